This design comes from an exercise in tuning for small area and a short achievable clock period on the open sky130 flow, not from production work.
Only simulation tests tie the RTL to the original design; equivalence was not proved.
Runs are listed by start time; runs that overlapped did not see each other's results, and the first one shown may already differ from the original design.
Some runs may be left out. An edit can pass the tests and still lose a function that they never use.
No driver is modelled on the clock port, so clocking that relies on it looks cheaper here than on a real chip.
Power figures rest on the tool's default switching activity, not on a simulated workload.

==> design/flow/design.v <==
`default_nettype none
package arf_pkg;
  parameter int num_arch_regs = 32;
  parameter int reg_sel_w     = 5;
  parameter int data_w        = 32;
  parameter int rrf_tag_w     = 6;
  parameter int max_spec      = 8;   
  typedef logic [reg_sel_w-1:0] reg_idx_t;
  typedef logic [rrf_tag_w-1:0] rrf_tag_t;
  typedef logic [max_spec-1:0]  spec_vec_t;
  typedef enum logic [2:0] {
    br_none    = 3'd0,
    br_success = 3'd1,
    br_miss    = 3'd2
  } br_kind_e;
  typedef struct packed {
    br_kind_e  kind;
    spec_vec_t tag;     
  } branch_res_t;
  typedef struct packed {
    logic     busy;
    rrf_tag_t tag;
  } map_entry_t;
  parameter int map_entry_w = 1 + rrf_tag_w;
  typedef logic [num_arch_regs*map_entry_w-1:0] map_state_t;
  typedef struct packed {
    reg_idx_t rs1_1;
    reg_idx_t rs2_1;
    reg_idx_t rs1_2;
    reg_idx_t rs2_2;
  } read_addrs_t;
  typedef struct packed {
    logic [data_w-1:0] data;
    rrf_tag_t          tag;
    logic              busy;
  } operand_t;
  typedef struct packed {
    logic              valid;
    reg_idx_t          dst;       
    logic [data_w-1:0] data;
    rrf_tag_t          rrf_tag;
  } commit_t;
  typedef struct packed {
    logic      valid;
    reg_idx_t  dst;
    rrf_tag_t  rrf_tag;
    spec_vec_t mpft_valid;   
  } dispatch_t;
endpackage
`default_nettype wire
`default_nettype none
module reg_file (
  input  wire                        clk,
  input  wire  [31:0]                rsel1,    
  input  wire  [31:0]                rsel2,
  input  wire  [31:0]                rsel3,
  input  wire  [31:0]                rsel4,
  input  wire  [31:0]                wsel1,    
  input  wire  [31:0]                wsel2,
  input  wire  [arf_pkg::data_w-1:0] wdata1,
  input  wire  [arf_pkg::data_w-1:0] wdata2,
  output logic [arf_pkg::data_w-1:0] rdata1,
  output logic [arf_pkg::data_w-1:0] rdata2,
  output logic [arf_pkg::data_w-1:0] rdata3,
  output logic [arf_pkg::data_w-1:0] rdata4
);
  localparam int W = arf_pkg::data_w;
  logic [W-1:0] q [32];
  assign q[0] = '0;
  for (genvar r = 1; r < 32; r++) begin : g_reg
    logic s1;
    logic s2;
    logic h;
    logic [W-1:0] row;
    assign s2 = wsel2[r];
    assign s1 = wsel1[r] & ~wsel2[r];   
    assign h  = ~(wsel1[r] | wsel2[r]);
    always_ff @(posedge clk) begin
      row <= ({W{s2}} & wdata2) | ({W{s1}} & wdata1) | ({W{h}} & row);
    end
    assign q[r] = row;
  end
  always_comb begin
    rdata1 = '0;
    rdata2 = '0;
    rdata3 = '0;
    rdata4 = '0;
    for (int r = 1; r < 32; r++) begin
      rdata1 = rdata1 | ({W{rsel1[r]}} & q[r]);
      rdata2 = rdata2 | ({W{rsel2[r]}} & q[r]);
      rdata3 = rdata3 | ({W{rsel3[r]}} & q[r]);
      rdata4 = rdata4 | ({W{rsel4[r]}} & q[r]);
    end
  end
endmodule
`default_nettype wire
`default_nettype none
module rename_copy (
  input  wire                        clk,
  input  wire                        reset,
  input  wire  [31:0]                set1,      
  input  wire  [31:0]                set2,
  input  wire  [arf_pkg::rrf_tag_w-1:0] stag1,
  input  wire  [arf_pkg::rrf_tag_w-1:0] stag2,
  input  wire  [31:0]                clr,       
  input  wire                        copy,      
  input  wire  [31:0]                copy_busy,
  input  wire  [32*arf_pkg::rrf_tag_w-1:0] copy_tag,
  output logic [31:0]                busy,
  output logic [32*arf_pkg::rrf_tag_w-1:0] tag
);
  localparam int TW = arf_pkg::rrf_tag_w;
  for (genvar r = 0; r < 32; r++) begin : g_ent
    logic t2;
    logic t1;
    logic tc;
    logic th;
    assign tc = copy;
    assign t2 = ~copy & set2[r];
    assign t1 = ~copy & set1[r] & ~set2[r];
    assign th = ~copy & ~set1[r] & ~set2[r];
    always_ff @(posedge clk) begin
      if (reset) begin
        busy[r] <= 1'b0;
      end else begin
        busy[r] <= (copy & copy_busy[r]) |
                   (~copy & (set1[r] | set2[r] | (busy[r] & ~clr[r])));
      end
      tag[r*TW +: TW] <= ({TW{tc}} & copy_tag[r*TW +: TW]) |
                         ({TW{t2}} & stag2) |
                         ({TW{t1}} & stag1) |
                         ({TW{th}} & tag[r*TW +: TW]);
    end
  end
endmodule
`default_nettype wire
`default_nettype none
module rename_table #(
  parameter int num_spec = 5
) (
  input  wire                         clk,
  input  wire                         reset,
  input  wire  [31:0]                 rsel1,     
  input  wire  [31:0]                 rsel2,
  input  wire  [31:0]                 rsel3,
  input  wire  [31:0]                 rsel4,
  input  wire  [31:0]                 ddec1,     
  input  wire  [31:0]                 ddec2,
  input  wire  arf_pkg::dispatch_t    dispatch1,
  input  wire  arf_pkg::dispatch_t    dispatch2,
  input  wire  [31:0]                 cdec1,     
  input  wire  [31:0]                 cdec2,
  input  wire  arf_pkg::commit_t      commit1,
  input  wire  arf_pkg::commit_t      commit2,
  input  wire  arf_pkg::branch_res_t  branch,
  output arf_pkg::rrf_tag_t           tag1,
  output arf_pkg::rrf_tag_t           tag2,
  output arf_pkg::rrf_tag_t           tag3,
  output arf_pkg::rrf_tag_t           tag4,
  output logic                        busy1,
  output logic                        busy2,
  output logic                        busy3,
  output logic                        busy4
);
  localparam int TW = arf_pkg::rrf_tag_w;
  localparam int NC = num_spec + 1;   
  logic no_branch;
  logic is_success;
  logic is_miss;
  assign no_branch  = branch.kind == arf_pkg::br_none;
  assign is_success = branch.kind == arf_pkg::br_success;
  assign is_miss    = branch.kind == arf_pkg::br_miss;
  logic [31:0]    busy [NC];
  logic [32*TW-1:0] tag [NC];
  logic [31:0]    clr  [NC];
  for (genvar i = 0; i < NC; i++) begin : g_clr
    logic [TW-1:0] ct1;
    logic [TW-1:0] ct2;
    logic          hit1;
    logic          hit2;
    always_comb begin
      ct1 = '0;
      ct2 = '0;
      for (int r = 0; r < 32; r++) begin
        ct1 = ct1 | ({TW{cdec1[r]}} & tag[i][r*TW +: TW]);
        ct2 = ct2 | ({TW{cdec2[r]}} & tag[i][r*TW +: TW]);
      end
    end
    assign hit1 = commit1.valid && (ct1 == commit1.rrf_tag);
    assign hit2 = commit2.valid && (ct2 == commit2.rrf_tag);
    assign clr[i] = ({32{hit1}} & cdec1) | ({32{hit2}} & cdec2);
  end
  logic [31:0]      miss_busy;
  logic [32*TW-1:0] miss_tag;
  always_comb begin
    miss_busy = '0;
    miss_tag  = '0;
    for (int j = 0; j < num_spec; j++) begin
      miss_busy = miss_busy | ({32{branch.tag[j]}} & busy[j+1]);
      miss_tag  = miss_tag  | ({(32*TW){branch.tag[j]}} & tag[j+1]);
    end
  end
  logic [31:0]      ck_busy;
  logic [32*TW-1:0] ck_tag;
  assign ck_busy = is_miss ? miss_busy : (busy[0] & ~clr[0]);
  assign ck_tag  = is_miss ? miss_tag  : tag[0];
  for (genvar i = 0; i < NC; i++) begin : g_copy
    logic [31:0] set1;
    logic [31:0] set2;
    logic        copy;
    if (i == 0) begin : g_master
      assign set1 = {32{no_branch}} & ddec1;
      assign set2 = {32{no_branch}} & ddec2;
      assign copy = is_miss;
      rename_copy i_map (
        .clk      (clk),
        .reset    (reset),
        .set1     (set1),
        .set2     (set2),
        .stag1    (dispatch1.rrf_tag),
        .stag2    (dispatch2.rrf_tag),
        .clr      (clr[i]),
        .copy     (copy),
        .copy_busy(miss_busy),
        .copy_tag (miss_tag),
        .busy     (busy[i]),
        .tag      (tag[i])
      );
    end else begin : g_ckpt
      assign set1 = {32{no_branch & ~dispatch1.mpft_valid[i-1]}} & ddec1;
      assign set2 = {32{no_branch & ~dispatch2.mpft_valid[i-1]}} & ddec2;
      assign copy = is_miss | (is_success & branch.tag[i-1]);
      rename_copy i_map (
        .clk      (clk),
        .reset    (reset),
        .set1     (set1),
        .set2     (set2),
        .stag1    (dispatch1.rrf_tag),
        .stag2    (dispatch2.rrf_tag),
        .clr      (clr[i]),
        .copy     (copy),
        .copy_busy(ck_busy),
        .copy_tag (ck_tag),
        .busy     (busy[i]),
        .tag      (tag[i])
      );
    end
  end
  always_comb begin
    tag1 = '0;
    tag2 = '0;
    tag3 = '0;
    tag4 = '0;
    busy1 = 1'b0;
    busy2 = 1'b0;
    busy3 = 1'b0;
    busy4 = 1'b0;
    for (int r = 0; r < 32; r++) begin
      tag1  = tag1 | ({TW{rsel1[r]}} & tag[0][r*TW +: TW]);
      tag2  = tag2 | ({TW{rsel2[r]}} & tag[0][r*TW +: TW]);
      tag3  = tag3 | ({TW{rsel3[r]}} & tag[0][r*TW +: TW]);
      tag4  = tag4 | ({TW{rsel4[r]}} & tag[0][r*TW +: TW]);
      busy1 = busy1 | (rsel1[r] & busy[0][r]);
      busy2 = busy2 | (rsel2[r] & busy[0][r]);
      busy3 = busy3 | (rsel3[r] & busy[0][r]);
      busy4 = busy4 | (rsel4[r] & busy[0][r]);
    end
  end
endmodule
`default_nettype wire
`default_nettype none
module arf_top #(
  parameter int num_spec = 5   
) (
  input  wire         clk,
  input  wire         reset,
  input  wire  [19:0] read_addrs_i,    
  input  wire  [43:0] commit1_i,       
  input  wire  [43:0] commit2_i,       
  input  wire  [19:0] dispatch1_i,     
  input  wire  [19:0] dispatch2_i,     
  input  wire  [10:0] branch_i,        
  output wire  [38:0] op_rs1_1,        
  output wire  [38:0] op_rs2_1,
  output wire  [38:0] op_rs1_2,
  output wire  [38:0] op_rs2_2
);
  arf_pkg::read_addrs_t read_addrs;
  arf_pkg::commit_t     commit1;
  arf_pkg::commit_t     commit2;
  arf_pkg::dispatch_t   dispatch1;
  arf_pkg::dispatch_t   dispatch2;
  arf_pkg::branch_res_t branch;
  assign read_addrs = read_addrs_i;
  assign commit1    = commit1_i;
  assign commit2    = commit2_i;
  assign dispatch1  = dispatch1_i;
  assign dispatch2  = dispatch2_i;
  assign branch     = branch_i;
  logic [31:0] rsel1;
  logic [31:0] rsel2;
  logic [31:0] rsel3;
  logic [31:0] rsel4;
  logic [31:0] cdec1;
  logic [31:0] cdec2;
  logic [31:0] wsel1;
  logic [31:0] wsel2;
  logic [31:0] ddec1;
  logic [31:0] ddec2;
  for (genvar r = 0; r < 32; r++) begin : g_dec
    assign rsel1[r] = read_addrs.rs1_1 == 5'(r);
    assign rsel2[r] = read_addrs.rs2_1 == 5'(r);
    assign rsel3[r] = read_addrs.rs1_2 == 5'(r);
    assign rsel4[r] = read_addrs.rs2_2 == 5'(r);
    assign cdec1[r] = commit1.dst == 5'(r);
    assign cdec2[r] = commit2.dst == 5'(r);
    assign wsel1[r] = commit1.valid && cdec1[r];
    assign wsel2[r] = commit2.valid && cdec2[r];
    assign ddec1[r] = dispatch1.valid && (dispatch1.dst == 5'(r));
    assign ddec2[r] = dispatch2.valid && (dispatch2.dst == 5'(r));
  end
  wire [arf_pkg::data_w-1:0] rdata1;
  wire [arf_pkg::data_w-1:0] rdata2;
  wire [arf_pkg::data_w-1:0] rdata3;
  wire [arf_pkg::data_w-1:0] rdata4;
  wire arf_pkg::rrf_tag_t tag1;
  wire arf_pkg::rrf_tag_t tag2;
  wire arf_pkg::rrf_tag_t tag3;
  wire arf_pkg::rrf_tag_t tag4;
  wire busy1;
  wire busy2;
  wire busy3;
  wire busy4;
  reg_file i_reg_file (
    .clk   (clk),
    .rsel1 (rsel1),
    .rsel2 (rsel2),
    .rsel3 (rsel3),
    .rsel4 (rsel4),
    .wsel1 (wsel1),
    .wsel2 (wsel2),
    .wdata1(commit1.data),
    .wdata2(commit2.data),
    .rdata1(rdata1),
    .rdata2(rdata2),
    .rdata3(rdata3),
    .rdata4(rdata4)
  );
  rename_table #(
    .num_spec(num_spec)
  ) i_rename_table (
    .clk      (clk),
    .reset    (reset),
    .rsel1    (rsel1),
    .rsel2    (rsel2),
    .rsel3    (rsel3),
    .rsel4    (rsel4),
    .ddec1    (ddec1),
    .ddec2    (ddec2),
    .dispatch1(dispatch1),
    .dispatch2(dispatch2),
    .cdec1    (cdec1),
    .cdec2    (cdec2),
    .commit1  (commit1),
    .commit2  (commit2),
    .branch   (branch),
    .tag1     (tag1),
    .tag2     (tag2),
    .tag3     (tag3),
    .tag4     (tag4),
    .busy1    (busy1),
    .busy2    (busy2),
    .busy3    (busy3),
    .busy4    (busy4)
  );
  assign op_rs1_1 = {rdata1, tag1, busy1};
  assign op_rs2_1 = {rdata2, tag2, busy2};
  assign op_rs1_2 = {rdata3, tag3, busy3};
  assign op_rs2_2 = {rdata4, tag4, busy4};
endmodule
`default_nettype wire
==> design/flow/run.sh <==
#!/bin/bash
# synth_recipe.tcl (not shown) runs the flow's synth.tcl, then flattens the netlist and writes it again
# the make line also repeats each setting of config.mk as NAME=value (left out here)
make -C /OpenROAD-flow-scripts/flow DESIGN_CONFIG=/design/flow/config.mk WORK_HOME=/design/flow/orfs CLKGATE_MAP_FILE= SYNTH_SCRIPT=/design/flow/synth_recipe.tcl finish
==> design/flow/config.mk <==
export PLATFORM = sky130hd
export DESIGN_NAME = arf_top
export DESIGN_NICKNAME = arf_top
export VERILOG_FILES = /design/flow/design.v
export SDC_FILE = /design/flow/constraint.sdc
export NUM_CORES = 8
export LEC_CHECK = 0
export CAP_MARGIN = 20
export CELL_PAD_IN_SITES_DETAIL_PLACEMENT = 1
export CELL_PAD_IN_SITES_GLOBAL_PLACEMENT = 2
export CORE_MARGIN = 2
export CORE_UTILIZATION = 30
export PLACE_DENSITY = 0.5
export SLEW_MARGIN = 20
==> design/flow/constraint.sdc <==
create_clock -name core_clock -period 6.0 [get_ports {clk}]
set_input_delay 1.2000 -clock core_clock [delete_from_list [all_inputs] [get_ports {clk}]]
set_output_delay 1.2000 -clock core_clock [all_outputs]
set_load 0.01 [all_outputs]
==> flow_summary.ini, run 1 <==
[status]
status = did not finish
stop_stage = 5_1_grt
error = [ERROR GRT-0116] Global routing finished with congestion. Check the congestion regions in the DRC Viewer.

[yosys]
synth_top_area_share_pct = 31.1
synthAdderAreaFrac_pct = 0
synth_simple_gate_area_share_pct = 17.1
yosys_warnings = 8
syn_avg_cell_area_um2 = 7.88
ys_types = 94
synth_edf_count = 0
ys_seq_area_share_pct = 31.1
synth-compound-area-share_pct = 40.1
ys_top_cells_by_area = dfxtp_1 31%, a22oi_1 11%, a221o_1 7.5%
ys_ff_latch = 2336
syn-instance-count = 19100
synth_comb_area_leader = compound AO/OA/AOI/OAI gates
synth_top_area_cell = dfxtp_1
ys.flop_type = dfxtp_1
ys_async_sr_fraction_pct = 0
syn_area_um2 = 151000
muxShareOfSynthArea_pct = 5.70
synth-xor-area-share_pct = 0.297

[floorplanning]
rows = 260
initial_core_util_pct = 30.1
chipWidth_um = 713
ioPinCount = 317
die_y_um = 713

[clock_tree]
cts.repair.resized = 0
cts_buffer_depth = 4
root_buffer = clkbuf_16
h-tree-depth = 5
cts_sinks = 2336
cts_made_buffers = 296

[global_route]
grt_pass1_vias = 251000
track_usage_pct = 84.8
overflow = 3398
grt_max_degree = 105
grt_pass1_wl_mm = 2990

[placed_design]
port_buffers = 307
dp_slack_ps = -168
gp_congestion = 1.37
dp.cells = 26600
dpl.hpwl_mm = 1470
place_area_um2 = 182000
[kinds of logic after synthesis]
family,after synthesis
DFF,2336
muxes,846
buffers and inverters,2187
AOI/OAI and AO/OA,8076
xor gates and xnor gates,51
and+or+nand+nor,5606
[how the worst max path moves through the flow]
stage	cells past startpoint	endpoint	slack [ps]	startpoint
after detailed placement	9	op_rs2_1[5]	-170	read_addrs_i[13]
after floorplan	13	i_rename_table.g_copy[1].g_ckpt.i_map.busy[24]	1840	commit1_i[40]
after global placement	16	i_rename_table.g_copy[2].g_ckpt.i_map.busy[13]	-890	commit2_i[39]
after CTS	10	op_rs2_1[5]	10	read_addrs_i[13]
[power by group through the flow]
stage	combinational (W)	sequential [W]	clock, W
after CTS	0.0302	0.0381	0.0188
after detailed placement	0.0301	0.0384	0
after global placement	0.0297	0.0384	0
after floorplan	0.0106	0.0260	0
[metal layers]
layer / GRT usage [%] / overflow
met1: 86.6 / 130
met2: 95.3 / 1744
met3: 74.9 / 196
met4: 82.3 / 1296
met5: 46.2 / 32
[through the flow]
| step | TNS [ps] | power (W) |
|---|---|---|
| 2_1_floorplan | 0 | 0.0366 |
| 3_3_place_gp | -48320 | 0.0681 |
| 3_5_place_dp | -3100 | 0.0685 |
| 4_1_cts | 0 | 0.0872 |
[timing repair]
| item | CTS |
|---|---|
| hold buffers | 0 |
| endpoints found under the setup margin | 2 |
| setup buffers | 6 |
| pin swaps | 2 |
[Yosys cell counts, types with 15 or more instances]
| master | count |
|---|---|
| nand2_1 | 2652 |
| dfxtp_1 | 2336 |
| a22oi_1 | 2254 |
| o21ai_0 | 1776 |
| clkbuf_1 | 1733 |
| a221o_1 | 1130 |
| mux2i_1 | 815 |
| nor2_1 | 805 |
| a221oi_1 | 572 |
| a21oi_1 | 514 |
| a22o_1 | 497 |
| nor3_1 | 468 |
| nand3_1 | 455 |
| nand4_1 | 407 |
| a222oi_1 | 389 |
| a31oi_1 | 341 |
| and3_1 | 311 |
| buf_1 | 190 |
| buf_2 | 188 |
| a211oi_1 | 135 |
| or4_1 | 115 |
| or3_1 | 85 |
| a2111oi_0 | 73 |
| a31o_2 | 64 |
| nor4_1 | 50 |
| o32ai_1 | 49 |
| nand2b_1 | 45 |
| or2_2 | 43 |
| nand3b_1 | 38 |
| o2111ai_1 | 38 |
| xnor2_1 | 38 |
| a211o_1 | 34 |
| buf_4 | 33 |
| a32oi_1 | 32 |
| inv_1 | 31 |
| nor2b_1 | 26 |
| mux2_2 | 23 |
| a221oi_2 | 20 |
| a21oi_4 | 18 |
| or3b_2 | 18 |
| nor3b_1 | 17 |
| o41ai_1 | 17 |
| and3b_1 | 16 |
| o22ai_1 | 15 |
==> inputs of run 2 (changes only) <==
--- a/design/flow/design.v
+++ b/design/flow/design.v
@@ -60,80 +60,189 @@
   input  wire  [arf_pkg::data_w-1:0] wdata1,
   input  wire  [arf_pkg::data_w-1:0] wdata2,
-  output logic [arf_pkg::data_w-1:0] rdata1,
-  output logic [arf_pkg::data_w-1:0] rdata2,
-  output logic [arf_pkg::data_w-1:0] rdata3,
-  output logic [arf_pkg::data_w-1:0] rdata4
+  output wire  [arf_pkg::data_w-1:0] rdata1,
+  output wire  [arf_pkg::data_w-1:0] rdata2,
+  output wire  [arf_pkg::data_w-1:0] rdata3,
+  output wire  [arf_pkg::data_w-1:0] rdata4
 );
   localparam int W = arf_pkg::data_w;
-  logic [W-1:0] q [32];
-  assign q[0] = '0;
+  wire [31:1] col [W];
   for (genvar r = 1; r < 32; r++) begin : g_reg
-    logic s1;
-    logic s2;
-    logic h;
-    logic [W-1:0] row;
+    wire s1;
+    wire s2;
+    wire h;
     assign s2 = wsel2[r];
     assign s1 = wsel1[r] & ~wsel2[r];   
     assign h  = ~(wsel1[r] | wsel2[r]);
-    always_ff @(posedge clk) begin
-      row <= ({W{s2}} & wdata2) | ({W{s1}} & wdata1) | ({W{h}} & row);
+    for (genvar k = 0; k < W; k++) begin : g_bit
+      rf_bit u (
+        .clk(clk), .s1(s1), .s2(s2), .h(h),
+        .d1(wdata1[k]), .d2(wdata2[k]), .q(col[k][r])
+      );
     end
-    assign q[r] = row;
   end
-  always_comb begin
-    rdata1 = '0;
-    rdata2 = '0;
-    rdata3 = '0;
-    rdata4 = '0;
-    for (int r = 1; r < 32; r++) begin
-      rdata1 = rdata1 | ({W{rsel1[r]}} & q[r]);
-      rdata2 = rdata2 | ({W{rsel2[r]}} & q[r]);
-      rdata3 = rdata3 | ({W{rsel3[r]}} & q[r]);
-      rdata4 = rdata4 | ({W{rsel4[r]}} & q[r]);
-    end
+  for (genvar k = 0; k < W; k++) begin : g_rd
+    sel31 u1 (.s(rsel1[31:1]), .d(col[k]), .y(rdata1[k]));
+    sel31 u2 (.s(rsel2[31:1]), .d(col[k]), .y(rdata2[k]));
+    sel31 u3 (.s(rsel3[31:1]), .d(col[k]), .y(rdata3[k]));
+    sel31 u4 (.s(rsel4[31:1]), .d(col[k]), .y(rdata4[k]));
   end
 endmodule
 `default_nettype wire
 `default_nettype none
-module rename_copy (
-  input  wire                        clk,
-  input  wire                        reset,
-  input  wire  [31:0]                set1,      
-  input  wire  [31:0]                set2,
-  input  wire  [arf_pkg::rrf_tag_w-1:0] stag1,
-  input  wire  [arf_pkg::rrf_tag_w-1:0] stag2,
-  input  wire  [31:0]                clr,       
-  input  wire                        copy,      
-  input  wire  [31:0]                copy_busy,
-  input  wire  [32*arf_pkg::rrf_tag_w-1:0] copy_tag,
-  output logic [31:0]                busy,
-  output logic [32*arf_pkg::rrf_tag_w-1:0] tag
+module g_aoi22 (
+  input  wire a1, b1, a2, b2,
+  output wire y
 );
-  localparam int TW = arf_pkg::rrf_tag_w;
-  for (genvar r = 0; r < 32; r++) begin : g_ent
-    logic t2;
-    logic t1;
-    logic tc;
-    logic th;
-    assign tc = copy;
-    assign t2 = ~copy & set2[r];
-    assign t1 = ~copy & set1[r] & ~set2[r];
-    assign th = ~copy & ~set1[r] & ~set2[r];
-    always_ff @(posedge clk) begin
-      if (reset) begin
-        busy[r] <= 1'b0;
-      end else begin
-        busy[r] <= (copy & copy_busy[r]) |
-                   (~copy & (set1[r] | set2[r] | (busy[r] & ~clr[r])));
-      end
-      tag[r*TW +: TW] <= ({TW{tc}} & copy_tag[r*TW +: TW]) |
-                         ({TW{t2}} & stag2) |
-                         ({TW{t1}} & stag1) |
-                         ({TW{th}} & tag[r*TW +: TW]);
+  assign y = ~((a1 & b1) | (a2 & b2));
+endmodule
+module g_nand2 (
+  input  wire a, b,
+  output wire y
+);
+  assign y = ~(a & b);
+endmodule
+module g_nand4 (
+  input  wire [3:0] x,
+  output wire       y
+);
+  assign y = ~(&x);
+endmodule
+module g_or4 (
+  input  wire [3:0] x,
+  output wire       y
+);
+  assign y = |x;
+endmodule
+module g_nand3 (
+  input  wire a, b, c,
+  output wire y
+);
+  assign y = ~(a & b & c);
+endmodule
+module sel32 (
+  input  wire [31:0] s,
+  input  wire [31:0] d,
+  output wire        y
+);
+  wire [15:0] t;
+  wire [3:0]  u;
+  for (genvar i = 0; i < 16; i++) begin : g_t
+    g_aoi22 a (.a1(s[2*i]), .b1(d[2*i]), .a2(s[2*i+1]), .b2(d[2*i+1]), .y(t[i]));
+  end
+  for (genvar i = 0; i < 4; i++) begin : g_u
+    g_nand4 n (.x(t[4*i +: 4]), .y(u[i]));
+  end
+  g_or4 o (.x(u), .y(y));
+endmodule
+module sel31 (
+  input  wire [31:1] s,
+  input  wire [31:1] d,
+  output wire        y
+);
+  wire [15:0] t;
+  wire [3:0]  u;
+  for (genvar i = 0; i < 15; i++) begin : g_t
+    g_aoi22 a (.a1(s[2*i+1]), .b1(d[2*i+1]), .a2(s[2*i+2]), .b2(d[2*i+2]), .y(t[i]));
+  end
+  g_nand2 l (.a(s[31]), .b(d[31]), .y(t[15]));
+  for (genvar i = 0; i < 4; i++) begin : g_u
+    g_nand4 n (.x(t[4*i +: 4]), .y(u[i]));
+  end
+  g_or4 o (.x(u), .y(y));
+endmodule
+module rf_bit (
+  input  wire clk,
+  input  wire s1, s2, h,
+  input  wire d1, d2,
+  output logic q
+);
+  wire n1;
+  wire n2;
+  wire d;
+  g_aoi22 u1 (.a1(s2), .b1(d2), .a2(s1), .b2(d1), .y(n1));
+  g_nand2 u2 (.a(h), .b(q), .y(n2));
+  g_nand2 u3 (.a(n1), .b(n2), .y(d));
+  always_ff @(posedge clk) begin
+    q <= d;
+  end
+endmodule
+module tag_bit (
+  input  wire clk,
+  input  wire c, s2, s1, h,
+  input  wire dc, d2, d1,
+  output logic q
+);
+  wire n1;
+  wire n2;
+  wire d;
+  g_aoi22 u1 (.a1(c), .b1(dc), .a2(s2), .b2(d2), .y(n1));
+  g_aoi22 u2 (.a1(s1), .b1(d1), .a2(h), .b2(q), .y(n2));
+  g_nand2  u3 (.a(n1), .b(n2), .y(d));
+  always_ff @(posedge clk) begin
+    q <= d;
+  end
+endmodule
+module map_entry (
+  input  wire                            clk,
+  input  wire                            reset,
+  input  wire                            copy,
+  input  wire                            copy_busy,
+  input  wire  [arf_pkg::rrf_tag_w-1:0]  copy_tag,
+  input  wire                            set1,
+  input  wire                            set2,
+  input  wire  [arf_pkg::rrf_tag_w-1:0]  stag1,
+  input  wire  [arf_pkg::rrf_tag_w-1:0]  stag2,
+  input  wire                            cd1,    
+  input  wire                            cd2,
+  input  wire                            hit1,   
+  input  wire                            hit2,
+  output logic                           busy,
+  output wire  [arf_pkg::rrf_tag_w-1:0]  tag
+);
+  wire s1;
+  wire s2;
+  wire h;
+  assign s2 = set2;
+  assign s1 = set1 & ~set2;
+  assign h  = ~(copy | set1 | set2);
+  always_ff @(posedge clk) begin
+    if (reset) begin
+      busy <= 1'b0;
+    end else if (copy) begin
+      busy <= copy_busy;
+    end else begin
+      busy <= set1 | set2 | (busy & ~((cd1 & hit1) | (cd2 & hit2)));
     end
   end
+  for (genvar k = 0; k < arf_pkg::rrf_tag_w; k++) begin : g_t
+    tag_bit u (
+      .clk(clk), .c(copy), .s2(s2), .s1(s1), .h(h),
+      .dc(copy_tag[k]), .d2(stag2[k]), .d1(stag1[k]), .q(tag[k])
+    );
+  end
 endmodule
 `default_nettype wire
 `default_nettype none
+module tag_hit (
+  input  wire                           valid,
+  input  wire [arf_pkg::rrf_tag_w-1:0]  a,
+  input  wire [arf_pkg::rrf_tag_w-1:0]  b,
+  output wire                           y
+);
+  assign y = valid && (a == b);
+endmodule
+module copy_bit (
+  input  wire [5:0] w,
+  input  wire [5:0] d,
+  output wire       y
+);
+  wire n1;
+  wire n2;
+  wire n3;
+  g_aoi22 u1 (.a1(w[0]), .b1(d[0]), .a2(w[1]), .b2(d[1]), .y(n1));
+  g_aoi22 u2 (.a1(w[2]), .b1(d[2]), .a2(w[3]), .b2(d[3]), .y(n2));
+  g_aoi22 u3 (.a1(w[4]), .b1(d[4]), .a2(w[5]), .b2(d[5]), .y(n3));
+  g_nand3 u4 (.a(n1), .b(n2), .c(n3), .y(y));
+endmodule
 module rename_table #(
   parameter int num_spec = 5
@@ -158,8 +267,8 @@
   output arf_pkg::rrf_tag_t           tag3,
   output arf_pkg::rrf_tag_t           tag4,
-  output logic                        busy1,
-  output logic                        busy2,
-  output logic                        busy3,
-  output logic                        busy4
+  output wire                         busy1,
+  output wire                         busy2,
+  output wire                         busy3,
+  output wire                         busy4
 );
   localparam int TW = arf_pkg::rrf_tag_w;
@@ -171,100 +280,97 @@
   assign is_success = branch.kind == arf_pkg::br_success;
   assign is_miss    = branch.kind == arf_pkg::br_miss;
-  logic [31:0]    busy [NC];
-  logic [32*TW-1:0] tag [NC];
-  logic [31:0]    clr  [NC];
+  wire [31:0] busy [NC];
+  wire [31:0] tagc [NC][TW];
+  wire        hit1 [NC];
+  wire        hit2 [NC];
   for (genvar i = 0; i < NC; i++) begin : g_clr
-    logic [TW-1:0] ct1;
-    logic [TW-1:0] ct2;
-    logic          hit1;
-    logic          hit2;
+    wire [TW-1:0] ct1;
+    wire [TW-1:0] ct2;
+    for (genvar k = 0; k < TW; k++) begin : g_k
+      sel32 u1 (.s(cdec1), .d(tagc[i][k]), .y(ct1[k]));
+      sel32 u2 (.s(cdec2), .d(tagc[i][k]), .y(ct2[k]));
+    end
+    tag_hit u_h1 (.valid(commit1.valid), .a(ct1), .b(commit1.rrf_tag), .y(hit1[i]));
+    tag_hit u_h2 (.valid(commit2.valid), .a(ct2), .b(commit2.rrf_tag), .y(hit2[i]));
+  end
+  wire [5:0] w;
+  assign w[0] = ~is_miss;
+  for (genvar j = 1; j <= 5; j++) begin : g_w
+    if (j <= num_spec) begin : g_live
+      assign w[j] = is_miss & branch.tag[j-1];
+    end else begin : g_dead
+      assign w[j] = 1'b0;
+    end
+  end
+  wire [31:0]   cp_busy;
+  wire [TW-1:0] cp_tag [32];
+  for (genvar r = 0; r < 32; r++) begin : g_cp
+    logic b;
     always_comb begin
-      ct1 = '0;
-      ct2 = '0;
-      for (int r = 0; r < 32; r++) begin
-        ct1 = ct1 | ({TW{cdec1[r]}} & tag[i][r*TW +: TW]);
-        ct2 = ct2 | ({TW{cdec2[r]}} & tag[i][r*TW +: TW]);
+      b = w[0] & busy[0][r] & ~((cdec1[r] & hit1[0]) | (cdec2[r] & hit2[0]));
+      for (int j = 1; j < NC; j++) begin
+        b = b | (w[j] & busy[j][r]);
+      end
+    end
+    assign cp_busy[r] = b;
+    for (genvar k = 0; k < TW; k++) begin : g_k
+      wire [5:0] d;
+      for (genvar j = 0; j < 6; j++) begin : g_j
+        if (j < NC) begin : g_live
+          assign d[j] = tagc[j][k][r];
+        end else begin : g_dead
+          assign d[j] = 1'b0;
+        end
       end
+      copy_bit u (.w(w), .d(d), .y(cp_tag[r][k]));
     end
-    assign hit1 = commit1.valid && (ct1 == commit1.rrf_tag);
-    assign hit2 = commit2.valid && (ct2 == commit2.rrf_tag);
-    assign clr[i] = ({32{hit1}} & cdec1) | ({32{hit2}} & cdec2);
-  end
-  logic [31:0]      miss_busy;
-  logic [32*TW-1:0] miss_tag;
-  always_comb begin
-    miss_busy = '0;
-    miss_tag  = '0;
-    for (int j = 0; j < num_spec; j++) begin
-      miss_busy = miss_busy | ({32{branch.tag[j]}} & busy[j+1]);
-      miss_tag  = miss_tag  | ({(32*TW){branch.tag[j]}} & tag[j+1]);
-    end
-  end
-  logic [31:0]      ck_busy;
-  logic [32*TW-1:0] ck_tag;
-  assign ck_busy = is_miss ? miss_busy : (busy[0] & ~clr[0]);
-  assign ck_tag  = is_miss ? miss_tag  : tag[0];
-  for (genvar i = 0; i < NC; i++) begin : g_copy
-    logic [31:0] set1;
-    logic [31:0] set2;
-    logic        copy;
+  end
+  for (genvar i = 0; i < NC; i++) begin : g_map
+    wire        en1;
+    wire        en2;
+    wire        copy;
     if (i == 0) begin : g_master
-      assign set1 = {32{no_branch}} & ddec1;
-      assign set2 = {32{no_branch}} & ddec2;
+      assign en1  = no_branch;
+      assign en2  = no_branch;
       assign copy = is_miss;
-      rename_copy i_map (
-        .clk      (clk),
-        .reset    (reset),
-        .set1     (set1),
-        .set2     (set2),
-        .stag1    (dispatch1.rrf_tag),
-        .stag2    (dispatch2.rrf_tag),
-        .clr      (clr[i]),
-        .copy     (copy),
-        .copy_busy(miss_busy),
-        .copy_tag (miss_tag),
-        .busy     (busy[i]),
-        .tag      (tag[i])
-      );
     end else begin : g_ckpt
-      assign set1 = {32{no_branch & ~dispatch1.mpft_valid[i-1]}} & ddec1;
-      assign set2 = {32{no_branch & ~dispatch2.mpft_valid[i-1]}} & ddec2;
+      assign en1  = no_branch & ~dispatch1.mpft_valid[i-1];
+      assign en2  = no_branch & ~dispatch2.mpft_valid[i-1];
       assign copy = is_miss | (is_success & branch.tag[i-1]);
-      rename_copy i_map (
+    end
+    for (genvar r = 0; r < 32; r++) begin : g_ent
+      wire [TW-1:0] t;
+      map_entry u (
         .clk      (clk),
         .reset    (reset),
-        .set1     (set1),
-        .set2     (set2),
+        .copy     (copy),
+        .copy_busy(cp_busy[r]),
+        .copy_tag (cp_tag[r]),
+        .set1     (en1 & ddec1[r]),
+        .set2     (en2 & ddec2[r]),
         .stag1    (dispatch1.rrf_tag),
         .stag2    (dispatch2.rrf_tag),
-        .clr      (clr[i]),
-        .copy     (copy),
-        .copy_busy(ck_busy),
-        .copy_tag (ck_tag),
-        .busy     (busy[i]),
-        .tag      (tag[i])
+        .cd1      (cdec1[r]),
+        .cd2      (cdec2[r]),
+        .hit1     (hit1[i]),
+        .hit2     (hit2[i]),
+        .busy     (busy[i][r]),
+        .tag      (t)
       );
+      for (genvar k = 0; k < TW; k++) begin : g_k
+        assign tagc[i][k][r] = t[k];
+      end
     end
   end
-  always_comb begin
-    tag1 = '0;
-    tag2 = '0;
-    tag3 = '0;
-    tag4 = '0;
-    busy1 = 1'b0;
-    busy2 = 1'b0;
-    busy3 = 1'b0;
-    busy4 = 1'b0;
-    for (int r = 0; r < 32; r++) begin
-      tag1  = tag1 | ({TW{rsel1[r]}} & tag[0][r*TW +: TW]);
-      tag2  = tag2 | ({TW{rsel2[r]}} & tag[0][r*TW +: TW]);
-      tag3  = tag3 | ({TW{rsel3[r]}} & tag[0][r*TW +: TW]);
-      tag4  = tag4 | ({TW{rsel4[r]}} & tag[0][r*TW +: TW]);
-      busy1 = busy1 | (rsel1[r] & busy[0][r]);
-      busy2 = busy2 | (rsel2[r] & busy[0][r]);
-      busy3 = busy3 | (rsel3[r] & busy[0][r]);
-      busy4 = busy4 | (rsel4[r] & busy[0][r]);
-    end
+  for (genvar k = 0; k < TW; k++) begin : g_rd
+    sel32 u1 (.s(rsel1), .d(tagc[0][k]), .y(tag1[k]));
+    sel32 u2 (.s(rsel2), .d(tagc[0][k]), .y(tag2[k]));
+    sel32 u3 (.s(rsel3), .d(tagc[0][k]), .y(tag3[k]));
+    sel32 u4 (.s(rsel4), .d(tagc[0][k]), .y(tag4[k]));
   end
+  sel32 u_b1 (.s(rsel1), .d(busy[0]), .y(busy1));
+  sel32 u_b2 (.s(rsel2), .d(busy[0]), .y(busy2));
+  sel32 u_b3 (.s(rsel3), .d(busy[0]), .y(busy3));
+  sel32 u_b4 (.s(rsel4), .d(busy[0]), .y(busy4));
 endmodule
 `default_nettype wire
==> design/flow/flow/run.sh (new file) <==
#!/bin/bash
# The standard ORFS layout (standard.sh) with these changes:
#  - buffer_ports puts plain buf_4 cells on the ports instead of delay cells;
#  - before floorplanning, flow/downsize.tcl sets the combinational cells
#    that synthesis sized up back to drive strength 1 (the repair steps
#    resize them where needed);
#  - the repair steps may not use buf_12/buf_16 (flow/small_bufs.tcl).
# make's full output goes to flow_make.log; ORFS keeps each step's log
# under orfs/logs/.
set -euo pipefail
FLOW_DIR="$(pwd)/flow"
bash standard.sh \
  "BUFFER_PORTS_ARGS=-buffer_cell sky130_fd_sc_hd__buf_4" \
  "PRE_FLOORPLAN_TCL=${FLOW_DIR}/pre_floorplan.tcl" \
  "PRE_RESIZE_TCL=${FLOW_DIR}/small_bufs.tcl" \
  "PRE_CTS_TCL=${FLOW_DIR}/small_bufs.tcl" \
  "PRE_GLOBAL_ROUTE_TCL=${FLOW_DIR}/small_bufs.tcl" \
  finish > flow_make.log 2>&1
==> design/flow/flow/downsize.tcl (new file) <==
# PRE_FLOORPLAN hook: synthesis maps each small leaf module on its own and
# sizes its gates for a load it cannot see. Put every combinational cell
# back to drive strength 1 of the same footprint; repair_design and
# repair_timing size up again where slew, capacitance or timing ask for it.
# Flip-flops are left as synthesis made them.
set db [ord::get_db]
set n_swapped 0
foreach inst [[ord::get_db_block] getInsts] {
  set master [$inst getMaster]
  set name [$master getName]
  if {![regexp {^(sky130_fd_sc_hd__[a-z0-9]+)_([0-9]+)$} $name -> base size]} {
    continue
  }
  if {$size eq "1"} {
    continue
  }
  if {[regexp {__(df|edf|sdf|sedf|dl|clk|conb|tap|fill|decap|diode)} $base]} {
    continue
  }
  set small [$db findMaster "${base}_1"]
  if {$small eq "NULL"} {
    continue
  }
  if {[$small getMTermCount] != [$master getMTermCount]} {
    continue
  }
  $inst swapMaster $small
  incr n_swapped
}
puts "downsize.tcl: $n_swapped cells set to drive strength 1"
==> design/flow/flow/pre_floorplan.tcl (new file) <==
source [file join [file dirname [info script]] downsize.tcl]
source [file join [file dirname [info script]] small_bufs.tcl]
==> design/flow/flow/small_bufs.tcl (new file) <==
# Repair steps (repair_design, repair_timing) otherwise buffer long or
# heavily loaded nets with buf_12/buf_16 cells; keep them to buf_8 and
# smaller, which are enough for the loads in this design.
set_dont_use [get_lib_cells {sky130_fd_sc_hd__buf_12 sky130_fd_sc_hd__buf_16 sky130_fd_sc_hd__bufbuf_8 sky130_fd_sc_hd__bufbuf_16 sky130_fd_sc_hd__bufinv_8 sky130_fd_sc_hd__bufinv_16}]
==> design/flow/standard.sh (new file) <==
#!/bin/bash
# synth_recipe.tcl (not shown) runs the flow's synth.tcl, then flattens the netlist and writes it again
# the make line also repeats each setting of config.mk as NAME=value (left out here)
make -C /OpenROAD-flow-scripts/flow DESIGN_CONFIG=/design/flow/config.mk WORK_HOME=/design/flow/orfs CLKGATE_MAP_FILE= SYNTH_SCRIPT=/design/flow/synth_recipe.tcl "${@:-finish}"
==> design/flow/config.mk (replaced) <==
export PLATFORM = sky130hd
export DESIGN_NAME = arf_top
export DESIGN_NICKNAME = arf_top
export VERILOG_FILES = /design/flow/design.v
export SDC_FILE = /design/flow/constraint.sdc
export NUM_CORES = 8
export LEC_CHECK = 0
export CAP_MARGIN = 5
export CELL_PAD_IN_SITES_DETAIL_PLACEMENT = 2
export CELL_PAD_IN_SITES_GLOBAL_PLACEMENT = 2
export CORE_MARGIN = 2
export CORE_UTILIZATION = 30
export GPL_TIMING_DRIVEN = 0
export PLACE_DENSITY = 0.5
export SETUP_SLACK_MARGIN = 1.5
export SLEW_MARGIN = 5
export SYNTH_HIERARCHICAL = 1
removed: design/flow/run.sh
==> flow_summary.ini, run 2 <==
[placed_design]
dpl.hpwl_mm = 971
gp_congestion = 1.06
dp_slack_ps = -2350
place_area_um2 = 160000
port_buffers = 302

[clock_tree]
cts_made_buffers = 320
cts_hold_buffers = 0

[timing]
grt-worst-endpoint = op_rs1_1[2]
worstEndpointType = output port

[floorplanning]
initial_core_util_pct = 30.1
chipWidth_um = 679
ioPinCount = 317
rows = 248
die_y_um = 679

[status]
error = [ERROR GRT-0232] Routing congestion too high. Check the congestion heatmap in the GUI.
status = did not finish
stop_stage = 5_1_grt

[global_route]
antenna_found_initial = 310
overflow = 5
grt_max_degree = 91
track_usage_pct = 66.0

[yosys]
syn_area_um2 = 137000
syn-instance-count = 16800
yosys_warnings = 11
syn_avg_cell_area_um2 = 8.17
[run 2: routing by layer]
layer,GRT usage [%],overflow
met1,70.3,0
met3,44.0,0
met4,63.8,1
met5,23.0,0
met2,82.7,4
[run 2: how the worst min path moves through the flow]
stage | start | end | slack (ps)
floorplan | i_rename_table.g_map[5].g_ent[0].u.busy | i_rename_table.g_map[5].g_ent[0].u.busy | 440
CTS | dispatch2_i[9] | i_rename_table.g_map[3].g_ent[5].u.g_t[1].u.q | 380
detailed placement | i_rename_table.g_map[2].g_ent[26].u.busy | i_rename_table.g_map[2].g_ent[26].u.busy | 470
global placement | i_rename_table.g_map[3].g_ent[24].u.busy | i_rename_table.g_map[3].g_ent[24].u.busy | 470
[run 2: repair_timing]
item,CTS
endpoints found under the setup margin,1500
pin swaps,334
gates cloned,34
resized for setup,584
setup buffers,475
[run 2: power groups by stage]
| stage | registers (W) | logic [W] | clock network, W |
|---|---|---|---|
| 4_1_cts | 0.0279 | 0.0146 | 0.0200 |
| 3_5_place_dp | 0.0281 | 0.0140 | 0 |
| 3_3_place_gp | 0.0279 | 0.0133 | 0 |
| 2_1_floorplan | 0.0243 | 0.00694 | 0 |
[run 2: per-stage QoR]
stage               TNS (ps)  hold slack (ps)  cells
CTS                        0              381  24900
floorplan                  0              444  16800
global placement           -              465  23100
detailed placement  -1000400              471  23800
==> inputs of run 3 (changes only) <==
--- a/design/flow/design.v
+++ b/design/flow/design.v
@@ -108,9 +108,9 @@
   assign y = ~(&x);
 endmodule
-module g_or4 (
-  input  wire [3:0] x,
-  output wire       y
+module g_nor2 (
+  input  wire a, b,
+  output wire y
 );
-  assign y = |x;
+  assign y = ~(a | b);
 endmodule
 module g_nand3 (
@@ -130,8 +130,11 @@
     g_aoi22 a (.a1(s[2*i]), .b1(d[2*i]), .a2(s[2*i+1]), .b2(d[2*i+1]), .y(t[i]));
   end
+  wire [1:0] v;
   for (genvar i = 0; i < 4; i++) begin : g_u
     g_nand4 n (.x(t[4*i +: 4]), .y(u[i]));
   end
-  g_or4 o (.x(u), .y(y));
+  g_nor2  o1 (.a(u[0]), .b(u[1]), .y(v[0]));
+  g_nor2  o2 (.a(u[2]), .b(u[3]), .y(v[1]));
+  g_nand2 o3 (.a(v[0]), .b(v[1]), .y(y));
 endmodule
 module sel31 (
@@ -146,8 +149,11 @@
   end
   g_nand2 l (.a(s[31]), .b(d[31]), .y(t[15]));
+  wire [1:0] v;
   for (genvar i = 0; i < 4; i++) begin : g_u
     g_nand4 n (.x(t[4*i +: 4]), .y(u[i]));
   end
-  g_or4 o (.x(u), .y(y));
+  g_nor2  o1 (.a(u[0]), .b(u[1]), .y(v[0]));
+  g_nor2  o2 (.a(u[2]), .b(u[3]), .y(v[1]));
+  g_nand2 o3 (.a(v[0]), .b(v[1]), .y(y));
 endmodule
 module rf_bit (
@@ -277,7 +283,7 @@
   logic is_success;
   logic is_miss;
-  assign no_branch  = branch.kind == arf_pkg::br_none;
-  assign is_success = branch.kind == arf_pkg::br_success;
-  assign is_miss    = branch.kind == arf_pkg::br_miss;
+  assign no_branch  = ~branch.kind[1] & ~branch.kind[0];
+  assign is_success = branch.kind[0];
+  assign is_miss    = branch.kind[1];
   wire [31:0] busy [NC];
   wire [31:0] tagc [NC][TW];
==> design/flow/flow/run.sh (replaced) <==
#!/bin/bash
# The standard ORFS layout (standard.sh), with these steps added through
# ORFS's per-step hooks:
#  - floorplan: flow/downsize.tcl puts the combinational cells that
#    synthesis sized up back to drive strength 1 (the repair steps resize
#    them where needed), and flow/small_bufs.tcl keeps the repair steps from
#    buffering with buf_12/buf_16;
#  - before global placement: flow/rf_place.tcl places the register file as
#    a regular array at the bottom of the core (FIRM during global placement);
#  - pin placement: flow/io_pins.tcl puts the read address and read data pins
#    under that array;
#  - resizing: flow/unfirm.tcl frees the array cells again, so resizing and
#    detailed placement treat them like any other cell;
#  - buffer_ports uses plain buf_4 cells on the ports instead of delay cells.
# make's full output goes to flow_make.log; ORFS keeps each step's log
# under orfs/logs/.
set -euo pipefail
FLOW_DIR="$(pwd)/flow"
bash standard.sh \
  "BUFFER_PORTS_ARGS=-buffer_cell sky130_fd_sc_hd__buf_4" \
  "PRE_FLOORPLAN_TCL=${FLOW_DIR}/pre_floorplan.tcl" \
  "PRE_GLOBAL_PLACE_SKIP_IO_TCL=${FLOW_DIR}/rf_place.tcl" \
  "PRE_IO_PLACEMENT_TCL=${FLOW_DIR}/io_pins.tcl" \
  "PRE_RESIZE_TCL=${FLOW_DIR}/unfirm.tcl" \
  "PRE_CTS_TCL=${FLOW_DIR}/small_bufs.tcl" \
  "PRE_GLOBAL_ROUTE_TCL=${FLOW_DIR}/small_bufs.tcl" \
  finish > flow_make.log 2>&1
==> design/flow/flow/io_pins.tcl (new file) <==
# PRE_IO_PLACEMENT hook: the register file array (flow/rf_place.tcl) sits
# at the bottom of the core; put its read address inputs and data outputs on
# the bottom edge under it, and the other ports on the other edges.
proc port_names {patterns} {
  set names {}
  foreach p [get_ports $patterns] {
    lappend names [get_full_name $p]
  }
  return $names
}
set block [ord::get_db_block]
set core [$block getCoreArea]
set die [$block getDieArea]
set dbu [$block getDbUnitsPerMicron]
source [file join [file dirname [info script]] rf_params.tcl]
set site_w 460
set slot_w [expr {$::rfp_RF_SLOT_SITES * $site_w}]
set rf_w [expr {$::rfp_RF_SLOTS * $slot_w}]
set core_w [expr {[$core xMax] - [$core xMin]}]
set x0 [expr {[$core xMin] + (($core_w - $rf_w) / 2 / $site_w) * $site_w}]
set lo [expr {double($x0) / $dbu}]
set hi [expr {double($x0 + $rf_w) / $dbu}]
set data {}
foreach p {op_rs1_1 op_rs2_1 op_rs1_2 op_rs2_2} {
  for {set b 7} {$b <= 38} {incr b} {
    lappend data "$p\[$b\]"
  }
}
set rest {}
foreach p {op_rs1_1 op_rs2_1 op_rs1_2 op_rs2_2} {
  for {set b 0} {$b <= 6} {incr b} {
    lappend rest "$p\[$b\]"
  }
}
set_io_pin_constraint -pin_names [concat $data [port_names {read_addrs_i*}]] -region "bottom:$lo-$hi"
set_io_pin_constraint -pin_names $rest -region right:*
set_io_pin_constraint -pin_names [port_names {commit1_i* commit2_i* dispatch1_i* dispatch2_i* branch_i* reset}] -region left:*
==> design/flow/flow/rf_params.tcl (new file) <==
# Shape of the register file array (flow/rf_place.tcl, flow/io_pins.tcl):
# each register is a band of RF_SUBROWS site rows with RF_SLOTS bit slots of
# RF_SLOT_SITES sites each.
set ::rfp_RF_SUBROWS 4
set ::rfp_RF_SLOTS 8
set ::rfp_RF_SLOT_SITES 110
set ::rfp_PAD_SITES 1
# cells of a slot are spread out by this factor over the slot
set ::rfp_STRETCH 1.7
==> design/flow/flow/rf_place.tcl (new file) <==
# PRE_GLOBAL_PLACE_SKIP_IO hook: place the register file as a regular array
# before global placement, and mark its cells FIRM so that global placement
# puts the rest of the design around it (flow/unfirm.tcl frees them again
# before resizing and detailed placement, which legalizes them).
#
# Register r (1..31) is a band of RF_SUBROWS site rows at the bottom of the
# core; bit k sits in sub-row k / RF_SLOTS, slot k % RF_SLOTS. A slot holds the
# bit's flip-flop and write gates, then its share of the read select trees:
# the AOI22 that reads registers (2i+1, 2i+2) goes to one of those two
# registers' slots, and the NAND4 / NOR2 / NAND2 levels above them sit in
# the slots of the registers they cover. Each bit column thus forms a
# vertical stripe with its four read trees inside it.

source [file join [file dirname [info script]] rf_params.tcl]

set ::rfp_block [ord::get_db_block]
set ::rfp_core [$::rfp_block getCoreArea]

# rows by y
set ::rfp_row_at {}
foreach row [$::rfp_block getRows] {
  set y [lindex [$row getOrigin] 1]
  dict set ::rfp_row_at $y $row
}
set ::rfp_ys [lsort -integer [dict keys $::rfp_row_at]]
set ::rfp_site_w [[[dict get $::rfp_row_at [lindex $::rfp_ys 0]] getSite] getWidth]

set ::rfp_slot_w [expr {$::rfp_RF_SLOT_SITES * $::rfp_site_w}]
set ::rfp_rf_w [expr {$::rfp_RF_SLOTS * $::rfp_slot_w}]
set ::rfp_core_w [expr {[$::rfp_core xMax] - [$::rfp_core xMin]}]
set ::rfp_x0 [expr {[$::rfp_core xMin] + (($::rfp_core_w - $::rfp_rf_w) / 2 / $::rfp_site_w) * $::rfp_site_w}]

proc net_driver {net} {
  foreach it [$net getITerms] {
    if {[$it isOutputSignal]} {
      return [$it getInst]
    }
  }
  return ""
}

proc out_net {inst} {
  foreach it [$inst getITerms] {
    if {[$it isOutputSignal]} {
      return [$it getNet]
    }
  }
  return ""
}

proc loads_of {net} {
  set res {}
  if {$net eq "" || $net eq "NULL"} {
    return $res
  }
  foreach it [$net getITerms] {
    if {[$it isInputSignal]} {
      lappend res [$it getInst]
    }
  }
  return $res
}

# flip-flops of the register file
set flop {}
set flop_of_net {}
foreach inst [$::rfp_block getInsts] {
  set n [$inst getName]
  if {[regexp {^i_reg_file\.g_reg\\?\[(\d+)\\?\]\.g_bit\\?\[(\d+)\\?\]\.u\.q} $n -> r k]} {
    dict set flop "$r,$k" $inst
    set q [[$inst findITerm Q] getNet]
    dict set flop_of_net [$q getName] [list $r $k]
  }
}
puts "rf_place.tcl: [dict size $flop] register file flip-flops"

# slot cursors and cell positions
set ::rfp_cursor {}
set ::rfp_placed {}
proc slot_xy {r k} {
  set band [expr {$r - 1}]
  set sub [expr {$k / $::rfp_RF_SLOTS}]
  set pos [expr {$k % $::rfp_RF_SLOTS}]
  set ri [expr {$band * $::rfp_RF_SUBROWS + $sub}]
  return [list [expr {$::rfp_x0 + $pos * $::rfp_slot_w}] [lindex $::rfp_ys $ri]]
}
proc put {inst r k {flex 0}} {
  set key [$inst getName]
  if {[dict exists $::rfp_placed $key]} {
    return [lindex [dict get $::rfp_placed $key] 0]
  }
  set w [expr {[[$inst getMaster] getWidth] + 2 * $::rfp_PAD_SITES * $::rfp_site_w}]
  if {$flex} {
    # nearest register band in this column with room left in its slot
    set best $r
    foreach d {0 1 -1 2 -2 3 -3 4 -4 5 -5 6 -6 7 -7 8 -8} {
      set rr [expr {$r + $d}]
      if {$rr < 1 || $rr > 31} {
        continue
      }
      set c 0
      if {[dict exists $::rfp_cursor "$rr,$k"]} {
        set c [dict get $::rfp_cursor "$rr,$k"]
      }
      if {($c + $w) * $::rfp_STRETCH <= $::rfp_slot_w} {
        set best $rr
        break
      }
    }
    set r $best
  }
  lassign [slot_xy $r $k] sx sy
  set c 0
  if {[dict exists $::rfp_cursor "$r,$k"]} {
    set c [dict get $::rfp_cursor "$r,$k"]
  }
  # spread the slot's cells over the whole slot, leaving gaps for routing
  set x [expr {$sx + int(($c * $::rfp_STRETCH) / $::rfp_site_w) * $::rfp_site_w + $::rfp_PAD_SITES * $::rfp_site_w}]
  dict set ::rfp_cursor "$r,$k" [expr {$c + $w}]
  set row [dict get $::rfp_row_at $sy]
  $inst setOrient [$row getOrient]
  $inst setLocation $x $sy
  $inst setPlacementStatus FIRM
  dict set ::rfp_placed $key [list $r $k]
  return $r
}

# write gates and the hold NAND of each bit, then collect the read cells
set read_cells {}
dict for {rk f} $flop {
  lassign [split $rk ,] r k
  set qnet [[$f findITerm Q] getNet]
  set dnet [[$f findITerm D] getNet]
  set n3 [net_driver $dnet]
  put $f $r $k
  set hold ""
  if {$n3 ne ""} {
    put $n3 $r $k
    foreach it [$n3 getITerms] {
      if {[$it isInputSignal] && [$it getNet] ne "NULL"} {
        set d [net_driver [$it getNet]]
        if {$d ne ""} {
          # the hold NAND reads this flop's Q; the other is the write AOI22
          set reads_q 0
          foreach it2 [$d getITerms] {
            if {[$it2 isInputSignal] && [$it2 getNet] eq $qnet} {
              set reads_q 1
            }
          }
          if {$reads_q} {
            set hold $d
          }
          put $d $r $k
        }
      }
    }
  }
  foreach l [loads_of $qnet] {
    if {$l ne $hold && $l ne $n3 && [[$l getMaster] getName] ne [[$f getMaster] getName]} {
      dict lappend read_cells [$l getName] [list $r $k]
    }
  }
}

# first level of the read trees: host each cell in the slot of one of the
# registers it reads, alternating so both slots share the load
set tree_r {}
set pair_count {}
dict for {name rks} $read_cells {
  set inst [$::rfp_block findInst $name]
  set rs {}
  foreach rk $rks {
    lappend rs [lindex $rk 0]
  }
  set rs [lsort -integer $rs]
  set k [lindex [lindex $rks 0] 1]
  set key "[join $rs ,]|$k"
  set n 0
  if {[dict exists $pair_count $key]} {
    set n [dict get $pair_count $key]
  }
  dict set pair_count $key [expr {$n + 1}]
  set host [lindex $rs [expr {($n / 2) % [llength $rs]}]]
  set host [put $inst $host $k 1]
  dict set tree_r $name [list $host $k]
}

# upper levels: place each gate at the mean register of its inputs, in the
# same column, until the tree reaches a cell outside the register file
set level $tree_r
for {set lv 0} {$lv < 4} {incr lv} {
  set next {}
  dict for {name rk} $level {
    set inst [$::rfp_block findInst $name]
    foreach l [loads_of [out_net $inst]] {
      set ln [$l getName]
      if {[string match "*DFF*" [[$l getMaster] getName]] || [string match "*dfxtp*" [[$l getMaster] getName]]} {
        continue
      }
      dict lappend next $ln $rk
    }
  }
  set level {}
  dict for {ln rks} $next {
    set sum 0
    foreach rk $rks {
      incr sum [lindex $rk 0]
    }
    set k [lindex [lindex $rks 0] 1]
    set r [expr {int(round(double($sum) / [llength $rks]))}]
    set inst [$::rfp_block findInst $ln]
    if {[llength [loads_of [out_net $inst]]] == 0} {
      # the tree's last gate drives the output port: bottom band
      set r 1
    }
    set r [put $inst $r $k 1]
    dict set level $ln [list $r $k]
  }
}
puts "rf_place.tcl: [dict size $::rfp_placed] cells placed in the register file array"
==> design/flow/flow/unfirm.tcl (new file) <==
# PRE_RESIZE hook: the register file array was FIRM only for global
# placement; let resizing and detailed placement move its cells again.
set n 0
foreach inst [[ord::get_db_block] getInsts] {
  if {[$inst getPlacementStatus] eq "FIRM"} {
    $inst setPlacementStatus PLACED
    incr n
  }
}
puts "unfirm.tcl: $n cells set back to PLACED"
source [file join [file dirname [info script]] small_bufs.tcl]
==> design/flow/config.mk (replaced) <==
export PLATFORM = sky130hd
export DESIGN_NAME = arf_top
export DESIGN_NICKNAME = arf_top
export VERILOG_FILES = /design/flow/design.v
export SDC_FILE = /design/flow/constraint.sdc
export NUM_CORES = 8
export LEC_CHECK = 0
export CAP_MARGIN = 5
export CELL_PAD_IN_SITES_DETAIL_PLACEMENT = 1
export CELL_PAD_IN_SITES_GLOBAL_PLACEMENT = 2
export CORE_MARGIN = 2
export CORE_UTILIZATION = 36
export CTS_BUF_LIST = sky130_fd_sc_hd__clkbuf_8 sky130_fd_sc_hd__clkbuf_16
export CTS_CLUSTER_DIAMETER = 70
export CTS_CLUSTER_SIZE = 20
export GPL_TIMING_DRIVEN = 0
export PLACE_DENSITY = 0.55
export SETUP_SLACK_MARGIN = 0.5
export SLEW_MARGIN = 5
export SYNTH_HIERARCHICAL = 1
==> flow_summary.ini, run 3 <==
[placed_design]
port_buffers = 301
dpl.hpwl_mm = 918
gp_congestion = 1.86
dp.cells = 23000

[status]
stop_stage = 5_1_grt
error = [ERROR GRT-0232] Routing congestion too high. Check the congestion heatmap in the GUI.
status = did not finish

[global_route]
track_usage_pct = 64.4
grt_max_degree = 114
overflow = 33

[clock_tree]
cts_hold_buffers = 0
cts_made_buffers = 211

[floorplanning]
die_y_um = 622
rows = 227
ioPinCount = 317
initial_core_util_pct = 36.1
chipWidth_um = 622

[yosys]
syn_avg_cell_area_um2 = 8.00
syn_area_um2 = 138000
syn-instance-count = 17200
yosys_warnings = 11
[run 3: stage by stage]
stage | utilization [%] | hold WS (ps) | cell area [µm²] | worst slack [ps] | power [W]
after global placement | 38.4 | 461 | 146000 | -11700 | 0.0402
after floorplan | - | 444 | 138000 | -107 | 0.0300
after CTS | 42.8 | 376 | 163000 | 447 | 0.0558
after detailed placement | 40.6 | 468 | 155000 | -3920 | 0.0409
[run 3: repair_timing]
action | 4_1_cts
setup buffers | 89
gates resized for setup | 208
pin swaps | 71
gates cloned | 14
setup endpoints to repair | 332
[run 3: routing by layer]
| metal | GRT overflow | global-route usage (%) |
|---|---|---|
| met5 | 0 | 28.4 |
| met4 | 16 | 54.4 |
| met3 | 2 | 51.6 |
| met2 | 15 | 78.1 |
| met1 | 0 | 68.0 |
[run 3: how the worst max path moves through the flow]
stage / start / endpoint / slack [ps] / cells after the start
floorplan: branch_i[9] / i_rename_table.g_map[3].g_ent[0].u.busy / -110 / 5
global placement: commit1_i[42] / i_rename_table.g_map[1].g_ent[30].u.busy / -11700 / 15
CTS: commit1_i[41] / i_rename_table.g_map[0].g_ent[6].u.busy / 450 / 20
detailed placement: commit1_i[42] / i_rename_table.g_map[0].g_ent[6].u.busy / -3920 / 20
[run 3: power groups by stage]
stage	sequential [W]	combinational [W]	clock, W
after floorplan	0.0231	0.00696	0
after global placement	0.0265	0.0137	0
after detailed placement	0.0267	0.0142	0
after CTS	0.0264	0.0144	0.0150
==> inputs of run 4 (changes only) <==
==> design/flow/flow/run.sh (replaced) <==
#!/bin/bash
# The standard ORFS layout (standard.sh), with these steps added through
# ORFS's per-step hooks:
#  - floorplan: flow/downsize.tcl puts the combinational cells that
#    synthesis sized up back to drive strength 1 (the repair steps resize
#    them where needed), and flow/small_bufs.tcl keeps the repair steps from
#    buffering with buf_12/buf_16 (also before CTS and global routing);
#  - buffer_ports uses plain buf_4 cells on the ports instead of delay cells.
# make's full output goes to flow_make.log; ORFS keeps each step's log
# under orfs/logs/.
set -euo pipefail
FLOW_DIR="$(pwd)/flow"
bash standard.sh \
  "BUFFER_PORTS_ARGS=-buffer_cell sky130_fd_sc_hd__buf_4" \
  "PRE_FLOORPLAN_TCL=${FLOW_DIR}/pre_floorplan.tcl" \
  "PRE_RESIZE_TCL=${FLOW_DIR}/small_bufs.tcl" \
  "PRE_CTS_TCL=${FLOW_DIR}/small_bufs.tcl" \
  "PRE_GLOBAL_ROUTE_TCL=${FLOW_DIR}/small_bufs.tcl" \
  finish > flow_make.log 2>&1
--- a/design/flow/config.mk
+++ b/design/flow/config.mk
@@ -7,13 +7,13 @@
 export LEC_CHECK = 0
 export CAP_MARGIN = 5
-export CELL_PAD_IN_SITES_DETAIL_PLACEMENT = 1
+export CELL_PAD_IN_SITES_DETAIL_PLACEMENT = 2
 export CELL_PAD_IN_SITES_GLOBAL_PLACEMENT = 2
 export CORE_MARGIN = 2
-export CORE_UTILIZATION = 36
+export CORE_UTILIZATION = 30
 export CTS_BUF_LIST = sky130_fd_sc_hd__clkbuf_8 sky130_fd_sc_hd__clkbuf_16
 export CTS_CLUSTER_DIAMETER = 70
 export CTS_CLUSTER_SIZE = 20
 export GPL_TIMING_DRIVEN = 0
-export PLACE_DENSITY = 0.55
+export PLACE_DENSITY = 0.5
 export SETUP_SLACK_MARGIN = 0.5
 export SLEW_MARGIN = 5
removed: design/flow/flow/io_pins.tcl
removed: design/flow/flow/rf_params.tcl
removed: design/flow/flow/rf_place.tcl
removed: design/flow/flow/unfirm.tcl
==> flow_summary.ini, run 4 <==
[layout]
drive_above_1_share_pct = 11.0
layout_commonest_cell = a22oi_1
area_delta_synth_final_pct = 24.1
final_cell_mix = 7614 x a22oi_1, 3681 x nand2_1, 2335 x dfxtp_1, 928 x nand4_1, 587 x buf_8
n_fill_cell = 51800
layout.nets = 18700
utilization_pct = 37.4
stdcell_count = 25000
largest_reg_flops = 1152
reg_top3 = i_rename_table.g_map.g_ent.u.g_t.u.q x1152, i_reg_file.g.g_bit.u.q x992, i_rename_table.g_map.g_ent.u.busy x192
stdcell_area_um2 = 171000
regMostFlops = i_rename_table.g_map.g_ent.u.g_t.u.q

[setup_path]
cp_cell_sequence = buf_4 > or2_1 > clkbuf_2 > nor2_1 > a22oi_1 > nand4_1 > nor2_2 > nand2_1 > buf_4
crit_arrival_ps = 4800
crit_start = read_addrs_i[14]
slowest_delay_ps = 740
worstSetupPathType = primary input to output pin
r2r_start = i_rename_table.g_map[0].g_ent[24].u.g_t[5].u.q
path_common_cell = buf_4
end_kind = output pin
critPathMaxFanout = 8
crit_path_start_kind = primary input
regToRegSetupSlack_ps = 1220
critPathRequiredTime_ps = 4800
cp_slowest_cell = nor2_2
crit_buf_inv = 3
crit_family = simple AND/OR/NAND/NOR gates

[yosys]
syn_area_um2 = 138000
syn-instance-count = 17200
syn_avg_cell_area_um2 = 8.00
yosys_warnings = 11

[clock_tree]
clkTransAtPathRegs_ps = 60
insertion_delay_ps = 1070
cts_made_buffers = 286
cts_hold_buffers = 0
cts_sinks = 2336
cts_tree = done

[timing]
worst_pin_slew_ps = 1630
fin_crit_ps = 6000
fmax_mhz = 167
fin_skew_ps = 53.8
maxSlewViolCount = 54
timing.final.crit_share_pct = 100
rsz0062_at_grt = yes
hold_viol = 0
finalSetupViolCount = 0
fin_ws_ps = 2.23
hold_ws_ps = 396
max-slew-margin-rel_pct = -8.41

[route]
drt_iter0_markers = 33900
routedWlPerCell_um = 51.7
vias_per_cell = 7.76
drtAntennaViolNets = 0
first_pass_iters = 10
vias = 194000
drc = 0
wl_mm = 1290

[placed_design]
gp_congestion = 1.01
place_area_um2 = 159000
port_buffers = 301
dp_slack_ps = -2230
dp.cells = 24300
dpl.hpwl_mm = 919

[pwr]
powerDensity_nw_per_um2 = 360
leakage_nw = 64.7
vdd_drop_max_mv = 0.279

[floorplanning]
ioPinCount = 317
chipWidth_um = 682
die_y_um = 682
rows = 248
initial_core_util_pct = 30.1
core_um2 = 457000
dieArea_um2 = 464000

[status]
failed_checks = capacitance limit, slew limit
status = finished with violations

[global_route]
grt_pass1_vias = 183000
grt_max_degree = 82
overflow = 0
antenna_found_initial = 150
track_usage_pct = 52.7
grt_pass1_wl_mm = 1690

[job]
max_cap_viol_count = 5

[hold_path]
hold_path_startpoint = dispatch1_i[10]
min_path_type = primary input to flip-flop
-- run 4: worst paths after layout --
path | endpoint | cells after the start
hold / removal | i_rename_table.g_map[5].g_ent[7].u.g_t[2].u.q | 3
setup reg to reg | i_rename_table.g_map[3].g_ent[12].u.busy | 13
setup / recovery | op_rs2_1[3] | 9
hold reg to reg | i_rename_table.g_map[1].g_ent[7].u.busy | 2
-- run 4: timing repair --
action | in CTS | in global routing
endpoints found under the setup margin | 312 | 251
setup buffers | 29 | 43
hold endpoints to repair | 0 | 0
gates cloned | 4 | 1
pin swaps | 14 | 30
resized for setup | 89 | 127
-- run 4: per-layer routing --
| layer | track usage [%] | up-vias | part of all wire, % |
|---|---|---|---|
| met5 | 1.44 | - | 0.098 |
| met4 | 48.3 | 86 | 11 |
| met3 | 20.9 | 5257 | 13 |
| met2 | 72.1 | 17000 | 39 |
| met1 | 62.4 | 98400 | 36 |
| li1 | - | 73300 | - |
-- run 4: layout make-up --
type,instances,area [µm²],area share [%]
sequential,2336,46800,27.4
multi-input combinational,14600,92800,54.3
buffer,113,611,0.357
inverter,193,724,0.424
clock buffer,343,8350,4.88
clock inverter,180,1620,0.950
timing repair buffer,1014,12000,7.03
antenna,134,335,0.196
tap,6125,7660,4.49
-- run 4: per-stage QoR --
| step | power (W) | setup TNS, ps |
|---|---|---|
| 5_1_grt | 0.0625 | 0 |
| 6_report | 0.0615 | 0 |
| 3_3_place_gp | 0.0394 | - |
| 2_1_floorplan | 0.0300 | -67910 |
| 4_1_cts | 0.0594 | 0 |
| 3_5_place_dp | 0.0402 | -352890 |
-- run 4: worst min-delay path, delay by kind of cell --
family,cells,cell delay (ps)
simple gates,1,60
buf+inv,1,80
compound gates,1,70
-- run 4: report_power, final --
part           internal (W)  total [W]  switching (W)
registers            0.0194     0.0269        0.00755
clock network        0.0103     0.0195        0.00922
logic               0.00449     0.0151         0.0106
total                0.0341     0.0615         0.0274
==> inputs of run 5 (changes only) <==
--- a/design/flow/flow/run.sh
+++ b/design/flow/flow/run.sh
@@ -5,5 +5,8 @@
 #    synthesis sized up back to drive strength 1 (the repair steps resize
 #    them where needed), and flow/small_bufs.tcl keeps the repair steps from
-#    buffering with buf_12/buf_16 (also before CTS and global routing);
+#    buffering with buf_12/buf_16 (also in placement, resizing and global
+#    routing);
+#  - CTS: flow/pre_cts.tcl has CTS's timing repair estimate signal wires
+#    more pessimistically, closer to what global routing later finds;
 #  - buffer_ports uses plain buf_4 cells on the ports instead of delay cells.
 # make's full output goes to flow_make.log; ORFS keeps each step's log
@@ -14,6 +17,7 @@
   "BUFFER_PORTS_ARGS=-buffer_cell sky130_fd_sc_hd__buf_4" \
   "PRE_FLOORPLAN_TCL=${FLOW_DIR}/pre_floorplan.tcl" \
+  "PRE_GLOBAL_PLACE_TCL=${FLOW_DIR}/small_bufs.tcl" \
   "PRE_RESIZE_TCL=${FLOW_DIR}/small_bufs.tcl" \
-  "PRE_CTS_TCL=${FLOW_DIR}/small_bufs.tcl" \
+  "PRE_CTS_TCL=${FLOW_DIR}/pre_cts.tcl" \
   "PRE_GLOBAL_ROUTE_TCL=${FLOW_DIR}/small_bufs.tcl" \
   finish > flow_make.log 2>&1
==> design/flow/flow/pre_cts.tcl (new file) <==
# PRE_CTS hook: keep the repair steps to small buffers, and have CTS's
# timing repair estimate signal wires with twice met1's capacitance and 1.5
# times its resistance. Estimates from placement came out about half the
# wire capacitance that global routing later finds on this design's long
# nets, so repair would otherwise leave weak gates on them.
source [file join [file dirname [info script]] small_bufs.tcl]
set_wire_rc -signal -resistance 1.34e-03 -capacitance 3.45e-04
--- a/design/flow/config.mk
+++ b/design/flow/config.mk
@@ -6,5 +6,5 @@
 export NUM_CORES = 8
 export LEC_CHECK = 0
-export CAP_MARGIN = 5
+export CAP_MARGIN = 15
 export CELL_PAD_IN_SITES_DETAIL_PLACEMENT = 2
 export CELL_PAD_IN_SITES_GLOBAL_PLACEMENT = 2
@@ -14,7 +14,7 @@
 export CTS_CLUSTER_DIAMETER = 70
 export CTS_CLUSTER_SIZE = 20
-export GPL_TIMING_DRIVEN = 0
+export GPL_TIMING_DRIVEN = 1
 export PLACE_DENSITY = 0.5
 export SETUP_SLACK_MARGIN = 0.5
-export SLEW_MARGIN = 5
+export SLEW_MARGIN = 15
 export SYNTH_HIERARCHICAL = 1
==> flow_summary.ini, run 5 <==
[status]
status = finished clean

[layout]
regMostFlops = i_rename_table.g_map.g_ent.u.g_t.u.q
reg_top3 = i_rename_table.g_map.g_ent.u.g_t.u.q x1152, i_reg_file.g.g_bit.u.q x992, i_rename_table.g_map.g_ent.u.busy x192
area_delta_synth_final_pct = 26.1
drive_above_1_share_pct = 17.2
final_cell_mix = 7549 x a22oi_1, 3657 x nand2_1, 2335 x dfxtp_1, 1066 x buf_2, 1033 x buf_4
ff_latch_area_um2 = 46800
layout.nets = 19700
stdcell_count = 26100
multi_input_comb_area_um2 = 94600
n_fill_cell = 52500
layout_commonest_cell = a22oi_1
largest_reg_flops = 1152

[floorplanning]
initial_core_util_pct = 30.1
rows = 248
ioPinCount = 317
dieArea_um2 = 464000
die_y_um = 682
chipWidth_um = 682
core_um2 = 457000

[timing]
fin_ws_ps = 464
worst_pin_slew_ps = 1340
hold_viol = 0
max-slew-margin-rel_pct = 10.4
timing.final.crit_share_pct = 92.3
finalSetupViolCount = 0
fmax_mhz = 181
rsz0062_at_grt = no
fin_skew_ps = 76.0
hold_ws_ps = 484
maxSlewViolCount = 0
fin_crit_ps = 5540

[global_route]
grt_max_degree = 75
track_usage_pct = 54.0
grt_pass1_wl_mm = 1730
grt_pass1_vias = 189000
overflow = 0
antenna_found_initial = 170

[yosys]
yosys_warnings = 11
syn_avg_cell_area_um2 = 8.00
syn-instance-count = 17200
syn_area_um2 = 138000

[setup_path]
cp-endpoint = op_rs2_1[31]
crit_buf_inv = 7
reg2reg_depth = 14
regToRegSetupSlack_ps = 1760
crit_family = buffers and inverters
cp.depth = 13
critPathMaxFanout = 4
r2r_start = i_rename_table.g_map[0].g_ent[5].u.g_t[4].u.q
crit_arrival_ps = 4340
end_kind = output pin
crit_start = read_addrs_i[10]
critPathRequiredTime_ps = 4800
worstSetupPathType = primary input to output pin
crit_path_start_kind = primary input
cp_cell_sequence = buf_6 > nand2b_2 > buf_2 > nor2_4 > buf_4 > buf_2 > buf_4 > a22oi_1 > nand4_1 > nor2_2 > nand2_1 > buf_2 > buf_4
cp_slowest_cell = nor2_2
reg2reg_to = i_rename_table.g_map[0].g_ent[17].u.busy
slowest_delay_ps = 870

[clock_tree]
cts_made_buffers = 277
cts_tree = done
cts_sinks = 2336
cts_hold_buffers = 0
clkTransAtPathRegs_ps = 60
insertion_delay_ps = 1040

[pwr]
combPwrFrac_pct = 25.2
internal_power_w = 0.0339
clockPowerShare_pct = 30.5
switchingPower_w = 0.0279
swShare_pct = 45.1
powerDensity_nw_per_um2 = 356
leakage_nw = 68.9
vdd_drop_max_mv = 0.298
power_frac_seq_pct = 44.3

[hold_path]
min_path_type = flip-flop to flip-flop
hold_depth = 2

[placed_design]
dpl.hpwl_mm = 908
dp_slack_ps = 268
dp.cells = 24800
port_buffers = 306
gp_congestion = 1.09

[route]
drt_iter0_markers = 34600
routedWlPerCell_um = 50.4
drtAntennaViolNets = 0
drc = 0
vias_per_cell = 7.60
wl_mm = 1310
vias = 198000
first_pass_iters = 8

[job]
max_cap_viol_count = 0
==> run 5: repair_timing <==
action | 4_1_cts | 5_1_grt
gates resized for setup | 676 | 0
setup endpoints to repair | 357 | 0
setup buffers | 574 | 0
==> run 5: how the worst min path moves through the flow <==
stage | from | to | slack [ps]
floorplan | i_rename_table.g_map[1].g_ent[0].u.busy | i_rename_table.g_map[1].g_ent[0].u.busy | 440
global placement | i_rename_table.g_map[1].g_ent[8].u.busy | i_rename_table.g_map[1].g_ent[8].u.busy | 470
detailed placement | i_rename_table.g_map[5].g_ent[17].u.busy | i_rename_table.g_map[5].g_ent[17].u.busy | 470
CTS | i_rename_table.g_map[5].g_ent[17].u.busy | i_rename_table.g_map[5].g_ent[17].u.busy | 510
global route | i_rename_table.g_map[5].g_ent[13].u.busy | i_rename_table.g_map[5].g_ent[13].u.busy | 500
finish | i_rename_table.g_map[5].g_ent[17].u.busy | i_rename_table.g_map[5].g_ent[17].u.busy | 480
==> run 5: layer usage <==
metal  GRT usage, %  vias up  routed length, µm
met5          0.260        -                578
met4           50.5       67             153000
met3           21.4     5012             173000
met2           74.7    16800             518000
met1           63.0   101000             468000
li1               -    75600                  -
==> run 5: cell type report <==
type	count	area share, %
Clock buffer	325	4.56
Clock inverter	177	0.936
Timing Repair Buffer	2161	8.00
Inverter	193	0.422
Sequential cell	2336	26.9
Antenna cell	151	0.218
Multi-Input combinational cell	14600	54.5
Tap cell	6125	4.41
==> run 5: power groups by stage <==
stage,logic (W),registers [W],clock network (W)
finish,0.0155,0.0274,0.0189
global route,0.0159,0.0274,0.0194
CTS,0.0202,0.0306,0.0215
detailed placement,0.0139,0.0269,0
global placement,0.0135,0.0268,0
floorplan,0.00696,0.0231,0
==> run 5: metrics by stage <==
step | setup TNS, ps | utilization [%] | cell area, µm² | total power (W)
floorplan | -67910 | - | 138000 | 0.0300
global placement | 0 | 34.5 | 157000 | 0.0403
detailed placement | 0 | 34.5 | 157000 | 0.0408
CTS | 0 | 37.9 | 173000 | 0.0722
global route | 0 | 37.9 | 173000 | 0.0627
finish | 0 | 38.0 | 174000 | 0.0618
==> run 5: worst reg2reg max path: cells and delay by family (launching register included) <==
kind                   cells  cell delay (ps)
XOR/XNOR                   1              150
AO/OA/AOI/OAI              5             1140
flip-flops                 1              750
buffers and inverters      3              830
AND/OR/NAND/NOR            5             1200
==> inputs of run 6 (changes only) <==
--- a/design/flow/design.v
+++ b/design/flow/design.v
@@ -114,4 +114,39 @@
   assign y = ~(a | b);
 endmodule
+module g_inv (
+  input  wire a,
+  output wire y
+);
+  assign y = ~a;
+endmodule
+module dec5 (
+  input  wire [4:0]  a,
+  output wire [31:0] y
+);
+  wire [4:0] an;
+  wire [3:0] lo_n;
+  wire [7:0] hi_n;
+  for (genvar b = 0; b < 5; b++) begin : g_an
+    g_inv u (.a(a[b]), .y(an[b]));
+  end
+  for (genvar i = 0; i < 4; i++) begin : g_lo
+    g_nand2 u (
+      .a(i[0] ? a[0] : an[0]),
+      .b(i[1] ? a[1] : an[1]),
+      .y(lo_n[i])
+    );
+  end
+  for (genvar j = 0; j < 8; j++) begin : g_hi
+    g_nand3 u (
+      .a(j[0] ? a[2] : an[2]),
+      .b(j[1] ? a[3] : an[3]),
+      .c(j[2] ? a[4] : an[4]),
+      .y(hi_n[j])
+    );
+  end
+  for (genvar r = 0; r < 32; r++) begin : g_out
+    g_nor2 u (.a(lo_n[r % 4]), .b(hi_n[r / 4]), .y(y[r]));
+  end
+endmodule
 module g_nand3 (
   input  wire a, b, c,
@@ -421,8 +456,4 @@
   logic [31:0] ddec2;
   for (genvar r = 0; r < 32; r++) begin : g_dec
-    assign rsel1[r] = read_addrs.rs1_1 == 5'(r);
-    assign rsel2[r] = read_addrs.rs2_1 == 5'(r);
-    assign rsel3[r] = read_addrs.rs1_2 == 5'(r);
-    assign rsel4[r] = read_addrs.rs2_2 == 5'(r);
     assign cdec1[r] = commit1.dst == 5'(r);
     assign cdec2[r] = commit2.dst == 5'(r);
@@ -432,4 +463,8 @@
     assign ddec2[r] = dispatch2.valid && (dispatch2.dst == 5'(r));
   end
+  dec5 i_dec_rs1_1 (.a(read_addrs.rs1_1), .y(rsel1));
+  dec5 i_dec_rs2_1 (.a(read_addrs.rs2_1), .y(rsel2));
+  dec5 i_dec_rs1_2 (.a(read_addrs.rs1_2), .y(rsel3));
+  dec5 i_dec_rs2_2 (.a(read_addrs.rs2_2), .y(rsel4));
   wire [arf_pkg::data_w-1:0] rdata1;
   wire [arf_pkg::data_w-1:0] rdata2;
--- a/design/flow/flow/run.sh
+++ b/design/flow/flow/run.sh
@@ -5,8 +5,9 @@
 #    synthesis sized up back to drive strength 1 (the repair steps resize
 #    them where needed), and flow/small_bufs.tcl keeps the repair steps from
-#    buffering with buf_12/buf_16 (also in placement, resizing and global
-#    routing);
-#  - CTS: flow/pre_cts.tcl has CTS's timing repair estimate signal wires
-#    more pessimistically, closer to what global routing later finds;
+#    buffering with buf_12/buf_16 (also in placement, resizing, CTS and
+#    global routing);
+#  - CTS: flow/pre_cts.tcl (small buffers only);
+#  - global route: flow/greedy_upsize.tcl sizes up gates on the worst
+#    paths after the step's repair_timing, using global-route parasitics;
 #  - buffer_ports uses plain buf_4 cells on the ports instead of delay cells.
 # make's full output goes to flow_make.log; ORFS keeps each step's log
@@ -20,4 +21,4 @@
   "PRE_RESIZE_TCL=${FLOW_DIR}/small_bufs.tcl" \
   "PRE_CTS_TCL=${FLOW_DIR}/pre_cts.tcl" \
-  "PRE_GLOBAL_ROUTE_TCL=${FLOW_DIR}/small_bufs.tcl" \
+  "PRE_GLOBAL_ROUTE_TCL=${FLOW_DIR}/pre_grt.tcl" \
   finish > flow_make.log 2>&1
==> design/flow/flow/greedy_upsize.tcl (new file) <==
# Greedy gate sizing on the worst setup paths, run after each repair_timing.
#
# repair_timing stops early on this design: the worst paths keep weak gates
# (NAND4_1, NOR2_4, ...) driving the long wires of the register file's read
# trees. This pass walks the worst paths, tries the next drive strength of
# each gate on a path (same cell family, same footprint), and keeps the one
# change that helps that path's endpoint most without lowering the design's
# worst slack. Cells only change size here; detailed placement legalizes
# them afterwards, as it does after repair_timing.

proc gu_family_sizes {base} {
  if {[info exists ::gu_sizes($base)]} {
    return $::gu_sizes($base)
  }
  set db [ord::get_db]
  set res {}
  foreach s {1 2 4 6 8 12 16} {
    set name "${base}_$s"
    set m [$db findMaster $name]
    if {$m eq "NULL"} {
      continue
    }
    if {[regexp {buf_12|buf_16|bufbuf|bufinv|lpflow|probe|clkbuf|clkinv|clkdly|dlygate|dlymetal} $name]} {
      continue
    }
    set lc [get_lib_cells -quiet $name]
    if {$lc eq "" || [get_property $lc dont_use]} {
      continue
    }
    lappend res [list $s $m]
  }
  set ::gu_sizes($base) $res
  return $res
}

proc gu_next {master} {
  set name [$master getName]
  if {![regexp {^(sky130_fd_sc_hd__[a-z0-9]+)_([0-9]+)$} $name -> base size]} {
    return ""
  }
  foreach sm [gu_family_sizes $base] {
    lassign $sm s m
    if {$s > $size} {
      return $m
    }
  }
  return ""
}

proc gu_endpoint_slack {ep} {
  lassign $ep kind name
  if {$kind eq "port"} {
    return [get_property [get_ports $name] slack_max]
  }
  return [get_property [get_pins $name] slack_max]
}

proc greedy_upsize {target max_moves} {
  set moves 0
  set wns [worst_slack -max]
  puts "greedy_upsize: worst slack $wns, target $target"
  while {$moves < $max_moves && $wns < $target} {
    # read the paths out before any change: a change retimes the design and
    # frees the path objects
    set work {}
    foreach pe [find_timing_paths -path_delay max -group_path_count 30 \
                  -endpoint_path_count 1 -slack_max $target] {
      set epin [get_property $pe endpoint]
      if {[get_property $epin is_port]} {
        set ep [list port [get_full_name $epin]]
      } else {
        set ep [list pin [get_full_name $epin]]
      }
      set insts {}
      foreach p [get_property $pe points] {
        set pin [get_property $p pin]
        if {[get_property $pin direction] ne "output"} {
          continue
        }
        if {[catch {set inst [sta::sta_to_db_inst [get_cells -of_objects $pin]]}]} {
          continue
        }
        lappend insts $inst
      }
      lappend work [list $ep $insts]
    }
    if {[llength $work] == 0} {
      break
    }
    set round 0
    foreach w $work {
      lassign $w ep insts
      set s0 [gu_endpoint_slack $ep]
      if {$s0 >= $target} {
        continue
      }
      set best_gain 0.003
      set best_inst ""
      set best_m ""
      foreach inst $insts {
        if {[$inst isFixed]} {
          continue
        }
        set m [$inst getMaster]
        set next [gu_next $m]
        if {$next eq ""} {
          continue
        }
        $inst swapMaster $next
        set s1 [gu_endpoint_slack $ep]
        set w1 [worst_slack -max]
        $inst swapMaster $m
        set gain [expr {$s1 - $s0}]
        if {$gain > $best_gain && $w1 >= $wns - 0.001} {
          set best_gain $gain
          set best_inst $inst
          set best_m $next
        }
      }
      if {$best_inst ne ""} {
        $best_inst swapMaster $best_m
        incr moves
        incr round
        set wns [worst_slack -max]
      }
      if {$moves >= $max_moves} {
        break
      }
    }
    if {$round == 0} {
      break
    }
  }
  puts "greedy_upsize: $moves cells sized up, worst slack now [worst_slack -max]"
}

# Run the pass after every repair_timing of the flow (the CTS and global
# route steps call repair_timing_helper), then repair hold again, since
# faster gates can only shorten paths.
if {[info procs gu_orig_repair_timing_helper] eq ""} {
  rename ::repair_timing_helper ::gu_orig_repair_timing_helper
  proc ::repair_timing_helper {args} {
    gu_orig_repair_timing_helper {*}$args
    greedy_upsize 3.0 2000
    repair_timing -hold -hold_margin 0.05 -match_cell_footprint
  }
}
==> design/flow/flow/pre_cts.tcl (replaced) <==
# PRE_CTS hook: keep the repair steps to small buffers.
source [file join [file dirname [info script]] small_bufs.tcl]
==> design/flow/flow/pre_grt.tcl (new file) <==
# PRE_GLOBAL_ROUTE hook: small buffers only, and greedy sizing after the
# step's repair_timing, on global-route parasitics.
source [file join [file dirname [info script]] small_bufs.tcl]
source [file join [file dirname [info script]] greedy_upsize.tcl]
--- a/design/flow/config.mk
+++ b/design/flow/config.mk
@@ -10,5 +10,5 @@
 export CELL_PAD_IN_SITES_GLOBAL_PLACEMENT = 2
 export CORE_MARGIN = 2
-export CORE_UTILIZATION = 30
+export CORE_UTILIZATION = 33
 export CTS_BUF_LIST = sky130_fd_sc_hd__clkbuf_8 sky130_fd_sc_hd__clkbuf_16
 export CTS_CLUSTER_DIAMETER = 70
@@ -16,5 +16,5 @@
 export GPL_TIMING_DRIVEN = 1
 export PLACE_DENSITY = 0.5
-export SETUP_SLACK_MARGIN = 0.5
+export SETUP_SLACK_MARGIN = 0.0
 export SLEW_MARGIN = 15
 export SYNTH_HIERARCHICAL = 1
==> flow_summary.ini, run 6 <==
[status]
status = finished with violations
failed_checks = capacitance limit, slew limit

[setup_path]
crit_buf_inv = 7
end_kind = flip-flop
path_common_cell = buf_4
crit_path_start_kind = primary input
worstSetupPathType = primary input to flip-flop
slowest_delay_ps = 1010
crit_family = simple AND/OR/NAND/NOR gates
reg2reg_depth = 13
critPathMaxFanout = 25
cp.depth = 18
critPathRequiredTime_ps = 6870
crit_arrival_ps = 6680
cp_slowest_cell = nor2_1
cp_cell_sequence = buf_4 > nand3b_1 > buf_4 > nor2_4 > buf_4 > buf_2 > a22oi_1 > nand4_1 > nor2_1 > buf_2 > nand2_1 > xor2_1 > nor4_4 > buf_4 > buf_4 > a22oi_1 > nand2_1 > a221oi_2

[yosys]
syn-instance-count = 17200
yosys_warnings = 11
syn_avg_cell_area_um2 = 8.00
syn_area_um2 = 138000

[route]
drtAntennaViolNets = 0
wl_mm = 1250
routedWlPerCell_um = 50.2
first_pass_iters = 10
drt_iter0_markers = 34300
drc = 0
vias_per_cell = 7.90
vias = 197000

[clock_tree]
cts_hold_buffers = 0
cts_tree = done
cts_made_buffers = 263
clkTransAtPathRegs_ps = 60
insertion_delay_ps = 1100
cts_sinks = 2336

[hold_path]
hold_depth = 2
min_path_type = flip-flop to flip-flop

[floorplanning]
rows = 237
die_y_um = 650
dieArea_um2 = 422000
ioPinCount = 317
chipWidth_um = 650
core_um2 = 416000
initial_core_util_pct = 33.1

[global_route]
grt_pass1_wl_mm = 1660
track_usage_pct = 56.4
antenna_found_initial = 155
overflow = 0
grt_pass1_vias = 187000
grt_max_degree = 83

[placed_design]
gp_congestion = 1.10
dpl.hpwl_mm = 877
port_buffers = 306
dp.cells = 24200

[timing]
maxSlewViolCount = 6
final.setup.tns_ps = 0
fin_skew_ps = 82.3
fin_crit_ps = 5810
worst_pin_slew_ps = 1810
timing.final.crit_share_pct = 96.8
max-slew-margin-rel_pct = -20.9
rsz0062_at_grt = no
hold_viol = 0
finalSetupViolCount = 0
fmax_mhz = 172

[layout]
layout_commonest_cell = a22oi_1
regMostFlops = i_rename_table.g_map.g_ent.u.g_t.u.q
largest_reg_flops = 1152
layout.nets = 19200
final_cell_mix = 7534 x a22oi_1, 3554 x nand2_1, 2318 x dfxtp_1, 896 x nand4_1, 856 x buf_2
n_fill_cell = 47200
area_delta_synth_final_pct = 24.0
reg_top3 = i_rename_table.g_map.g_ent.u.g_t.u.q x1152, i_reg_file.g.g_bit.u.q x992, i_rename_table.g_map.g_ent.u.busy x192
drive_above_1_share_pct = 15.5
stdcell_count = 24900

[job]
max_cap_viol_count = 5

[pwr]
powerDensity_nw_per_um2 = 358
power.total_w = 0.0610
vdd_drop_max_mv = 0.320
leakage_nw = 66.5
## run 6: final cells by class
cell class                      instances  area (µm²)  area share (%)
Timing Repair Buffer                 1637       11600            6.80
Clock buffer                          299        7350            4.31
Tap cell                             5497        6880            4.03
Multi-Input combinational cell      14600       95100            55.7
Antenna cell                          146         365           0.214
Clock inverter                        179        1670           0.981
Inverter                              213         907           0.532
Sequential cell                      2336       46800            27.4
## run 6: tightest hold or removal path, delay by kind of cell (launching register included)
kind / cells / cell delay (ps)
AOI/OAI and AO/OA: 1 / 50
DFF: 1 / 320
and+or+nand+nor: 1 / 60
## run 6: final timing paths
| path | start | to | slack, ps |
|---|---|---|---|
| hold / removal | i_rename_table.g_map[5].g_ent[22].u.busy | i_rename_table.g_map[5].g_ent[22].u.busy | 480 |
| setup reg to reg | i_rename_table.g_map[0].g_ent[22].u.g_t[1].u.q | i_rename_table.g_map[0].g_ent[22].u.busy | 1140 |
| setup / recovery | commit1_i[39] | i_rename_table.g_map[1].g_ent[10].u.busy | 190 |
| hold reg to reg | i_rename_table.g_map[5].g_ent[22].u.busy | i_rename_table.g_map[5].g_ent[22].u.busy | 480 |
## run 6: timing repair
action	in CTS	in global routing
hold endpoints to repair	0	0
gates resized for setup	0	3
setup buffers	0	4
setup endpoints to repair	0	3
## run 6: metal layers
metal,track usage [%],wire length [µm],up-vias
li1,-,-,74400
met1,62.5,424000,98700
met2,78.2,497000,17500
met3,24.5,166000,5787
met4,57.3,161000,70
met5,1.45,973,-
## run 6: metrics by stage
step / instance area [µm²] / hold slack [ps] / util (%) / setup slack (ps)
floorplan: 138000 / 444 / - / -107
global placement: 156000 / 463 / 37.6 / 113
detailed placement: 157000 / 471 / 37.6 / -34.2
CTS: 166000 / 483 / 39.8 / 322
global route: 170000 / 495 / 40.9 / 414
finish: 171000 / 475 / 41.0 / 191
## run 6: power by group
part | internal [W] | switching, W
registers | 0.0194 | 0.00769
clock network | 0.00918 | 0.00882
logic | 0.00483 | 0.0111
==> inputs of run 7 (changes only) <==
--- a/design/flow/flow/run.sh
+++ b/design/flow/flow/run.sh
@@ -8,6 +8,6 @@
 #    global routing);
 #  - CTS: flow/pre_cts.tcl (small buffers only);
-#  - global route: flow/greedy_upsize.tcl sizes up gates on the worst
-#    paths after the step's repair_timing, using global-route parasitics;
+#  - after global route: flow/post_grt.tcl sizes up gates on the worst
+#    paths (flow/greedy_upsize.tcl), using global-route parasitics;
 #  - buffer_ports uses plain buf_4 cells on the ports instead of delay cells.
 # make's full output goes to flow_make.log; ORFS keeps each step's log
@@ -22,3 +22,4 @@
   "PRE_CTS_TCL=${FLOW_DIR}/pre_cts.tcl" \
   "PRE_GLOBAL_ROUTE_TCL=${FLOW_DIR}/pre_grt.tcl" \
+  "POST_GLOBAL_ROUTE_TCL=${FLOW_DIR}/post_grt.tcl" \
   finish > flow_make.log 2>&1
--- a/design/flow/flow/greedy_upsize.tcl
+++ b/design/flow/flow/greedy_upsize.tcl
@@ -56,13 +56,14 @@
 }
 
-proc greedy_upsize {target max_moves} {
+proc greedy_upsize {target max_moves {batch 200}} {
   set moves 0
   set wns [worst_slack -max]
+  set stuck {}
   puts "greedy_upsize: worst slack $wns, target $target"
-  while {$moves < $max_moves && $wns < $target} {
+  while {$moves < $max_moves} {
     # read the paths out before any change: a change retimes the design and
     # frees the path objects
     set work {}
-    foreach pe [find_timing_paths -path_delay max -group_path_count 30 \
+    foreach pe [find_timing_paths -path_delay max -group_path_count [expr {$batch + [dict size $stuck]}] \
                   -endpoint_path_count 1 -slack_max $target] {
       set epin [get_property $pe endpoint]
@@ -71,4 +72,7 @@
       } else {
         set ep [list pin [get_full_name $epin]]
+      }
+      if {[dict exists $stuck $ep]} {
+        continue
       }
       set insts {}
@@ -84,4 +88,7 @@
       }
       lappend work [list $ep $insts]
+      if {[llength $work] >= $batch} {
+        break
+      }
     }
     if {[llength $work] == 0} {
@@ -109,8 +116,7 @@
         $inst swapMaster $next
         set s1 [gu_endpoint_slack $ep]
-        set w1 [worst_slack -max]
         $inst swapMaster $m
         set gain [expr {$s1 - $s0}]
-        if {$gain > $best_gain && $w1 >= $wns - 0.001} {
+        if {$gain > $best_gain} {
           set best_gain $gain
           set best_inst $inst
@@ -118,9 +124,20 @@
         }
       }
+      set kept 0
       if {$best_inst ne ""} {
+        set old_m [$best_inst getMaster]
         $best_inst swapMaster $best_m
-        incr moves
-        incr round
-        set wns [worst_slack -max]
+        set w1 [worst_slack -max]
+        if {$w1 >= $wns - 0.001} {
+          incr moves
+          incr round
+          set wns $w1
+          set kept 1
+        } else {
+          $best_inst swapMaster $old_m
+        }
+      }
+      if {!$kept} {
+        dict set stuck $ep 1
       }
       if {$moves >= $max_moves} {
@@ -128,5 +145,5 @@
       }
     }
-    if {$round == 0} {
+    if {$round == 0 && [llength $work] < $batch} {
       break
     }
@@ -135,13 +152,20 @@
 }
 
-# Run the pass after every repair_timing of the flow (the CTS and global
-# route steps call repair_timing_helper), then repair hold again, since
-# faster gates can only shorten paths.
-if {[info procs gu_orig_repair_timing_helper] eq ""} {
-  rename ::repair_timing_helper ::gu_orig_repair_timing_helper
-  proc ::repair_timing_helper {args} {
-    gu_orig_repair_timing_helper {*}$args
-    greedy_upsize 3.0 2000
-    repair_timing -hold -hold_margin 0.05 -match_cell_footprint
+# Wire capacitance of each routing layer as setRC.tcl gives it, scaled by
+# factor (1.0 puts the platform's values back).
+proc gu_set_rc {factor} {
+  source $::env(PLATFORM_DIR)/setRC.tcl
+  if {$factor == 1.0} {
+    return
+  }
+  foreach {layer cap res} {
+    met1 1.72375E-04 8.929e-04
+    met2 1.36233E-04 8.929e-04
+    met3 2.14962E-04 1.567e-04
+    met4 1.48128E-04 1.567e-04
+    met5 1.54087E-04 1.781e-05
+  } {
+    set_layer_rc -layer $layer -capacitance [expr {$cap * $factor}] -resistance $res
   }
 }
+
==> design/flow/flow/post_grt.tcl (new file) <==
# POST_GLOBAL_ROUTE hook: greedy sizing (flow/greedy_upsize.tcl) of every
# path with less than 3 ns of slack, on global-route parasitics, once the
# step's own repairs are done. Detailed routing and extraction come out
# slower than the global-route estimate on some nets, so the pass aims well
# above the slack it can reach on the worst path. Then detailed placement
# legalizes the resized cells, the changed nets are routed again, and hold
# is repaired.
source [file join [file dirname [info script]] greedy_upsize.tcl]
greedy_upsize 3.0 4000
global_route -start_incremental
detailed_placement
global_route -end_incremental
estimate_parasitics -global_routing
repair_timing -hold -hold_margin 0.05 -match_cell_footprint
global_route -start_incremental
detailed_placement
global_route -end_incremental
estimate_parasitics -global_routing
report_worst_slack -max
report_worst_slack -min
==> design/flow/flow/pre_grt.tcl (replaced) <==
# PRE_GLOBAL_ROUTE hook: keep the repair steps to small buffers.
source [file join [file dirname [info script]] small_bufs.tcl]
--- a/design/flow/config.mk
+++ b/design/flow/config.mk
@@ -6,5 +6,5 @@
 export NUM_CORES = 8
 export LEC_CHECK = 0
-export CAP_MARGIN = 15
+export CAP_MARGIN = 20
 export CELL_PAD_IN_SITES_DETAIL_PLACEMENT = 2
 export CELL_PAD_IN_SITES_GLOBAL_PLACEMENT = 2
@@ -17,4 +17,4 @@
 export PLACE_DENSITY = 0.5
 export SETUP_SLACK_MARGIN = 0.0
-export SLEW_MARGIN = 15
+export SLEW_MARGIN = 20
 export SYNTH_HIERARCHICAL = 1
==> flow_summary.ini, run 7 <==
[timing]
worstEndpointType = output port
grt-worst-endpoint = op_rs2_2[6]

[yosys]
syn-instance-count = 17200
syn_area_um2 = 138000
yosys_warnings = 11
syn_avg_cell_area_um2 = 8.00

[clock_tree]
cts_made_buffers = 244
post_cts_buffers = 0
cts.repair.resized = 0
cts_hold_buffers = 0

[status]
status = did not finish
stop_stage = 5_1_grt
error = [ERROR EST-0104] inconsistent parasitics state

[floorplanning]
rows = 237
initial_core_util_pct = 33.1
die_y_um = 650
chipWidth_um = 650
ioPinCount = 317

[placed_design]
dpl.hpwl_mm = 879
place_area_um2 = 157000
port_buffers = 306
gp_congestion = 1.10

[global_route]
antenna_found_initial = 171
grt_max_degree = 83
-- run 7: power by group through the flow --
stage / registers (W) / clock network, W / logic (W)
after global placement: 0.0264 / 0 / 0.0134
after detailed placement: 0.0266 / 0 / 0.0139
after floorplan: 0.0231 / 0 / 0.00696
after CTS: 0.0263 / 0.0174 / 0.0140
-- run 7: per-stage QoR --
step	std cells	worst slack [ps]	hold slack, ps
after floorplan	17200	-107	444
after global placement	24200	113	463
after detailed placement	24200	26.0	471
after CTS	24700	406	483
-- run 7: how the worst max path moves through the flow --
stage | to | depth (start not counted)
after CTS | op_rs2_2[27] | 11
after floorplan | i_rename_table.g_map[3].g_ent[0].u.busy | 5
after detailed placement | i_rename_table.g_map[1].g_ent[22].u.busy | 17
after global placement | i_rename_table.g_map[0].g_ent[22].u.busy | 17

-- re-timing with driven ports --
How much do the figures lean on ideal ports? The routed layouts below were timed once more, with nothing changed but the port constraints.
Step 1 assumes that a clkbuf_16 drives the clock port and a buf_2 every other input.
Step 2 adds t to the input delays and takes it off the output delays; t is the mean of the earliest and latest rising clock arrival at the registers after step 1. Input paths then give back, and output paths get back, about the clock's delay inside the block.
a / b / c = no drivers / after step 1 / after step 2; a / b = the first two.
run	t (ns)	setup WS [ns]	hold WS [ns]	worst setup path after step 2	pins driven straight from the clock port
run 4	1.183	0.002 / -0.250 / -1.309	0.396 / 0.323 / 0.482	input to register	1
run 5	1.136	0.464 / 0.251 / -0.127	0.484 / 0.484 / 0.484	input to register	1
run 6	1.192	0.191 / -0.083 / -1.263	0.475 / 0.475 / 0.475	input to register	1
The setup slack of run 6, which loses most, moves by -0.274 ns with the drivers and by -1.454 ns with both steps.
